From an optimization exercise on the open Yosys and OpenROAD flow, aimed at small area; shortcuts taken in it are not production practice. Where RTL was checked, it was by simulation tests only, not by an equivalence proof against the original. The runs stand in the order in which they began. Some may have run side by side, so a run need not build on the results above it, and the first need not be the original design. Not every run is shown, and edits may drop behaviour that the tests do not exercise. The RTL of runs 1, 3, 6 and 9 was laid out without a check of its function. Power and IR drop assume default switching activity.

==> design.v <==
`timescale 1ns/1ps
package dma_csr_pkg;
    typedef logic [31:0] csr_word_t;
    typedef logic [3:0]  csr_index_t;
    typedef logic [15:0] dw_len_t;       
    typedef logic [2:0]  tlp_tc_t;
    typedef logic [20:0] cpld_size_t;    
    typedef struct packed {
        logic      psel;
        logic      penable;
        logic      pwrite;
        csr_word_t paddr;
        csr_word_t pwdata;
    } apb_req_t;
    typedef struct packed {
        csr_word_t prdata;
        logic      pready;
        logic      pslverr;
    } apb_rsp_t;
    typedef struct packed {
        logic       valid;
        logic       write;
        csr_index_t index;
        csr_word_t  wdata;
    } csr_access_t;
    typedef struct packed {
        csr_word_t  addr;
        dw_len_t    len;
        tlp_tc_t    tc;
        logic       en_64b;
        logic [7:0] up_addr;
        csr_word_t  count;      
        logic       start;
        logic       int_dis;
    } dma_desc_t;
    typedef struct packed {
        dma_desc_t wr;
        dma_desc_t rd;
    } dma_ctrl_t;
    typedef struct packed {
        csr_word_t  wr_cycles;
        csr_word_t  rd_cycles;
        cpld_size_t cpld_size;
        logic       rd_done;
    } perf_status_t;
endpackage
`timescale 1ns/1ps
module dma_csr (
    input  logic        clk,
    input  logic        rst_n,
    input  logic        psel,
    input  logic        penable,
    input  logic        pwrite,
    input  logic [31:0] paddr,
    input  logic [31:0] pwdata,
    output logic [31:0] prdata,
    output logic        pready,
    output logic        pslverr,
    input  logic        mwr_done_i,
    input  logic [20:0] cpld_data_size_i,
    output logic [31:0] wr_addr_o,
    output logic [15:0] wr_len_o,
    output logic [2:0]  wr_tc_o,
    output logic        wr_64b_o,
    output logic [7:0]  wr_up_addr_o,
    output logic [31:0] wr_count_o,
    output logic        wr_start_o,
    output logic        wr_int_dis_o,
    output logic [31:0] rd_addr_o,
    output logic [15:0] rd_len_o,
    output logic [2:0]  rd_tc_o,
    output logic        rd_64b_o,
    output logic [7:0]  rd_up_addr_o,
    output logic [31:0] rd_count_o,
    output logic        rd_start_o,
    output logic        rd_int_dis_o,
    output logic        init_rst_o,
    output logic        mrd_done_o
);
    logic       pready_q;
    logic [3:0] idx_q;           
    logic       commit;          
    logic [15:0] we;
    always_ff @(posedge clk) begin
        pready_q <= rst_n & psel & penable & ~pready_q;
        idx_q    <= paddr[5:2];
    end
    assign pready  = pready_q;
    assign pslverr = pready_q & idx_q[3] & (idx_q[2] | (idx_q[1] & idx_q[0]));
    assign commit  = pready_q & pwrite;
    always_comb begin
        we = '0;
        we[idx_q] = commit;
    end
    logic init_rst_q;
    logic clr;                   
    assign clr = ~rst_n | init_rst_q;
    logic [31:0] wdata_g;
    logic [15:0] ld;
    assign wdata_g = pwdata & {32{rst_n}};
    assign ld      = we | {16{~rst_n}};
    always_ff @(posedge clk) begin
        if (ld[0]) init_rst_q <= wdata_g[0];
        if (ld[1]) begin
            wr_int_dis_o <= wdata_g[7];
            rd_int_dis_o <= wdata_g[23];
        end
        if (ld[2]) wr_addr_o <= wdata_g;
        if (ld[3]) begin
            wr_len_o     <= wdata_g[15:0];
            wr_tc_o      <= wdata_g[18:16];
            wr_64b_o     <= wdata_g[19];
            wr_up_addr_o <= wdata_g[31:24];
        end
        if (ld[4]) wr_count_o <= wdata_g;
        if (ld[5]) rd_addr_o <= wdata_g;
        if (ld[6]) begin
            rd_len_o     <= wdata_g[15:0];
            rd_tc_o      <= wdata_g[18:16];
            rd_64b_o     <= wdata_g[19];
            rd_up_addr_o <= wdata_g[31:24];
        end
        if (ld[7]) rd_count_o <= wdata_g;
    end
    always_ff @(posedge clk) begin
        if (clr) begin
            wr_start_o <= 1'b0;
            rd_start_o <= 1'b0;
        end else if (we[1]) begin
            wr_start_o <= pwdata[0];
            rd_start_o <= pwdata[16];
        end
    end
    assign init_rst_o = init_rst_q;
    logic [31:0] wcyc_q, rcyc_q;
    logic        wclr_q, winc_q, rclr_q, rinc_q;
    logic        rd_done_q;
    logic        wload, rload;
    assign wload = we[8] & ~clr;
    assign rload = we[9] & ~clr;
    always_ff @(posedge clk) begin
        wclr_q <= clr;
        winc_q <= ~clr & ~we[8] & wr_start_o & ~mwr_done_i;
        rclr_q <= clr;
        rinc_q <= ~clr & ~we[9] & rd_start_o & ~rd_done_q;
        if (wload)       wcyc_q <= pwdata;
        else if (wclr_q) wcyc_q <= '0;
        else             wcyc_q <= wcyc_q + {31'd0, winc_q};
        if (rload)       rcyc_q <= pwdata;
        else if (rclr_q) rcyc_q <= '0;
        else             rcyc_q <= rcyc_q + {31'd0, rinc_q};
    end
    logic [20:0] expect_w;
    logic        eq_q, m_q;
    logic [20:0] obs_q;           
    assign expect_w = 21'(rd_len_o * rd_count_o[20:0]);
    always_ff @(posedge clk) begin
        eq_q <= clr | (expect_w == cpld_data_size_i);
        m_q  <= ~clr & eq_q;
        if (clr)                     rd_done_q <= 1'b0;
        else if (rd_start_o && m_q)  rd_done_q <= 1'b1;
        if (!penable) obs_q <= init_rst_q ? 21'd0 : cpld_data_size_i;
    end
    assign mrd_done_o = rd_done_q;
    logic mwr_done_s, rd_done_s;
    always_ff @(posedge clk) begin
        mwr_done_s <= mwr_done_i;
        rd_done_s  <= rd_done_q;
    end
    always_comb begin
        if (idx_q[3]) begin
            if (idx_q[1])      prdata = {11'h0, obs_q};
            else if (idx_q[0]) prdata = rcyc_q;
            else               prdata = wcyc_q;
        end else begin
            case (idx_q[2:0])
                3'd0: prdata = {8'h14, 4'h0, 4'h2, 8'h16, 7'h0, init_rst_q};
                3'd1: prdata = {7'h0, rd_done_s, rd_int_dis_o, 6'h0, rd_start_o,
                                7'h0, mwr_done_s, wr_int_dis_o, 6'h0, wr_start_o};
                3'd2: prdata = wr_addr_o;
                3'd3: prdata = {wr_up_addr_o, 4'h0, wr_64b_o, wr_tc_o, wr_len_o};
                3'd4: prdata = wr_count_o;
                3'd5: prdata = rd_addr_o;
                3'd6: prdata = {rd_up_addr_o, 4'h0, rd_64b_o, rd_tc_o, rd_len_o};
                3'd7: prdata = rd_count_o;
            endcase
        end
    end
endmodule
==> run.sh <==
#!/bin/bash
# synth_recipe.tcl (not shown) runs the flow's synth.tcl, then flattens the netlist and writes it again
# the make line also repeats each setting of config.mk as NAME=value (left out here)
make -C /OpenROAD-flow-scripts/flow DESIGN_CONFIG=/design/flow/config.mk WORK_HOME=/design/flow/orfs CLKGATE_MAP_FILE= SYNTH_SCRIPT=/design/flow/synth_recipe.tcl finish
==> config.mk <==
export PLATFORM = sky130hd
export DESIGN_NAME = dma_csr
export DESIGN_NICKNAME = dma_csr
export VERILOG_FILES = /design/flow/design.v
export SDC_FILE = /design/flow/constraint.sdc
export NUM_CORES = 4
export LEC_CHECK = 0
export CAP_MARGIN = 20
export CORE_MARGIN = 2
export CORE_UTILIZATION = 40
export SLEW_MARGIN = 20
==> constraint.sdc <==
create_clock -name core_clock -period 6.5 [get_ports {clk}]
set_input_delay 1.3000 -clock core_clock [delete_from_list [all_inputs] [get_ports {clk}]]
set_output_delay 1.3000 -clock core_clock [all_outputs]
set_load 0.01 [all_outputs]
==> results of run 1 <==
## worst max-delay path, cell delays in order, from the launching register on
cell and delay (ps):
edfxtp_1 530, nand2_1 130, fa_1 500, fa_1 610
fa_1 450, fa_1 500, fa_1 520, fa_1 550
inv_1 50, ha_1 340, a21o_1 200, a21o_1 190
a21o_1 210, a21oi_2 160, mux4_2 520, nor3_2 190
nand3_1 130, o41ai_2 270
## cell usage in the layout, fill, tap and decap left out, types with 47 or more instances in the layout
cell               n
a21oi_1           47
and2_1           120
buf_4             78
clkdlybuf4s50_1  286
dfxtp_1           77
edfxtp_1         208
fa_1             150
ha_1              63
inv_1            161
nand2_1          261
o21ai_0           50
xnor2_1           62
xor2_1            59
## final cells by class
class / instances / area (µm²) / share of cell area
clock buffer: 39 / 795 / 0.0334
sequential: 287 / 7830 / 0.329
multi-input combinational: 1201 / 10100 / 0.426
antenna: 1 / 2.50 / 0.000105
tap: 607 / 759 / 0.0320
inverter: 163 / 612 / 0.0257
clock inverter: 17 / 104 / 0.00437
timing repair buffer: 369 / 3550 / 0.149
## repair_timing
| item | CTS | global route |
|---|---|---|
| hold buffers | 0 | 0 |
| setup buffers | 0 | 21 |
| endpoints found under the setup margin | 0 | 1 |
## cell families (layout without fill, tap and decap cells)
family	Yosys count	count (layout)	share of synthesized area
AND/OR/NAND/NOR	546	546	0.143
XOR/XNOR	121	121	0.0563
buffers and inverters	259	588	0.0523
other	0	1	0
adder cells (fa/ha/maj)	213	213	0.201
flip-flops	287	287	0.416
AO/OA/AOI/OAI	246	246	0.0889
multiplexers	75	75	0.0430
## state kept, by name, indices dropped and copies added, names as in the netlist, 3 cells and up
signal and count:
rd_count_o 32, wr_addr_o 32, wr_up_addr_o 8, wr_len_o 16, idx_q 4, wcyc_q 32
rd_addr_o 32, obs_q 21, wr_count_o 32, rd_up_addr_o 8, rcyc_q 32, rd_tc_o 3
wr_tc_o 3, rd_len_o 16
## layer usage
layer	wire length, µm	GRT usage
met2	32800	0.461
met5	23	0
met1	25400	0.329
met4	3110	0.115
met3	6330	0.0758
## power by group through the flow
stage	Sequential [mW]	Clock, mW	Combinational (mW)
2_1_floorplan	2.17	0	1.92
3_3_place_gp	2.18	0	2.84
3_5_place_dp	2.18	0	2.87
4_1_cts	2.14	1.62	2.89
5_1_grt	2.14	1.69	3.22
6_report	2.13	1.60	2.88
## worst paths after layout
| path | slack, ps | start | end | depth (start not counted) |
|---|---|---|---|---|
| min reg2reg | 480 | eq_q | m_q | 1 |
| max reg2reg | 310 | rd_count_o[6] | eq_q | 17 |
| max | 310 | rd_count_o[6] | eq_q | 17 |
| min | 480 | eq_q | m_q | 1 |
## metrics by stage
stage           util  instances  setup slack [ps]
6_report       0.510       2684               311
5_1_grt        0.510       2683              25.4
4_1_cts        0.506       2662              95.6
3_5_place_dp   0.487       2606               151
3_3_place_gp   0.487       2606               169
2_1_floorplan      -       1747               304
==> results.yml, run 1 <==
yosys:
  yosys.cell_count.top_type: "nand2_1"
  synth_area_leader_cell: "edfxtp_1"
  netlist_area_mm2: 0.0188
  synth_edf_count: 208
  avgSynthCellArea_um2: 10.8
  ys_async_sr_fraction: 0
  syn_nets: 2051
  synth_flop_cell: "edfxtp_1"
  synth_top_area_share: 0.332
  yosysWarnings: 1
  yosysSeqAreaShare: 0.416
  synth-seq-cells: 287
  ys_types: 61
  synth.area.top_cells: "edfxtp_1 33%, fa_1 16%, dfxtp_1 8.4%"
  synthCells: 1747
  yosys-top-cells-count: "261 x nand2_1, 208 x edfxtp_1, 161 x inv_1"
worst_hold_path:
  min_path_type: "register to register"
power:
  p_sw_mw: 2.45
  power.share.clock: 0.242
  pwr-share-seq: 0.322
  ir_worst_vdd_v: 0.000224
  power.density_mw_per_mm2: 278
  cellInternalPower_mw: 4.17
  p_comb_frac: 0.435
  finalPower_mw: 6.62
  p_sw_frac: 0.370
  cellLeakagePower_nw: 9.09
floorplanning:
  die_y_um: 221
  die_area_mm2: 0.0488
  die_x_um: 221
  num_rows: 79
  io_pins: 315
  core_mm2: 0.0466
  initial_core_util: 0.405
sta:
  rsz0062_at_grt: "no"
  clock.fmax_mhz: 162
  skew_ps: 23.5
  hold_violations: 0
  tns_ps: 0
  period_needed_ps: 6190
  fin_crit_sh: 0.952
  finalHoldWorstSlack_ps: 478
  slew_headroom: 0.265
  tightest_slew_ps: 1100
  slew_violations: 0
  finalSetupViolCount: 0
grt:
  overflow: 0
  grt_pass1_vias: 15300
  grt_max_degree: 49
  antenna_found_initial: 3
  grt_pass1_wl_um: 99700
  track_usage: 0.274
route:
  firstDrtPassIters: 7
  routed_via_density: 5.46
  wl_per_cell_um: 25.2
  drc: 0
  drt_iter0_drc: 1167
  ant_nets: 0
  vias: 14700
  drt_wl_total_um: 67700
cells_and_area:
  design_area_mm2: 0.0238
  layout-drive-gt1-share: 0.0925
  nets: 2356
  fillCellCount: 4146
  syn2layout_area_growth_pct: 26.2
clocking:
  cts_max_level: 1
  numClockSinks: 287
  numCtsBuffers: 30
  cts_resized: 0
  clockBufferDepth: 3
  cts_tree: "done"
  cts.clk_slew.worst_paths_ps: 60
  cts-root-buf: "clkbuf_16"
  clock_latency_ps: 600
outcome:
  outcome: "no timing/DRC/antenna violations"
placed_design:
  place.gp.congestion: 0.944
  postPlaceCellArea_mm2: 0.0227
  port_buffers: 286
  hpwl_um: 51300
setup_path:
  cp-start-kind: "register"
  path_class: "register to register"
  arrival_ps: 6660
  end_kind: "register"
  required_ps: 6970
  worst-path-max-fanout: 8
job:
  cap_violations: 0
==> run 2, diff against run 1 <==
--- a/design.v
+++ b/design.v
@@ -133,29 +133,43 @@
     end
     assign init_rst_o = init_rst_q;
     logic [31:0] wcyc_q, rcyc_q;
-    logic        wclr_q, winc_q, rclr_q, rinc_q;
+    logic        winc_q, rinc_q;
     logic        rd_done_q;
-    logic        wload, rload;
-    assign wload = we[8] & ~clr;
-    assign rload = we[9] & ~clr;
-    always_ff @(posedge clk) begin
-        wclr_q <= clr;
+    logic [31:0] wdata_c;
+    assign wdata_c = pwdata & {32{~clr}};
+    always_ff @(posedge clk) begin
         winc_q <= ~clr & ~we[8] & wr_start_o & ~mwr_done_i;
-        rclr_q <= clr;
         rinc_q <= ~clr & ~we[9] & rd_start_o & ~rd_done_q;
-        if (wload)       wcyc_q <= pwdata;
-        else if (wclr_q) wcyc_q <= '0;
+        if (we[8] | clr) wcyc_q <= wdata_c;
         else             wcyc_q <= wcyc_q + {31'd0, winc_q};
-        if (rload)       rcyc_q <= pwdata;
-        else if (rclr_q) rcyc_q <= '0;
+        if (we[9] | clr) rcyc_q <= wdata_c;
         else             rcyc_q <= rcyc_q + {31'd0, rinc_q};
     end
-    logic [20:0] expect_w;
     logic        eq_q, m_q;
     logic [20:0] obs_q;           
-    assign expect_w = 21'(rd_len_o * rd_count_o[20:0]);
-    always_ff @(posedge clk) begin
-        eq_q <= clr | (expect_w == cpld_data_size_i);
+    logic [15:0] mul_l;           
+    logic [20:0] mul_c;           
+    logic [4:0]  mul_k;           
+    logic [20:0] mul_a;           
+    logic [20:0] mul_s;
+    logic [15:0] acc_q;
+    logic [20:0] prod_q;
+    logic        s1, s2;          
+    logic        prod_ld;
+    assign s1    = ~penable;
+    assign s2    = penable & ~pready_q;
+    assign mul_l = paddr[2] ? rd_len_o : pwdata[15:0];
+    assign mul_c = paddr[2] ? pwdata[20:0] : rd_count_o[20:0];
+    assign mul_k = s1 ? mul_l[14:10] : s2 ? mul_l[9:5] : mul_l[4:0];
+    assign mul_a = {(s1 ? (mul_c[15:0] & {16{mul_l[15]}}) : acc_q), 5'd0};
+    assign mul_s = mul_a + 21'(mul_c * mul_k);
+    assign prod_ld = (commit & (idx_q[3:1] == 3'b011)) | ~rst_n;
+    always_ff @(posedge clk) begin
+        acc_q <= mul_s[15:0];
+        if (prod_ld) prod_q <= mul_s & {21{rst_n}};
+    end
+    always_ff @(posedge clk) begin
+        eq_q <= clr | (prod_q == cpld_data_size_i);
         m_q  <= ~clr & eq_q;
         if (clr)                     rd_done_q <= 1'b0;
         else if (rd_start_o && m_q)  rd_done_q <= 1'b1;
==> flow/run.sh (new file) <==
#!/bin/bash
# Standard ORFS layout (standard.sh), with the port buffers made of
# the smallest buffer cell instead of the default choice.
set -euo pipefail
export BUFFER_PORTS_ARGS="-buffer_cell sky130_fd_sc_hd__buf_1"
bash standard.sh > standard_flow.log 2>&1
==> standard.sh (new file) <==
#!/bin/bash
# synth_recipe.tcl (not shown) runs the flow's synth.tcl, then flattens the netlist and writes it again
# the make line also repeats each setting of config.mk as NAME=value (left out here)
make -C /OpenROAD-flow-scripts/flow DESIGN_CONFIG=/design/flow/config.mk WORK_HOME=/design/flow/orfs CLKGATE_MAP_FILE= SYNTH_SCRIPT=/design/flow/synth_recipe.tcl "${@:-finish}"
--- a/config.mk
+++ b/config.mk
@@ -8,4 +8,5 @@
 export CAP_MARGIN = 20
 export CORE_MARGIN = 2
 export CORE_UTILIZATION = 40
+export CTS_BUF_LIST = sky130_fd_sc_hd__clkbuf_4
 export SLEW_MARGIN = 20
removed: run.sh
==> results.yml, run 2 <==
setup_path:
  cp-start-kind: "primary input"
  rrSetupSlack_ps: 980
  crit_path_max_incr_delay_ps: 630
  worst-path-max-fanout: 8
  end_kind: "register"
  reg2reg_from: "rd_len_o[7]"
  path_class: "primary input to register"
  arrival_ps: 6440
  slowest_stage: "fa_1"
  critical_path_buf_inv_count: 5
  critPathTopFamily: "adder cells"
  crit_path_cell_trace: "clkbuf_2, buf_12, mux4_2, o21ai_0, buf_4, inv_1, nand2_1, fa_1, fa_1, fa_1, inv_1, fa_1, a21o_1, a21oi_1, nor2b_1, o41a_1, a31o_2, a311oi_1, mux2i_1"
  rr_endpoint: "prod_q[19]"
  required_ps: 7010
  crit_top_cell: "fa_1"
  r2r_cells: 15
power:
  cellLeakagePower_nw: 8.29
  ir_worst_vdd_v: 0.000670
  power.density_mw_per_mm2: 333
floorplanning:
  core_mm2: 0.0430
  initial_core_util: 0.405
  die_area_mm2: 0.0452
  die_y_um: 213
  io_pins: 315
  num_rows: 76
  die_x_um: 213
sta:
  skew_ps: 58.1
  period_needed_ps: 5930
  finalSetupViolCount: 0
  fin_crit_sh: 0.912
  tightest_slew_ps: 1290
  slew_violations: 0
  hold_violations: 0
  rsz0062_at_grt: "no"
  setup_slack_ps: 572
  clock.fmax_mhz: 169
  slew_headroom: 0.135
clocking:
  cts_resized: 0
  clock_latency_ps: 810
  cts_tree: "done"
  cts_max_level: 3
  cts_hold_buf: 0
  numClockSinks: 323
  clockBufferDepth: 3
  cts.clk_slew.worst_paths_ps: 60
  postCtsSetupBuffers: 0
  numCtsBuffers: 90
  cts-root-buf: "clkbuf_4"
cells_and_area:
  layout_common_cells: "284 x buf_1, 229 x edfxtp_1, 140 x clkbuf_4"
  nets: 2122
  final_cells: 2591
  fillCellCount: 4028
  layout-drive-gt1-share: 0.170
  syn2layout_area_growth_pct: 20.6
  layout_commonest_cell: "buf_1"
yosys:
  synth_top_area_share: 0.395
  synth.area.top_cells: "edfxtp_1 39%, dfxtp_1 11%, fa_1 7.5%"
  yosysWarnings: 1
  netlist_area_mm2: 0.0174
  synth_edf_count: 229
  syn_nets: 1716
  ys_types: 67
  yosys.cell_count.top_type: "edfxtp_1"
  synth_area_leader_cell: "edfxtp_1"
  ys_async_sr_fraction: 0
  synthCells: 1526
  synth-seq-cells: 323
  synth_flop_cell: "edfxtp_1"
  yosysSeqAreaShare: 0.503
  yosys-top-cells-count: "229 x edfxtp_1, 136 x nor2_1, 113 x nand2_1"
  avgSynthCellArea_um2: 11.4
worst_hold_path:
  min_from: "rd_done_q"
  min_path_cells: 0
  min_path_type: "register to register"
  min_to: "rd_done_s"
route:
  firstDrtPassIters: 12
  routed_via_density: 5.57
  ant_nets: 0
  drt_wl_total_um: 65900
  drt_iter0_drc: 1711
  vias: 14400
  drc: 0
  wl_per_cell_um: 25.5
grt:
  grt_pass1_vias: 14100
  track_usage: 0.292
  overflow: 0
  antenna_found_initial: 4
  grt_max_degree: 44
  grt_pass1_wl_um: 94600
placed_design:
  dp.cells: 2425
  port_buffers: 286
  dp_worst_setup_slack_ps: -128
  place.gp.congestion: 0.972
  hpwl_um: 50000
job:
  cap_violations: 0
outcome:
  outcome: "no timing/DRC/antenna violations"
## run 2: cell count changes in the layout (fill, tap and decap cells not counted), moves of 67 or more
cell	previous run	this run
clkbuf_4	0	140
nor2_1	43	136
inv_1	161	94
and2_1	120	43
buf_1	0	284
clkdlybuf4s50_1	286	0
nand2_1	261	113
fa_1	150	65
## run 2: through the flow
| step | instance area [µm²] | hold slack [ps] | power (mW) | TNS, ps | util |
|---|---|---|---|---|---|
| final | 21000 | 395 | 6.99 | 0 | 0.489 |
| after CTS | 21000 | 393 | 7.02 | 0 | 0.489 |
| after floorplan | 17400 | 405 | 4.06 | 0 | - |
| after detailed placement | 19800 | 385 | 5.09 | -359 | 0.461 |
| after global placement | 19800 | 385 | 5.06 | -415 | 0.461 |
| after global routing | 21000 | 413 | 7.41 | 0 | 0.489 |
## run 2: cell families (layout without fill, tap and decap cells)
logic type	Yosys count	in the layout	share of synthesized area
AOI/OAI and AO/OA	264	264	0.106
xor gates and xnor gates	105	105	0.0536
and+or+nand+nor	431	431	0.119
muxes	126	126	0.0796
other	0	2	0
DFF	323	323	0.503
adders and majority gates	99	99	0.0991
buffers and inverters	178	656	0.0397
## run 2: layout make-up
cell class / instances / area [µm²] / area share
repair buffers: 396 / 1910 / 0.0911
inverters: 96 / 360 / 0.0172
well taps: 585 / 732 / 0.0349
clock buffers: 140 / 1050 / 0.0500
diodes: 2 / 5.00 / 0.000238
clock inverters: 24 / 133 / 0.00631
flip-flops and latches: 323 / 8760 / 0.417
multi-input cells: 1025 / 8050 / 0.383
## run 2: routing by layer
layer  track usage  vias up  part of all wire
met5             0        -           0.00015
met4         0.160        2             0.056
met3        0.0685      144             0.093
met2         0.446      848              0.44
met1         0.385     7051              0.41
li1              -     6380                 -
## run 2: worst max path at each step
| stage | start | to | slack, ps | cells after the start |
|---|---|---|---|---|
| 6_report | paddr[2] | prod_q[19] | 570 | 19 |
| 2_1_floorplan | penable | prod_q[12] | 10 | 17 |
| 3_3_place_gp | paddr[2] | prod_q[19] | -120 | 19 |
| 4_1_cts | idx_q[1] | prdata[8] | 610 | 8 |
| 3_5_place_dp | paddr[2] | prod_q[19] | -130 | 19 |
| 5_1_grt | paddr[2] | prod_q[19] | 400 | 22 |
## run 2: power breakdown
group          internal (mW)  switching [mW]
Clock                   1.02           0.906
Combinational           1.09            1.40
Sequential              2.45           0.122
Total                   4.57            2.43
==> run 3, diff against run 2 <==
--- a/design.v
+++ b/design.v
@@ -97,7 +97,10 @@
     assign clr = ~rst_n | init_rst_q;
     logic [31:0] wdata_g;
     logic [15:0] ld;
-    assign wdata_g = pwdata & {32{rst_n}};
+    logic zfirst_q;
+    always_ff @(posedge clk)
+        zfirst_q <= rst_n & we[0] & pwdata[0] & ~init_rst_q;
+    assign wdata_g = pwdata & {32{rst_n & ~zfirst_q}};
     assign ld      = we | {16{~rst_n}};
     always_ff @(posedge clk) begin
         if (ld[0]) init_rst_q <= wdata_g[0];
@@ -135,15 +138,16 @@
     logic [31:0] wcyc_q, rcyc_q;
     logic        winc_q, rinc_q;
     logic        rd_done_q;
-    logic [31:0] wdata_c;
-    assign wdata_c = pwdata & {32{~clr}};
+    logic        wsel, rsel;
+    assign wsel = (we[8] & ~init_rst_q) | ~rst_n | zfirst_q;
+    assign rsel = (we[9] & ~init_rst_q) | ~rst_n | zfirst_q;
     always_ff @(posedge clk) begin
         winc_q <= ~clr & ~we[8] & wr_start_o & ~mwr_done_i;
         rinc_q <= ~clr & ~we[9] & rd_start_o & ~rd_done_q;
-        if (we[8] | clr) wcyc_q <= wdata_c;
-        else             wcyc_q <= wcyc_q + {31'd0, winc_q};
-        if (we[9] | clr) rcyc_q <= wdata_c;
-        else             rcyc_q <= rcyc_q + {31'd0, rinc_q};
+        if (wsel) wcyc_q <= wdata_g;
+        else      wcyc_q <= wcyc_q + {31'd0, winc_q};
+        if (rsel) rcyc_q <= wdata_g;
+        else      rcyc_q <= rcyc_q + {31'd0, rinc_q};
     end
     logic        eq_q, m_q;
     logic [20:0] obs_q;           
@@ -162,7 +166,21 @@
     assign mul_c = paddr[2] ? pwdata[20:0] : rd_count_o[20:0];
     assign mul_k = s1 ? mul_l[14:10] : s2 ? mul_l[9:5] : mul_l[4:0];
     assign mul_a = {(s1 ? (mul_c[15:0] & {16{mul_l[15]}}) : acc_q), 5'd0};
-    assign mul_s = mul_a + 21'(mul_c * mul_k);
+    function automatic [21:0] booth_row(input [2:0] b, input [20:0] c);
+        logic       one, two, neg;
+        logic [20:0] m;
+        one = b[0] ^ b[1];
+        two = (b[2] & ~b[1] & ~b[0]) | (~b[2] & b[1] & b[0]);
+        neg = b[2] & ~(b[1] & b[0]);
+        m   = ({21{one}} & c) | ({21{two}} & {c[19:0], 1'b0});
+        booth_row = {neg, m ^ {21{neg}}};
+    endfunction
+    logic [21:0] row0, row1, row2;
+    assign row0  = booth_row({mul_k[1:0], 1'b0}, mul_c);
+    assign row1  = booth_row(mul_k[3:1], mul_c);
+    assign row2  = booth_row({1'b0, mul_k[4:3]}, mul_c);
+    assign mul_s = mul_a + row0[20:0] + {row1[18:0], 2'b0} + {row2[16:0], 4'b0}
+                 + {19'd0, row0[21]} + {17'd0, row1[21], 2'b0};
     assign prod_ld = (commit & (idx_q[3:1] == 3'b011)) | ~rst_n;
     always_ff @(posedge clk) begin
         acc_q <= mul_s[15:0];
==> flow/run.sh (replaced) <==
#!/bin/bash
# The standard ORFS layout (standard.sh) with two changes:
#  * synthesis maps the logic with an area-oriented ABC script (flow/synth.tcl
#    is synth_recipe.tcl with the abc call's -script swapped for
#    flow/abc_area.script and its delay target dropped);
#  * the port buffers use the smallest buffer cell.
set -euo pipefail
here=$(pwd)
export MY_ABC_SCRIPT=$here/flow/abc_area.script
export MY_ABC_NOD=1
export BUFFER_PORTS_ARGS="-buffer_cell sky130_fd_sc_hd__buf_1"
sed "s#SYNTH_SCRIPT=[^ ]*#SYNTH_SCRIPT=$here/flow/synth.tcl#" standard.sh > own_standard.sh
bash own_standard.sh > standard_flow.log 2>&1
==> flow/abc_area.script (new file) <==
strash; dc2; balance; rewrite; refactor; balance; rewrite; rewrite -z; balance; refactor -z; rewrite -z; balance; &get -n; &dch -f; &nf; &put
==> flow/synth.tcl (new file) <==
proc synth {args} { yosys synth -nofsm -noshare {*}$args }
if {[info exists ::env(MY_ABC_SCRIPT)]} {
  proc abc {args} {
    set i [lsearch -exact $args -script]
    if {$i >= 0} { set args [lreplace $args $i [expr {$i+1}] -script $::env(MY_ABC_SCRIPT)] }
    if {[info exists ::env(MY_ABC_NOD)]} {
      set j [lsearch -exact $args -D]
      if {$j >= 0} { set args [lreplace $args $j [expr {$j+1}]] }
    }
    puts "MY_ABC: $args"
    yosys abc {*}$args
  }
}
source $::env(SCRIPTS_DIR)/synth.tcl
# left out here: clear keep_hierarchy, flatten, clean up, hide names made inside functions, write 1_2_yosys.v
--- a/config.mk
+++ b/config.mk
@@ -8,5 +8,8 @@
 export CAP_MARGIN = 20
 export CORE_MARGIN = 2
 export CORE_UTILIZATION = 40
-export CTS_BUF_LIST = sky130_fd_sc_hd__clkbuf_4
+export CTS_BUF_LIST = sky130_fd_sc_hd__clkbuf_16
+export CTS_CLUSTER_DIAMETER = 80
+export CTS_CLUSTER_SIZE = 24
+export GPL_TIMING_DRIVEN = 0
 export SLEW_MARGIN = 20
==> results.yml, run 3 <==
clocking:
  cts.clk_slew.worst_paths_ps: 100
  cts_hold_buf: 0
  numCtsBuffers: 20
  cts_max_level: 1
  clock_latency_ps: 540
  numClockSinks: 324
  clockBufferDepth: 3
  cts_tree: "done"
  cts-root-buf: "clkbuf_16"
sta:
  clock.fmax_mhz: 150
  skew_ps: 22.9
  period_needed_ps: 6680
  tns_ps: -194
  slew_violations: 0
  setup_slack_ps: -183
  finalSetupViolCount: 2
  hold_violations: 0
  rsz0062_at_grt: "yes"
  slew_headroom: 0.340
  fin_crit_sh: 1.03
  tightest_slew_ps: 989
route:
  wl_per_cell_um: 25.6
  drt_iter0_drc: 1285
  drt_wl_total_um: 57900
  vias: 13600
  drc: 0
  routed_via_density: 6.00
  firstDrtPassIters: 6
  ant_nets: 0
grt:
  grtUsageMet1: 0.352
  grt_pass1_vias: 13000
  grt.busiest_layer: "met2"
  overflow: 0
  grt_pass1_wl_um: 83300
  track_usage: 0.271
  grt_util_met3: 0.0403
  grt_max_degree: 36
  grt_use_met2: 0.465
  antenna_found_initial: 2
setup_path:
  worst-path-max-fanout: 6
  crit_path_max_incr_delay_ps: 610
  rrSetupSlack_ps: 60
  rr_endpoint: "prod_q[19]"
  cp-start-kind: "primary input"
  slowest_stage: "mux4_2"
  reg2reg_from: "pready_q"
  r2r_cells: 28
  path_class: "primary input to register"
  end_kind: "register"
  crit_top_cell: "o21a_1"
  required_ps: 6800
  arrival_ps: 6980
cells_and_area:
  layout-drive-gt1-share: 0.101
  fillCellCount: 3516
  layout_common_cells: "283 x buf_1, 229 x edfxtp_1, 117 x a21oi_1"
  fin_util: 0.506
  syn2layout_area_growth_pct: 24.3
  nets: 1887
  layout_commonest_cell: "buf_1"
yosys:
  synth_area_leader_cell: "edfxtp_1"
  netlist_area_mm2: 0.0159
  yosysWarnings: 1
  synth-seq-cells: 324
  avgSynthCellArea_um2: 11.7
  synth.area.top_cells: "edfxtp_1 43%, dfxtp_1 12%, a21oi_1 4.0%"
  synth_top_area_share: 0.434
  syn_nets: 1506
  ys_async_sr_fraction: 0
  synth_edf_count: 229
  yosysSeqAreaShare: 0.553
  ys_types: 50
  synth_flop_cell: "edfxtp_1"
  yosys.cell_count.top_type: "edfxtp_1"
  synthCells: 1350
  yosys-top-cells-count: "229 x edfxtp_1, 128 x a21oi_1, 118 x clkinv_1"
floorplanning:
  initial_core_util: 0.408
  die_area_mm2: 0.0413
  die_y_um: 203
  core_mm2: 0.0389
  die_x_um: 203
  io_pins: 315
  num_rows: 72
placed_design:
  port_buffers: 286
  place.gp.congestion: 0.882
  hpwl_um: 41600
outcome:
  violations: "setup timing"
  outcome: "complete, but fails checks"
power:
  finalPower_mw: 6.67
  power.density_mw_per_mm2: 338
  cellLeakagePower_nw: 6.95
  ir_worst_vdd_v: 0.000235
worst_hold_path:
  min_from: "eq_q"
  min_path_type: "register to register"
  min_path_cells: 2
  min_to: "m_q"
job:
  cap_violations: 0
-- run 3: stage by stage --
step | hold WS (ps) | area [µm²] | setup WS (ps) | cells
4_1_cts | 413 | 19500 | -178 | 2251
3_5_place_dp | 405 | 18500 | -2250 | 2181
5_1_grt | 443 | 19700 | -365 | 2263
6_report | 406 | 19700 | -183 | 2264
2_1_floorplan | 388 | 16000 | -695 | 1350
3_3_place_gp | 405 | 17700 | -3590 | 2154
-- run 3: report_power, final --
part | switching [mW] | total (mW) | internal, mW
clock network | 0.748 | 1.40 | 0.655
registers | 0.108 | 2.59 | 2.48
logic | 1.51 | 2.68 | 1.17
total | 2.36 | 6.67 | 4.31
-- run 3: layout make-up --
cell class / instances / area, µm² / area share
Multi-Input combinational cell: 910 / 7060 / 0.358
Clock inverter: 15 / 148 / 0.00749
Sequential cell: 324 / 8780 / 0.445
Timing Repair Buffer: 356 / 2080 / 0.105
Inverter: 118 / 463 / 0.0235
Timing Repair inverter: 1 / 5.00 / 0.000254
Antenna cell: 1 / 2.50 / 0.000127
Tap cell: 518 / 648 / 0.0329
Clock buffer: 21 / 526 / 0.0267
-- run 3: critical path: cells and delay by family --
family                     cells  cell delay [ps]
AOI/OAI and AO/OA             17             2910
muxes                          1              610
adders and majority gates      3             1290
buffers and inverters          5              450
xor gates and xnor gates       1              100
and+or+nand+nor                3              320
-- run 3: cells by family after synthesis --
kind of cell,count (synthesis),synth area share
xor+xnor,50,0.0276
mux,48,0.0362
flops,324,0.553
buf+inv,118,0.0279
fa+ha+maj,65,0.0659
compound gates,463,0.197
simple gates,282,0.0922
-- run 3: worst max-delay path by stage --
stage,slack [ps],end,cells past startpoint,from
final,-180,prod_q[19],30,paddr[2]
after CTS,-180,prod_q[19],30,paddr[2]
after floorplan,-690,prod_q[19],27,paddr[2]
after global placement,-3590,prod_q[19],28,paddr[2]
after global routing,-370,prod_q[19],30,paddr[2]
after detailed placement,-2250,prod_q[19],29,paddr[2]
-- run 3: per-layer routing --
layer / part of all wire / vias to the layer above / routed length [µm]
met5: 0.00024 / - / 14
met4: 0.034 / 2 / 1970
met3: 0.075 / 118 / 4320
met2: 0.49 / 685 / 28400
met1: 0.40 / 6755 / 23200
li1: - / 6031 / -
-- run 3: what timing repair did --
item,in CTS,in global routing
setup buffers,30,12
pin swaps,15,14
endpoints found under the setup margin,19,3
gates resized for setup,21,17
cloned,4,0
==> run 4, diff against run 3 <==
--- a/design.v
+++ b/design.v
@@ -44,6 +44,41 @@
         logic       rd_done;
     } perf_status_t;
 endpackage
+`timescale 1ns/1ps
+module dma_csr_mac (
+    input  logic [15:0] len_i,
+    input  logic [20:0] count_i,
+    input  logic [20:0] wdata_i,
+    input  logic        swap_i,      
+    input  logic        s1_i,        
+    input  logic        s2_i,        
+    input  logic [15:0] acc_i,
+    output logic [20:0] sum_o
+);
+    logic [15:0] mul_l;           
+    logic [20:0] mul_c;           
+    logic [4:0]  mul_k;           
+    logic [20:0] mul_a;           
+    logic [21:0] row0, row1, row2;
+    function automatic [21:0] booth_row(input [2:0] b, input [20:0] c);
+        logic       one, two, neg;
+        logic [20:0] m;
+        one = b[0] ^ b[1];
+        two = (b[2] & ~b[1] & ~b[0]) | (~b[2] & b[1] & b[0]);
+        neg = b[2] & ~(b[1] & b[0]);
+        m   = ({21{one}} & c) | ({21{two}} & {c[19:0], 1'b0});
+        booth_row = {neg, m ^ {21{neg}}};
+    endfunction
+    assign mul_l = swap_i ? len_i : wdata_i[15:0];
+    assign mul_c = swap_i ? wdata_i : count_i;
+    assign mul_k = s1_i ? mul_l[14:10] : s2_i ? mul_l[9:5] : mul_l[4:0];
+    assign mul_a = {(s1_i ? (mul_c[15:0] & {16{mul_l[15]}}) : acc_i), 5'd0};
+    assign row0  = booth_row({mul_k[1:0], 1'b0}, mul_c);
+    assign row1  = booth_row(mul_k[3:1], mul_c);
+    assign row2  = booth_row({1'b0, mul_k[4:3]}, mul_c);
+    assign sum_o = mul_a + row0[20:0] + {row1[18:0], 2'b0} + {row2[16:0], 4'b0}
+                 + {19'd0, row0[21]} + {17'd0, row1[21], 2'b0};
+endmodule
 `timescale 1ns/1ps
 module dma_csr (
     input  logic        clk,
@@ -151,43 +186,35 @@
     end
     logic        eq_q, m_q;
     logic [20:0] obs_q;           
-    logic [15:0] mul_l;           
-    logic [20:0] mul_c;           
-    logic [4:0]  mul_k;           
-    logic [20:0] mul_a;           
     logic [20:0] mul_s;
     logic [15:0] acc_q;
     logic [20:0] prod_q;
     logic        s1, s2;          
+    logic        s2_q;
     logic        prod_ld;
-    assign s1    = ~penable;
-    assign s2    = penable & ~pready_q;
-    assign mul_l = paddr[2] ? rd_len_o : pwdata[15:0];
-    assign mul_c = paddr[2] ? pwdata[20:0] : rd_count_o[20:0];
-    assign mul_k = s1 ? mul_l[14:10] : s2 ? mul_l[9:5] : mul_l[4:0];
-    assign mul_a = {(s1 ? (mul_c[15:0] & {16{mul_l[15]}}) : acc_q), 5'd0};
-    function automatic [21:0] booth_row(input [2:0] b, input [20:0] c);
-        logic       one, two, neg;
-        logic [20:0] m;
-        one = b[0] ^ b[1];
-        two = (b[2] & ~b[1] & ~b[0]) | (~b[2] & b[1] & b[0]);
-        neg = b[2] & ~(b[1] & b[0]);
-        m   = ({21{one}} & c) | ({21{two}} & {c[19:0], 1'b0});
-        booth_row = {neg, m ^ {21{neg}}};
-    endfunction
-    logic [21:0] row0, row1, row2;
-    assign row0  = booth_row({mul_k[1:0], 1'b0}, mul_c);
-    assign row1  = booth_row(mul_k[3:1], mul_c);
-    assign row2  = booth_row({1'b0, mul_k[4:3]}, mul_c);
-    assign mul_s = mul_a + row0[20:0] + {row1[18:0], 2'b0} + {row2[16:0], 4'b0}
-                 + {19'd0, row0[21]} + {17'd0, row1[21], 2'b0};
-    assign prod_ld = (commit & (idx_q[3:1] == 3'b011)) | ~rst_n;
+    logic        prod_zero_q;     
+    always_ff @(posedge clk)
+        s2_q <= rst_n & psel & ~penable;
+    assign s1    = ~s2_q & ~pready_q;
+    assign s2    = s2_q;
+    dma_csr_mac u_mac (
+        .len_i   (rd_len_o),
+        .count_i (rd_count_o[20:0]),
+        .wdata_i (pwdata[20:0]),
+        .swap_i  (paddr[2]),
+        .s1_i    (s1),
+        .s2_i    (s2),
+        .acc_i   (acc_q),
+        .sum_o   (mul_s)
+    );
+    assign prod_ld = commit & (idx_q[3:1] == 3'b011);
     always_ff @(posedge clk) begin
         acc_q <= mul_s[15:0];
-        if (prod_ld) prod_q <= mul_s & {21{rst_n}};
-    end
-    always_ff @(posedge clk) begin
-        eq_q <= clr | (prod_q == cpld_data_size_i);
+        if (prod_ld) prod_q <= mul_s;
+        prod_zero_q <= ~rst_n | (prod_zero_q & ~prod_ld);
+    end
+    always_ff @(posedge clk) begin
+        eq_q <= clr | ((prod_q & {21{~prod_zero_q}}) == cpld_data_size_i);
         m_q  <= ~clr & eq_q;
         if (clr)                     rd_done_q <= 1'b0;
         else if (rd_start_o && m_q)  rd_done_q <= 1'b1;
==> flow/run.sh (replaced) <==
#!/bin/bash
# The standard ORFS layout (standard.sh) with these changes:
#  * synthesis keeps the multiply-step module dma_csr_mac apart until
#    technology mapping, maps it with ORFS's own (speed) ABC script and the
#    rest of the design with an area-oriented one (flow/abc_area.script,
#    no delay target); flow/synth.tcl is synth_recipe.tcl with that abc
#    call wrapped, and flattens and renames as synth_recipe.tcl does;
#  * the port buffers use the smallest buffer cell.
set -euo pipefail
here=$(pwd)
export MY_ABC_SCRIPT=$here/flow/abc_area.script
export MY_ABC_NOD=1
export MY_ABC_SPEED_MODULES=dma_csr_mac
export SYNTH_KEEP_MODULES=dma_csr_mac
export BUFFER_PORTS_ARGS="-buffer_cell sky130_fd_sc_hd__buf_1"
sed "s#SYNTH_SCRIPT=[^ ]*#SYNTH_SCRIPT=$here/flow/synth.tcl#" standard.sh > own_standard.sh
bash own_standard.sh > standard_flow.log 2>&1
==> flow/synth.tcl (replaced) <==
proc synth {args} { yosys synth -nofsm -noshare {*}$args }
if {[info exists ::env(MY_ABC_SCRIPT)]} {
  proc abc {args} {
    set orig $args
    set i [lsearch -exact $args -script]
    if {$i >= 0} { set args [lreplace $args $i [expr {$i+1}] -script $::env(MY_ABC_SCRIPT)] }
    if {[info exists ::env(MY_ABC_NOD)]} {
      set j [lsearch -exact $args -D]
      if {$j >= 0} { set args [lreplace $args $j [expr {$j+1}]] }
    }
    if {[info exists ::env(MY_ABC_SPEED_MODULES)]} {
      puts "MY_ABC speed: $orig $::env(MY_ABC_SPEED_MODULES)"
      yosys abc {*}$orig {*}$::env(MY_ABC_SPEED_MODULES)
      puts "MY_ABC area: $args $::env(DESIGN_NAME)"
      yosys abc {*}$args $::env(DESIGN_NAME)
    } else {
      puts "MY_ABC: $args"
      yosys abc {*}$args
    }
  }
}
source $::env(SCRIPTS_DIR)/synth.tcl
# left out here: clear keep_hierarchy, flatten, clean up, hide names made inside functions, write 1_2_yosys.v
==> config.mk (replaced) <==
export PLATFORM = sky130hd
export DESIGN_NAME = dma_csr
export DESIGN_NICKNAME = dma_csr
export VERILOG_FILES = /design/flow/design.v
export SDC_FILE = /design/flow/constraint.sdc
export NUM_CORES = 4
export LEC_CHECK = 0
export CAP_MARGIN = 0
export CORE_MARGIN = 2
export CORE_UTILIZATION = 40
export CTS_BUF_LIST = sky130_fd_sc_hd__clkbuf_16
export CTS_CLUSTER_DIAMETER = 90
export CTS_CLUSTER_SIZE = 28
export GPL_TIMING_DRIVEN = 0
export SLEW_MARGIN = 0
==> results.yml, run 4 <==
clocking:
  clockBufferDepth: 3
  numClockSinks: 326
  cts_hold_buf: 0
  cts_max_level: 1
  cts-root-buf: "clkbuf_16"
  cts_tree: "done"
  clock_latency_ps: 540
  numCtsBuffers: 17
  cts.clk_slew.worst_paths_ps: 110
worst_hold_path:
  min_to: "rd_done_s"
  min_from: "rd_done_q"
  min_path_cells: 0
  min_path_type: "register to register"
cells_and_area:
  fillCellCount: 3780
  nets: 1895
  layout-drive-gt1-share: 0.0674
  layout_commonest_cell: "buf_1"
  final_cells: 2286
  design_area_mm2: 0.0192
  syn2layout_area_growth_pct: 17.1
  layout_common_cells: "285 x buf_1, 229 x edfxtp_1, 127 x nand2_1"
placed_design:
  hpwl_um: 45500
  dp.cells: 2251
  postPlaceCellArea_mm2: 0.0185
  port_buffers: 286
  place.gp.congestion: 0.918
sta:
  slew_violations: 0
  hold_violations: 0
  slew_headroom: 0.0741
  finalSetupViolCount: 0
  skew_ps: 31.3
  rsz0062_at_grt: "yes"
  fin_crit_sh: 0.968
  clock.fmax_mhz: 159
  period_needed_ps: 6290
  tightest_slew_ps: 1390
  tns_ps: 0
yosys:
  yosysSeqAreaShare: 0.538
  synth-seq-cells: 326
  netlist_area_mm2: 0.0164
  synth_top_area_share: 0.420
  yosys-top-cells-count: "229 x edfxtp_1, 127 x nand2_1, 101 x a21oi_1"
  ys_types: 68
  syn_nets: 1575
  yosysWarnings: 2
  synthCells: 1419
  avgSynthCellArea_um2: 11.5
  yosys.cell_count.top_type: "edfxtp_1"
  synth_area_leader_cell: "edfxtp_1"
  synth_edf_count: 229
  ys_async_sr_fraction: 0
  synth.area.top_cells: "edfxtp_1 42%, dfxtp_1 12%, fa_1 3.8%"
  synth_flop_cell: "edfxtp_1"
power:
  power.density_mw_per_mm2: 329
  cellLeakagePower_nw: 6.82
  ir_worst_vdd_v: 0.000559
setup_path:
  end_kind: "register"
  arrival_ps: 6570
  r2r_cells: 16
  rrSetupSlack_ps: 530
  required_ps: 6770
  path_class: "primary input to register"
  reg2reg_from: "pready_q"
  cp-start-kind: "primary input"
  worst-path-max-fanout: 10
  rr_endpoint: "prod_q[16]"
route:
  drt_wl_total_um: 60200
  vias: 13900
  drc: 0
  routed_via_density: 6.08
  firstDrtPassIters: 6
  drt_iter0_drc: 1391
  ant_nets: 0
  wl_per_cell_um: 26.3
floorplanning:
  die_x_um: 206
  core_mm2: 0.0406
  die_area_mm2: 0.0426
  die_y_um: 206
  io_pins: 315
  num_rows: 74
  initial_core_util: 0.403
grt:
  overflow: 0
  grt_pass1_vias: 13100
  track_usage: 0.277
  grt_pass1_wl_um: 86900
  grt_max_degree: 43
  antenna_found_initial: 4
outcome:
  outcome: "no timing/DRC/antenna violations"
job:
  cap_violations: 0
==> run 4: routing by layer <==
metal | routed length [µm] | global-route usage
met1 | 24200 | 0.370
met2 | 29100 | 0.465
met3 | 5180 | 0.0435
met4 | 1610 | 0.0773
met5 | 33 | 0
==> run 4: repair_timing <==
| item | in CTS | in global routing |
|---|---|---|
| setup buffers | 3 | 0 |
| resized for setup | 15 | 13 |
| endpoints found under the setup margin | 46 | 6 |
| pin swaps | 1 | 1 |
| hold endpoints to repair | 0 | 0 |
==> run 4: kinds of logic after synthesis <==
logic type / synth area share
DFF: 0.538
and+or+nand+nor: 0.105
muxes: 0.0549
adders and majority gates: 0.0639
buffers and inverters: 0.0233
AOI/OAI and AO/OA: 0.178
xor gates and xnor gates: 0.0370
==> run 4: worst max path at each step <==
stage	end	slack, ps	cells past startpoint	start
2_1_floorplan	prod_q[16]	20	19	paddr[2]
4_1_cts	prod_q[20]	20	21	paddr[2]
6_report	prod_q[16]	210	17	paddr[2]
3_3_place_gp	rd_addr_o[11]	-2820	5	idx_q[0]
3_5_place_dp	prod_q[20]	-1700	22	paddr[2]
5_1_grt	prod_q[20]	0.3	21	paddr[2]
==> run 4: stage by stage <==
| stage | power, mW | setup slack (ps) | hold slack, ps | util |
|---|---|---|---|---|
| detailed placement | 5.06 | -1700 | 395 | 0.456 |
| global route | 6.67 | 0.269 | 422 | 0.471 |
| global placement | 5.03 | -2820 | 398 | 0.446 |
| CTS | 6.31 | 17.6 | 411 | 0.471 |
| floorplan | 4.23 | 20.8 | 405 | - |
| finish | 6.31 | 205 | 416 | 0.472 |
==> run 4: area by class of cell <==
| type | instances | area, µm² | area share |
|---|---|---|---|
| flip-flops and latches | 326 | 8820 | 0.460 |
| multi-input cells | 995 | 7330 | 0.383 |
| repair buffers | 303 | 1390 | 0.0725 |
| well taps | 532 | 666 | 0.0347 |
| clock buffers | 17 | 425 | 0.0222 |
| inverters | 70 | 264 | 0.0138 |
| plain buffers | 26 | 143 | 0.00744 |
| clock inverters | 13 | 118 | 0.00613 |
| diodes | 4 | 10.0 | 0.000522 |
==> run 4: critical path, stage by stage <==
cell and delay [ps]:
buf_2 180, buf_8 190, mux2_1 380, mux2i_2 430, nor3_1 150, a31oi_4 360, buf_2 290, o21ai_1 110
xor2_1 170, fa_1 580, fa_1 430, ha_1 340, a2111o_1 450, o2111a_1 290, o311a_1 370, o31a_1 260
o31a_1 270
==> run 4: Yosys stat by module, one instance, submodules excluded <==
module / cells / copies in the design / flip-flops and latches / cell area (µm²)
dma_csr: 983 / 1 / 326 / 12900
dma_csr_mac: 436 / 1 / 0 / 3450
==> run 4: report_power, final <==
part / leakage, nW / switching, mW / internal, mW
sequential: 3.12 / 0.0912 / 2.49
clock: 0.293 / 0.719 / 0.530
combinational: 3.40 / 1.52 / 0.958
total: 6.82 / 2.33 / 3.97
==> run 5, diff against run 4 <==
--- a/config.mk
+++ b/config.mk
@@ -7,7 +7,7 @@
 export LEC_CHECK = 0
 export CAP_MARGIN = 0
 export CORE_MARGIN = 2
-export CORE_UTILIZATION = 40
+export CORE_UTILIZATION = 65
 export CTS_BUF_LIST = sky130_fd_sc_hd__clkbuf_16
 export CTS_CLUSTER_DIAMETER = 90
 export CTS_CLUSTER_SIZE = 28
==> results.yml, run 5 <==
outcome:
  outcome: "no timing/DRC/antenna violations"
setup_path:
  r2r_cells: 18
  cp-start-kind: "primary input"
  rrSetupSlack_ps: 460
  path_class: "primary input to register"
  crit_path_cell_trace: "buf_4, buf_12, mux4_2, mux2_2, buf_4, ha_1, buf_4, clkbuf_8, nand2_1, o21ai_1, xor2_1, fa_1, fa_1, ha_1, a2111o_1, o2111a_1, o311a_1, o31a_1, o31a_1"
  crit_top_cell: "buf_4"
  required_ps: 6750
  reg2reg_from: "pready_q"
  critPathTopFamily: "compound AO/OA/AOI/OAI gates"
  slowest_stage: "fa_1"
  critical_path_buf_inv_count: 5
  end_kind: "register"
  crit_path_max_incr_delay_ps: 570
  rr_endpoint: "prod_q[16]"
  worst-path-max-fanout: 20
  arrival_ps: 6570
cells_and_area:
  layout_commonest_cell: "buf_1"
  layout_common_cells: "285 x buf_1, 229 x edfxtp_1, 127 x nand2_1"
  nets: 1890
  fillCellCount: 1755
  fin_util: 0.754
  syn2layout_area_growth_pct: 15.0
  layout-drive-gt1-share: 0.0608
sta:
  slew_headroom: 0.111
  clock.fmax_mhz: 158
  hold_violations: 0
  fin_crit_sh: 0.973
  finalSetupViolCount: 0
  tightest_slew_ps: 1330
  skew_ps: 39.0
  setup_slack_ps: 174
  period_needed_ps: 6330
  slew_violations: 0
  rsz0062_at_grt: "yes"
route:
  firstDrtPassIters: 8
  ant_nets: 0
  drt_wl_total_um: 54900
  drc: 0
  drt_iter0_drc: 2637
  wl_per_cell_um: 26.4
  routed_via_density: 6.94
  vias: 14400
power:
  finalPower_mw: 6.22
  cellLeakagePower_nw: 6.77
  ir_worst_vdd_v: 0.000536
  power.density_mw_per_mm2: 330
yosys:
  ys_types: 68
  ys_async_sr_fraction: 0
  syn_nets: 1575
  yosys.cell_count.top_type: "edfxtp_1"
  synth_top_area_share: 0.420
  yosysSeqAreaShare: 0.538
  yosysWarnings: 2
  netlist_area_mm2: 0.0164
  synthCells: 1419
  synth.area.top_cells: "edfxtp_1 42%, dfxtp_1 12%, fa_1 3.8%"
  avgSynthCellArea_um2: 11.5
  synth_edf_count: 229
  synth_flop_cell: "edfxtp_1"
  synth-seq-cells: 326
  synth_area_leader_cell: "edfxtp_1"
  yosys-top-cells-count: "229 x edfxtp_1, 127 x nand2_1, 101 x a21oi_1"
grt:
  grt_max_degree: 43
  grt_pass1_wl_um: 79400
  track_usage: 0.403
  antenna_found_initial: 1
  overflow: 0
  grt_pass1_vias: 13300
placed_design:
  port_buffers: 286
  dp_worst_setup_slack_ps: -1690
  place.gp.congestion: 1.00
  hpwl_um: 40400
clocking:
  cts_max_level: 1
  clockBufferDepth: 3
  cts-root-buf: "clkbuf_16"
  cts_tree: "done"
  clock_latency_ps: 530
  numCtsBuffers: 16
  cts.clk_slew.worst_paths_ps: 110
  numClockSinks: 326
floorplanning:
  die_x_um: 163
  die_y_um: 163
  initial_core_util: 0.656
  io_pins: 315
  num_rows: 58
  die_area_mm2: 0.0265
  core_mm2: 0.0250
job:
  cap_violations: 0
worst_hold_path:
  min_path_cells: 0
  min_path_type: "register to register"
  min_to: "rd_done_s"
  min_from: "rd_done_q"
[run 5: changes by cell type in the layout (fill, tap and decap cells not counted), moves of 2 or more]
cell and change:
clkbuf_2 -2, buf_2 -2, inv_12 -2, o21ai_2 -2, clkbuf_4 +2, clkinv_2 -2, inv_1 +3, diode_2 -3
buf_4 -3
[run 5: timing repair]
action,4_1_cts,5_1_grt
setup buffers,1,0
endpoints found under the setup margin,38,7
hold buffers,0,0
resized for setup,19,12
pin swaps,1,0
[run 5: cell type report]
cell class,instances,area [µm²],share of cell area
inverters,70,267,0.0142
plain buffers,26,169,0.00897
diodes,1,2.50,0.000133
flip-flops and latches,326,8820,0.468
repair buffers,299,1330,0.0708
clock inverters,11,80.1,0.00425
multi-input cells,995,7320,0.389
clock buffers,17,425,0.0226
well taps,330,413,0.0219
[run 5: worst max-delay path by stage]
stage	startpoint	endpoint	slack, ps	depth (start not counted)
floorplan	paddr[2]	prod_q[16]	20	19
CTS	paddr[2]	prod_q[16]	20	20
global route	paddr[2]	prod_q[20]	-30	21
finish	paddr[2]	prod_q[16]	170	19
global placement	idx_q[0]	prdata[9]	-2430	10
detailed placement	paddr[2]	prod_q[20]	-1690	22
[run 5: kinds of logic (layout without fill, tap and decap cells)]
logic type	count (synthesis)	after routing	share of synthesized area
xor+xnor	66	66	0.0370
simple gates	349	349	0.105
fa+ha+maj	65	65	0.0639
mux	76	76	0.0549
other cells	0	1	0
buf+inv	98	423	0.0233
compound gates	439	439	0.178
flops	326	326	0.538
[run 5: power by group]
group | internal (mW) | total (mW) | switching, mW
clock network | 0.493 | 1.16 | 0.668
logic | 0.951 | 2.49 | 1.54
registers | 2.49 | 2.57 | 0.0826
[run 5: per-module statistics from Yosys, one instance, submodules excluded]
module	area, µm²	flip-flops and latches	times used
dma_csr	12900	326	1
dma_csr_mac	3450	0	1
[run 5: per-stage QoR]
step                      hold WS [ps]  setup TNS [ps]  std cells  area [µm²]
after floorplan                    405               0       1419       16400
after global placement             388         -469600       2035       17900
after detailed placement           385          -29040       2047       18200
after CTS                          414               0       2075       18800
after global routing               421           -31.1       2075       18800
final                              417               0       2075       18800
[run 5: per-layer routing]
layer,global-route usage,vias to the layer above,part of all wire
li1,-,6141,-
met1,0.529,6990,0.36
met2,0.666,1094,0.48
met3,0.0675,174,0.11
met4,0.175,0,0.047
met5,0,-,0
==> run 6, diff against run 5 <==
--- a/design.v
+++ b/design.v
@@ -226,23 +226,26 @@
         mwr_done_s <= mwr_done_i;
         rd_done_s  <= rd_done_q;
     end
+    logic [15:0] rdsel;
+    logic        rdsel_w, rdsel_r, rdsel_o;
     always_comb begin
-        if (idx_q[3]) begin
-            if (idx_q[1])      prdata = {11'h0, obs_q};
-            else if (idx_q[0]) prdata = rcyc_q;
-            else               prdata = wcyc_q;
-        end else begin
-            case (idx_q[2:0])
-                3'd0: prdata = {8'h14, 4'h0, 4'h2, 8'h16, 7'h0, init_rst_q};
-                3'd1: prdata = {7'h0, rd_done_s, rd_int_dis_o, 6'h0, rd_start_o,
-                                7'h0, mwr_done_s, wr_int_dis_o, 6'h0, wr_start_o};
-                3'd2: prdata = wr_addr_o;
-                3'd3: prdata = {wr_up_addr_o, 4'h0, wr_64b_o, wr_tc_o, wr_len_o};
-                3'd4: prdata = wr_count_o;
-                3'd5: prdata = rd_addr_o;
-                3'd6: prdata = {rd_up_addr_o, 4'h0, rd_64b_o, rd_tc_o, rd_len_o};
-                3'd7: prdata = rd_count_o;
-            endcase
-        end
-    end
+        rdsel = '0;
+        rdsel[idx_q] = 1'b1;
+    end
+    assign rdsel_w = rdsel[8] | rdsel[12];
+    assign rdsel_r = rdsel[9] | rdsel[13];
+    assign rdsel_o = rdsel[10] | rdsel[11] | rdsel[14] | rdsel[15];
+    assign prdata =
+          ({32{rdsel[0]}} & {8'h14, 4'h0, 4'h2, 8'h16, 7'h0, init_rst_q})
+        | ({32{rdsel[1]}} & {7'h0, rd_done_s, rd_int_dis_o, 6'h0, rd_start_o,
+                            7'h0, mwr_done_s, wr_int_dis_o, 6'h0, wr_start_o})
+        | ({32{rdsel[2]}} & wr_addr_o)
+        | ({32{rdsel[3]}} & {wr_up_addr_o, 4'h0, wr_64b_o, wr_tc_o, wr_len_o})
+        | ({32{rdsel[4]}} & wr_count_o)
+        | ({32{rdsel[5]}} & rd_addr_o)
+        | ({32{rdsel[6]}} & {rd_up_addr_o, 4'h0, rd_64b_o, rd_tc_o, rd_len_o})
+        | ({32{rdsel[7]}} & rd_count_o)
+        | ({32{rdsel_w}}  & wcyc_q)
+        | ({32{rdsel_r}}  & rcyc_q)
+        | ({32{rdsel_o}}  & {11'h0, obs_q});
 endmodule
==> results.yml, run 6 <==
route:
  routed_via_density: 6.97
  met2_length_um: 25200
  routed-wl-met3_um: 6720
  dr.max_layer_used: "met4"
  m1WireLength_um: 19500
  firstDrtPassIters: 7
  drt_iter0_drc: 2222
  vias: 14200
  drt_wl_total_um: 54800
  wl_per_cell_um: 27.0
  ant_nets: 0
  drc: 0
cells_and_area:
  syn2layout_area_growth_pct: 14.6
  seq_area_mm2: 0.00882
  fin_util: 0.759
  layout_commonest_cell: "buf_1"
  nets: 1857
  antenna_cells: 0
  fillCellCount: 1710
  layout_common_cells: "285 x buf_1, 229 x edfxtp_1, 141 x nand2_1"
  layout-drive-gt1-share: 0.0614
  multiInputGateArea_mm2: 0.00705
  final_cells: 2034
power:
  ir_worst_vdd_v: 0.000458
  power.density_mw_per_mm2: 325
  cellLeakagePower_nw: 6.76
  finalPower_mw: 6.01
job:
  cap_violations: 0
sta:
  tightest_slew_ps: 1420
  rsz0062_at_grt: "no"
  period_needed_ps: 6360
  hold_violations: 0
  fin_crit_sh: 0.979
  finalHoldWorstSlack_ps: 440
  clock.fmax_mhz: 157
  slew_violations: 0
  finalSetupViolCount: 0
  slew_headroom: 0.0560
  skew_ps: 14.8
worst_hold_path:
  min_path_type: "register to register"
yosys:
  yosys.cell_count.top_type: "edfxtp_1"
  synth_top_area_share: 0.425
  yosysSeqAreaShare: 0.546
  syn_nets: 1543
  ys_async_sr_fraction: 0
  avgSynthCellArea_um2: 11.7
  synthCells: 1387
  synth.area.top_cells: "edfxtp_1 43%, dfxtp_1 12%, fa_1 3.8%"
  yosys-top-cells-count: "229 x edfxtp_1, 141 x nand2_1, 110 x a21oi_1"
  synth_edf_count: 229
  synth-seq-cells: 326
  netlist_area_mm2: 0.0162
  synth_area_leader_cell: "edfxtp_1"
  ys_types: 70
  synth_flop_cell: "edfxtp_1"
  yosysWarnings: 2
clocking:
  clock_latency_ps: 520
  cts_max_level: 1
  cts-root-buf: "clkbuf_16"
  cts_tree: "done"
  clockBufferDepth: 3
  cts.clk_slew.worst_paths_ps: 100
  numCtsBuffers: 15
  numClockSinks: 326
placed_design:
  place.gp.congestion: 0.997
  port_buffers: 286
  hpwl_um: 39900
  dp.cells: 2009
setup_path:
  end_kind: "register"
  cp-start-kind: "primary input"
  worst-path-max-fanout: 10
  arrival_ps: 6630
  required_ps: 6770
  rrSetupSlack_ps: 570
  path_class: "primary input to register"
grt:
  grt_pass1_vias: 13400
  antenna_found_initial: 0
  track_usage: 0.412
  overflow: 0
  grt_max_degree: 34
  grt_pass1_wl_um: 80300
outcome:
  outcome: "no timing/DRC/antenna violations"
floorplanning:
  die_y_um: 162
  num_rows: 57
  initial_core_util: 0.663
  io_pins: 315
  die_area_mm2: 0.0261
  die_x_um: 162
  core_mm2: 0.0244
-- run 6: cell types whose count changed after synthesis, sizes merged, moves of 15 or more --
cell,delta
a221o,-16
a222oi,+24
a31oi,-18
clkinv,+15
nor2,-18
o21ai,-39
-- run 6: area by class of cell --
| class | count | area share |
|---|---|---|
| flip-flops and latches | 326 | 0.476 |
| multi-input cells | 948 | 0.381 |
| clock buffers | 16 | 0.0216 |
| inverters | 85 | 0.0172 |
| well taps | 324 | 0.0219 |
| repair buffers | 299 | 0.0720 |
| clock inverters | 10 | 0.00250 |
| plain buffers | 26 | 0.00804 |
-- run 6: what timing repair did --
action	CTS	global route
gates cloned	0	0
hold buffers	0	0
setup buffers	1	0
pin swaps	1	0
resized for setup	16	5
setup endpoints to repair	23	5
-- run 6: critical path, cell delays in order --
cell,delay (ps)
buf_4,210
mux4_2,590
mux2i_2,410
nor3_1,150
a31oi_4,360
buf_2,300
o21ai_1,110
xor2_1,170
fa_1,580
fa_1,430
ha_1,350
a2111o_1,450
o2111a_1,310
o311a_1,370
o31a_1,270
o31a_1,250
-- run 6: routing by layer --
layer / vias to the layer above / global-route usage
li1: 6031 / -
met1: 6749 / 0.546
met2: 1188 / 0.650
met3: 204 / 0.0751
met4: 0 / 0.228
met5: - / 0
-- run 6: final timing paths --
kind / from / endpoint / depth (start not counted)
max reg2reg: pready_q / prod_q[16] / 18
max: paddr[2] / prod_q[16] / 16
min: eq_q / m_q / 1
min reg2reg: eq_q / m_q / 1
-- run 6: stage by stage --
step / setup WS (ps) / instance area (µm²) / TNS, ps
5_1_grt: 18.0 / 18500 / 0
3_3_place_gp: -1660 / 17700 / -107620
4_1_cts: 20.6 / 18500 / 0
2_1_floorplan: 20.8 / 16200 / 0
6_report: 139 / 18500 / 0
3_5_place_dp: -1770 / 18000 / -26460
-- run 6: report_power, final --
part / internal (mW) / switching [mW] / total, mW / leakage, nW
registers: 2.49 / 0.0826 / 2.57 / 3.12
clock network: 0.456 / 0.629 / 1.09 / 0.244
logic: 0.946 / 1.41 / 2.36 / 3.39
-- run 6: Yosys stat by module, one instance, submodules excluded --
module	cells inside	area, µm²	flops+latches	copies in the design
dma_csr_mac	436	3450	0	1
dma_csr	951	12700	326	1
-- run 6: logic make-up after synthesis --
| kind of cell | share of synthesized area |
|---|---|
| AND/OR/NAND/NOR | 0.108 |
| adder cells (fa/ha/maj) | 0.0647 |
| XOR/XNOR | 0.0364 |
| flip-flops | 0.546 |
| multiplexers | 0.0440 |
| AO/OA/AOI/OAI | 0.174 |
| buffers and inverters | 0.0271 |
==> run 7, diff against run 6 <==
--- a/design.v
+++ b/design.v
@@ -192,7 +192,7 @@
     logic        s1, s2;          
     logic        s2_q;
     logic        prod_ld;
-    logic        prod_zero_q;     
+    logic        rst_prev_q;      
     always_ff @(posedge clk)
         s2_q <= rst_n & psel & ~penable;
     assign s1    = ~s2_q & ~pready_q;
@@ -207,18 +207,18 @@
         .acc_i   (acc_q),
         .sum_o   (mul_s)
     );
-    assign prod_ld = commit & (idx_q[3:1] == 3'b011);
+    assign prod_ld = (commit & (idx_q[3:1] == 3'b011)) | rst_prev_q;
     always_ff @(posedge clk) begin
         acc_q <= mul_s[15:0];
         if (prod_ld) prod_q <= mul_s;
-        prod_zero_q <= ~rst_n | (prod_zero_q & ~prod_ld);
-    end
-    always_ff @(posedge clk) begin
-        eq_q <= clr | ((prod_q & {21{~prod_zero_q}}) == cpld_data_size_i);
+        rst_prev_q <= ~rst_n;
+    end
+    always_ff @(posedge clk) begin
+        eq_q <= clr | (prod_q == cpld_data_size_i);
         m_q  <= ~clr & eq_q;
         if (clr)                     rd_done_q <= 1'b0;
         else if (rd_start_o && m_q)  rd_done_q <= 1'b1;
-        if (!penable) obs_q <= init_rst_q ? 21'd0 : cpld_data_size_i;
+        if (!penable) obs_q <= cpld_data_size_i;
     end
     assign mrd_done_o = rd_done_q;
     logic mwr_done_s, rd_done_s;
@@ -234,7 +234,7 @@
     end
     assign rdsel_w = rdsel[8] | rdsel[12];
     assign rdsel_r = rdsel[9] | rdsel[13];
-    assign rdsel_o = rdsel[10] | rdsel[11] | rdsel[14] | rdsel[15];
+    assign rdsel_o = (rdsel[10] | rdsel[11] | rdsel[14] | rdsel[15]) & ~init_rst_q;
     assign prdata =
           ({32{rdsel[0]}} & {8'h14, 4'h0, 4'h2, 8'h16, 7'h0, init_rst_q})
         | ({32{rdsel[1]}} & {7'h0, rd_done_s, rd_int_dis_o, 6'h0, rd_start_o,
==> flow/run.sh (replaced) <==
#!/bin/bash
# The standard ORFS layout (standard.sh) with these changes:
#  * synthesis maps the logic with an area-oriented ABC script
#    (flow/abc_area.script, no delay target); flow/synth.tcl is
#    synth_recipe.tcl with that abc
#    call wrapped, and flattens and renames as synth_recipe.tcl does;
#  * the port buffers use the smallest buffer cell.
set -euo pipefail
here=$(pwd)
export MY_ABC_SCRIPT=$here/flow/abc_area.script
export MY_ABC_NOD=1
export BUFFER_PORTS_ARGS="-buffer_cell sky130_fd_sc_hd__buf_1"
sed "s#SYNTH_SCRIPT=[^ ]*#SYNTH_SCRIPT=$here/flow/synth.tcl#" standard.sh > own_standard.sh
bash own_standard.sh > standard_flow.log 2>&1
--- a/config.mk
+++ b/config.mk
@@ -5,11 +5,11 @@
 export SDC_FILE = /design/flow/constraint.sdc
 export NUM_CORES = 4
 export LEC_CHECK = 0
-export CAP_MARGIN = 0
+export CAP_MARGIN = 10
 export CORE_MARGIN = 2
 export CORE_UTILIZATION = 65
 export CTS_BUF_LIST = sky130_fd_sc_hd__clkbuf_16
 export CTS_CLUSTER_DIAMETER = 90
 export CTS_CLUSTER_SIZE = 28
 export GPL_TIMING_DRIVEN = 0
-export SLEW_MARGIN = 0
+export SLEW_MARGIN = 10
==> results.yml, run 7 <==
yosys:
  synth_top_area_share: 0.444
  synth_flop_cell: "edfxtp_1"
  synth-compound-area-share: 0.173
  yosysWarnings: 2
  synth.area.top_cells: "edfxtp_1 44%, dfxtp_1 13%, fa_1 4.0%"
  yosysSeqAreaShare: 0.570
  synth_edf_count: 229
  yosys.cell_count.top_type: "edfxtp_1"
  synth-simple-area-share: 0.0942
  ys_types: 46
  netlist_area_mm2: 0.0155
  yosys-top-cells-count: "229 x edfxtp_1, 122 x clkinv_1, 120 x nand2_1"
  synthCells: 1290
  synth_comb_area_leader: "compound AO/OA/AOI/OAI gates"
  synth_mux_area_frac: 0.0248
  syn_nets: 1445
  synth-xor-area-share: 0.0424
  synth-seq-cells: 326
  ys_async_sr_fraction: 0
  avgSynthCellArea_um2: 12.0
  synthAdderAreaFrac: 0.0668
  synth_area_leader_cell: "edfxtp_1"
grt:
  overflow: 0
  antenna_found_initial: 2
  grtUsageMet1: 0.542
  grt_use_met2: 0.658
  grt_pass1_vias: 12300
  grt_max_degree: 30
  grt.busiest_layer: "met2"
  grt_pass1_wl_um: 75000
  track_usage: 0.409
  grt_util_met3: 0.0789
placed_design:
  port_buffers: 286
  dp_worst_setup_slack_ps: -1360
  hpwl_um: 37400
  dp.cells: 1917
  place.gp.congestion: 0.978
cells_and_area:
  nets: 1792
  layout_common_cells: "285 x buf_1, 229 x edfxtp_1, 122 x clkinv_1"
  fin_util: 0.782
  layout-drive-gt1-share: 0.0644
  fillCellCount: 1519
  seq_area_mm2: 0.00882
  syn2layout_area_growth_pct: 18.2
  final_cells: 1968
  layout_commonest_cell: "buf_1"
  multiInputGateArea_mm2: 0.00644
setup_path:
  end_kind: "register"
  rrSetupSlack_ps: 400
  r2r_cells: 24
  reg2reg_from: "pready_q"
  arrival_ps: 6560
  rr_endpoint: "prod_q[20]"
  required_ps: 6770
  critPathLaunch: "paddr[2]"
  crit_path_end: "prod_q[20]"
  cp-start-kind: "primary input"
  path_class: "primary input to register"
  worst-path-max-fanout: 13
route:
  drt_wl_total_um: 52700
  drt_iter0_drc: 2061
  vias: 13600
  ant_nets: 0
  wl_per_cell_um: 26.8
  firstDrtPassIters: 9
  drc: 0
  routed_via_density: 6.91
outcome:
  outcome: "no timing/DRC/antenna violations"
clocking:
  numClockSinks: 326
  cts_tree: "done"
  cts_hold_buf: 0
  cts_max_level: 1
  cts-root-buf: "clkbuf_16"
  numCtsBuffers: 15
  clockBufferDepth: 3
  cts.clk_slew.worst_paths_ps: 110
  clock_latency_ps: 520
floorplanning:
  die_x_um: 158
  die_y_um: 158
  io_pins: 315
  initial_core_util: 0.661
  num_rows: 56
  die_area_mm2: 0.0251
  core_mm2: 0.0234
sta:
  slew_violations: 0
  finalHoldWorstSlack_ps: 463
  fin_crit_sh: 0.967
  tightest_slew_ps: 1210
  hold_violations: 0
  slew_headroom: 0.195
  rsz0062_at_grt: "yes"
  clock.fmax_mhz: 159
  finalSetupViolCount: 0
  skew_ps: 19.1
  period_needed_ps: 6290
  setup_slack_ps: 215
power:
  power.density_mw_per_mm2: 328
  finalPower_mw: 6.00
  cellLeakagePower_nw: 6.52
  power.share.clock: 0.180
  p_sw_frac: 0.354
  cellInternalPower_mw: 3.88
  p_sw_mw: 2.12
  ir_worst_vdd_v: 0.000400
  p_comb_frac: 0.375
  pwr-share-seq: 0.445
worst_hold_path:
  min_path_cells: 0
  min_path_type: "register to register"
job:
  cap_violations: 0
run 7: cell types whose count changed in the layout (fill, tap and decap cells not counted), moves of 16 or more:
cell / before / now
clkinv_1: 57 / 122
inv_1: 35 / 8
mux2_2: 25 / 0
nand2_1: 141 / 119
o21ai_1: 24 / 2
a21oi_1: 110 / 89
buf_4: 4 / 21
o22ai_1: 44 / 28
run 7: worst min path at each step:
stage                     startpoint        end  slack (ps)
after CTS                  rd_done_q  rd_done_s         440
after global placement     rd_done_q  rd_done_s         410
after floorplan            rd_done_q  rd_done_s         400
after detailed placement   rd_done_q  rd_done_s         430
after global routing       rd_done_q  rd_done_s         450
final                      rd_done_q  rd_done_s         460
run 7: layer usage:
metal,wire length (µm),part of all wire
met5,0,0
met4,2880,0.055
met3,6880,0.13
met2,24500,0.46
met1,18400,0.35
run 7: area by class of cell:
cell class,instances,area share
Sequential cell,326,0.482
Multi-Input combinational cell,843,0.352
Timing Repair Buffer,329,0.0956
Inverter,122,0.0250
Tap cell,319,0.0218
Clock buffer,15,0.0205
Clock inverter,11,0.00287
Antenna cell,3,0.000410
run 7: critical path, cell delays in order:
cell,delay (ps)
buf_4,180
buf_12,160
mux4_2,540
o21ai_4,230
nor3_2,90
a31oi_4,250
buf_4,170
buf_4,210
nor2b_1,70
a21oi_1,180
xnor2_1,110
fa_1,530
clkinv_1,80
fa_1,490
clkinv_1,60
ha_1,300
clkinv_1,70
o21bai_1,80
a21oi_2,190
o21ai_2,90
a31o_1,250
a21o_1,190
a21oi_2,160
o21bai_1,110
a21oi_2,190
o21ai_1,110
xnor2_1,130
run 7: cell families (layout without fill, tap and decap cells):
family,Yosys count,count (layout)
other,0,3
multiplexers,30,30
AND/OR/NAND/NOR,297,297
buffers and inverters,122,477
flip-flops,326,326
adder cells (fa/ha/maj),64,64
AO/OA/AOI/OAI,376,377
XOR/XNOR,75,75
run 7: through the flow:
stage / setup TNS (ps) / cell area [µm²]
floorplan: 0 / 15500
global placement: -116230 / 17000
global route: -14.5 / 18300
detailed placement: -11320 / 17600
CTS: 0 / 18200
finish: 0 / 18300
run 7: what timing repair did:
action | in CTS | in global routing
pin swaps | 2 | 5
resized for setup | 8 | 9
setup buffers | 9 | 10
gates cloned | 2 | 0
setup endpoints to repair | 10 | 4
run 7: power groups by stage:
| stage | registers (mW) | logic (mW) | clock network (mW) |
|---|---|---|---|
| 6_report | 2.67 | 2.25 | 1.08 |
| 5_1_grt | 2.69 | 2.45 | 1.14 |
| 4_1_cts | 2.66 | 2.14 | 1.08 |
| 3_5_place_dp | 2.71 | 2.08 | 0 |
| 3_3_place_gp | 2.71 | 2.01 | 0 |
| 2_1_floorplan | 2.70 | 1.47 | 0 |
==> run 8, diff against run 7 <==
==> flow/run.sh (replaced) <==
#!/bin/bash
# The standard ORFS layout (standard.sh) with these changes:
#  * synthesis keeps the multiply-step module dma_csr_mac apart until
#    technology mapping, maps it with ORFS's own (speed) ABC script and the
#    rest of the design with an area-oriented one (flow/abc_area.script,
#    no delay target); flow/synth.tcl is synth_recipe.tcl with that abc
#    call wrapped, and flattens and renames as synth_recipe.tcl does;
#  * the port buffers use the smallest buffer cell.
set -euo pipefail
here=$(pwd)
export MY_ABC_SCRIPT=$here/flow/abc_area.script
export MY_ABC_NOD=1
export MY_ABC_SPEED_MODULES=dma_csr_mac
export SYNTH_KEEP_MODULES=dma_csr_mac
export BUFFER_PORTS_ARGS="-buffer_cell sky130_fd_sc_hd__buf_1"
sed "s#SYNTH_SCRIPT=[^ ]*#SYNTH_SCRIPT=$here/flow/synth.tcl#" standard.sh > own_standard.sh
bash own_standard.sh > standard_flow.log 2>&1
--- a/config.mk
+++ b/config.mk
@@ -5,11 +5,11 @@
 export SDC_FILE = /design/flow/constraint.sdc
 export NUM_CORES = 4
 export LEC_CHECK = 0
-export CAP_MARGIN = 10
+export CAP_MARGIN = 0
 export CORE_MARGIN = 2
 export CORE_UTILIZATION = 65
 export CTS_BUF_LIST = sky130_fd_sc_hd__clkbuf_16
 export CTS_CLUSTER_DIAMETER = 90
 export CTS_CLUSTER_SIZE = 28
 export GPL_TIMING_DRIVEN = 0
-export SLEW_MARGIN = 10
+export SLEW_MARGIN = 0
==> results.yml, run 8 <==
clocking:
  cts_tree: "done"
  clockBufferDepth: 3
  cts_max_level: 1
  cts_hold_buf: 0
  cts.clk_slew.worst_paths_ps: 110
  numCtsBuffers: 15
  clock_latency_ps: 530
  numClockSinks: 326
  cts-root-buf: "clkbuf_16"
yosys:
  ys_types: 67
  synthCells: 1343
  synth_flop_cell: "edfxtp_1"
  netlist_area_mm2: 0.0159
  ys_async_sr_fraction: 0
  yosysWarnings: 2
  synth-seq-cells: 326
  synth_edf_count: 229
  yosysSeqAreaShare: 0.554
  syn_nets: 1499
  yosys-top-cells-count: "229 x edfxtp_1, 117 x nand2_1, 115 x a21oi_1"
  synth_area_leader_cell: "edfxtp_1"
  yosys.cell_count.top_type: "edfxtp_1"
  avgSynthCellArea_um2: 11.9
  synth.area.top_cells: "edfxtp_1 43%, dfxtp_1 12%, a222oi_1 4.0%"
  synth_top_area_share: 0.432
sta:
  skew_ps: 29.4
  slew_headroom: 0.102
  slew_violations: 0
  finalHoldWorstSlack_ps: 457
  finalSetupViolCount: 0
  period_needed_ps: 6320
  clock.fmax_mhz: 158
  fin_crit_sh: 0.972
  rsz0062_at_grt: "no"
  hold_violations: 0
  tns_ps: 0
  tightest_slew_ps: 1340
setup_path:
  path_class: "primary input to register"
  required_ps: 6770
  worst-path-max-fanout: 20
  end_kind: "register"
  cp-start-kind: "primary input"
  arrival_ps: 6590
route:
  drt_wl_total_um: 55200
  wl_per_cell_um: 27.7
  vias: 14100
  firstDrtPassIters: 9
  drc: 0
  ant_nets: 0
  routed_via_density: 7.06
  drt_iter0_drc: 2597
power:
  cellLeakagePower_nw: 6.73
  finalPower_mw: 6.17
  power.density_mw_per_mm2: 337
  ir_worst_vdd_v: 0.000511
cells_and_area:
  layout_commonest_cell: "buf_1"
  layout-drive-gt1-share: 0.0629
  fillCellCount: 1697
  nets: 1815
  antenna_cells: 0
  seq_area_mm2: 0.00882
  layout_common_cells: "285 x buf_1, 229 x edfxtp_1, 116 x nand2_1"
  multiInputGateArea_mm2: 0.00676
  syn2layout_area_growth_pct: 14.8
  final_cells: 1992
worst_hold_path:
  min_path_type: "register to register"
outcome:
  outcome: "no timing/DRC/antenna violations"
placed_design:
  hpwl_um: 39900
  place.gp.congestion: 1.03
  port_buffers: 286
  dp.cells: 1966
grt:
  track_usage: 0.418
  antenna_found_initial: 2
  grt_pass1_vias: 13100
  grt_max_degree: 34
  overflow: 0
  grt_pass1_wl_um: 80700
job:
  cap_violations: 0
floorplanning:
  initial_core_util: 0.658
  num_rows: 57
  die_area_mm2: 0.0258
  die_x_um: 160
  die_y_um: 160
  core_mm2: 0.0242
  io_pins: 315
-- run 8: cell count changes after synthesis, moves of 17 or more --
cell      delta
clkbuf_1    +17
xnor2_1     -18
inv_1       +27
o21ai_1     +23
clkinv_1    -58
a21oi_1     +18
mux2_2      +26
-- run 8: cell families after synthesis --
kind of cell | Yosys count | synth area share
mux | 59 | 0.0447
compound gates | 415 | 0.179
flops | 326 | 0.554
simple gates | 302 | 0.0945
buf+inv | 120 | 0.0292
fa+ha+maj | 65 | 0.0657
xor+xnor | 56 | 0.0325
-- run 8: area by class of cell --
class                      instances  area share
tap                              324      0.0222
multi-input combinational        897       0.370
clock buffer                      15      0.0205
buffer                            26     0.00794
sequential                       326       0.483
clock inverter                    11     0.00294
timing repair buffer             301      0.0750
inverter                          92      0.0189
-- run 8: critical path, cell delays in order --
cell and delay (ps):
buf_4 160, buf_8 190, mux4_2 340, mux2_4 350, buf_4 230, ha_1 290
buf_4 180, buf_4 200, nand2_1 70, o21ai_1 90, xor2_1 230, fa_1 450
fa_1 490, ha_1 360, a2111o_1 450, o2111a_1 310, o311a_1 370, o31a_1 270
o31a_1 240
-- run 8: metrics by stage --
step | utilization | setup WS (ps) | area (µm²)
after CTS | 0.755 | 21.4 | 18300
after floorplan | - | 20.8 | 15900
after detailed placement | 0.735 | -1710 | 17800
after global routing | 0.756 | 24.3 | 18300
after global placement | 0.720 | -1670 | 17400
final | 0.756 | 181 | 18300
-- run 8: worst paths after layout --
kind                 start         end  slack (ps)  cells after the start
setup / recovery  paddr[2]  prod_q[16]         180                     19
hold / removal        eq_q         m_q         460                      1
setup reg to reg  pready_q  prod_q[16]         550                     18
hold reg to reg       eq_q         m_q         460                      1
-- run 8: Yosys stat by module (local to each module, per instance) --
module | copies in the design | cell area [µm²] | flops+latches
dma_csr_mac | 1 | 3450 | 0
dma_csr | 1 | 12500 | 326
-- run 8: power by group --
part           total [mW]  internal [mW]  leakage, nW  switching (mW)
sequential           2.65           2.55         3.13           0.102
clock                1.08          0.434        0.243           0.642
combinational        2.44          0.984         3.36            1.45
-- run 8: timing repair --
item,in CTS,in global routing
pin swaps,1,0
endpoints found under the hold margin,0,0
resized for setup,15,8
endpoints found under the setup margin,23,4
setup buffers,2,0
-- run 8: routing by layer --
metal / GRT usage / share of wire / up-vias
met5: 0 / 0.00049 / -
met4: 0.181 / 0.047 / 4
met3: 0.0925 / 0.13 / 211
met2: 0.664 / 0.47 / 1232
met1: 0.560 / 0.35 / 6713
li1: - / - / 5908
==> run 9, diff against run 8 <==
--- a/design.v
+++ b/design.v
@@ -186,8 +186,8 @@
     end
     logic        eq_q, m_q;
     logic [20:0] obs_q;           
+    logic        mac_w;           
     logic [20:0] mul_s;
-    logic [15:0] acc_q;
     logic [20:0] prod_q;
     logic        s1, s2;          
     logic        s2_q;
@@ -204,12 +204,12 @@
         .swap_i  (paddr[2]),
         .s1_i    (s1),
         .s2_i    (s2),
-        .acc_i   (acc_q),
+        .acc_i   (obs_q[15:0]),
         .sum_o   (mul_s)
     );
+    assign mac_w = pwrite & (paddr[5:3] == 3'b011);
     assign prod_ld = (commit & (idx_q[3:1] == 3'b011)) | rst_prev_q;
     always_ff @(posedge clk) begin
-        acc_q <= mul_s[15:0];
         if (prod_ld) prod_q <= mul_s;
         rst_prev_q <= ~rst_n;
     end
@@ -218,7 +218,8 @@
         m_q  <= ~clr & eq_q;
         if (clr)                     rd_done_q <= 1'b0;
         else if (rd_start_o && m_q)  rd_done_q <= 1'b1;
-        if (!penable) obs_q <= cpld_data_size_i;
+        if (!penable || mac_w) obs_q[15:0] <= mac_w ? mul_s[15:0] : cpld_data_size_i[15:0];
+        if (!penable) obs_q[20:16] <= cpld_data_size_i[20:16];
     end
     assign mrd_done_o = rd_done_q;
     logic mwr_done_s, rd_done_s;
==> results.yml, run 9 <==
sta:
  hold_violations: 0
  skew_ps: 31.6
  setup_slack_ps: 205
  slew_headroom: 0.239
  finalHoldWorstSlack_ps: 477
  clock.fmax_mhz: 159
  tightest_slew_ps: 1140
  period_needed_ps: 6290
  slew_violations: 0
  finalSetupViolCount: 0
  fin_crit_sh: 0.968
  rsz0062_at_grt: "no"
grt:
  antenna_found_initial: 1
  grt_max_degree: 34
  grt_pass1_vias: 13100
  grt_pass1_wl_um: 78800
  overflow: 0
  track_usage: 0.411
yosys:
  synth_edf_count: 229
  syn_nets: 1502
  yosysWarnings: 2
  ys_types: 74
  yosysSeqAreaShare: 0.539
  yosys.cell_count.top_type: "edfxtp_1"
  yosys-top-cells-count: "229 x edfxtp_1, 119 x nand2_1, 82 x a21oi_1"
  netlist_area_mm2: 0.0158
  synth_top_area_share: 0.436
  synthCells: 1346
  synth-seq-cells: 310
  synth_area_leader_cell: "edfxtp_1"
  ys_async_sr_fraction: 0
  avgSynthCellArea_um2: 11.7
  synth_flop_cell: "edfxtp_1"
  synth.area.top_cells: "edfxtp_1 44%, dfxtp_1 10%, fa_1 3.9%"
placed_design:
  port_buffers: 286
  hpwl_um: 39800
  place.gp.congestion: 0.956
  dp_worst_setup_slack_ps: -1570
cells_and_area:
  fillCellCount: 1698
  layout_commonest_cell: "buf_1"
  layout-drive-gt1-share: 0.0570
  syn2layout_area_growth_pct: 14.7
  layout_common_cells: "285 x buf_1, 229 x edfxtp_1, 118 x nand2_1"
  nets: 1813
power:
  p_sw_mw: 2.13
  ir_worst_vdd_v: 0.000539
  p_comb_frac: 0.382
  p_sw_frac: 0.370
  power.share.clock: 0.184
  cellLeakagePower_nw: 6.58
  pwr-share-seq: 0.434
  cellInternalPower_mw: 3.63
  power.density_mw_per_mm2: 319
setup_path:
  end_kind: "register"
  required_ps: 6820
  arrival_ps: 6620
  path_class: "primary input to register"
  cp-start-kind: "primary input"
  worst-path-max-fanout: 10
floorplanning:
  io_pins: 315
  die_y_um: 160
  core_mm2: 0.0241
  die_x_um: 160
  die_area_mm2: 0.0255
  num_rows: 57
  initial_core_util: 0.654
route:
  vias: 14000
  routed_via_density: 7.03
  drt_wl_total_um: 54800
  ant_nets: 0
  drc: 0
  wl_per_cell_um: 27.5
  firstDrtPassIters: 8
  drt_iter0_drc: 2379
clocking:
  cts_tree: "done"
  cts.clk_slew.worst_paths_ps: 110
  clock_latency_ps: 520
  numClockSinks: 310
  clockBufferDepth: 3
  numCtsBuffers: 15
  cts-root-buf: "clkbuf_16"
  cts_max_level: 1
worst_hold_path:
  min_path_type: "register to register"
outcome:
  outcome: "no timing/DRC/antenna violations"
job:
  cap_violations: 0
[run 9: cell types whose count changed after synthesis, sizes merged, moves of 6 or more]
| cell | before | now |
|---|---|---|
| nor2 | 45 | 63 |
| xor2 | 31 | 42 |
| o2bb2ai | 4 | 17 |
| o22ai | 39 | 26 |
| nand3 | 28 | 51 |
| dfxtp | 97 | 81 |
| a21o | 2 | 10 |
| inv | 28 | 13 |
| and3 | 28 | 22 |
| a31oi | 18 | 11 |
| a222oi | 63 | 57 |
| o21ai | 68 | 80 |
| a21oi | 115 | 82 |
| and4 | 23 | 14 |
[run 9: cells by family (layout without fill, tap and decap cells)]
kind of cell             Yosys count  count (layout)  share of synthesized area
flip-flops                       310             310                      0.539
XOR/XNOR                          66              66                     0.0380
other                              0               3                          0
AND/OR/NAND/NOR                  334             334                      0.102
adder cells (fa/ha/maj)           65              65                     0.0663
buffers and inverters            106             426                     0.0267
AO/OA/AOI/OAI                    402             402                      0.181
multiplexers                      63              63                     0.0473
[run 9: worst paths after layout]
path | start | endpoint | slack (ps) | depth (start not counted)
hold reg to reg | rd_done_q | rd_done_s | 480 | 0
setup / recovery | paddr[2] | obs_q[14] | 210 | 23
hold / removal | rd_done_q | rd_done_s | 480 | 0
setup reg to reg | pready_q | obs_q[14] | 620 | 24
[run 9: repair_timing]
item	CTS	global route
resized for setup	13	3
hold endpoints to repair	0	0
pin swaps	1	1
hold buffers	0	0
setup buffers	2	0
endpoints found under the setup margin	20	3
[run 9: per-stage QoR]
stage	cells	area (µm²)	setup TNS, ps	power (mW)	util
final	1993	18100	0	5.76	0.750
after global routing	1990	18100	0	5.99	0.750
after detailed placement	1967	17600	-19980	4.69	0.730
after global placement	1956	17300	-66110	4.63	0.716
after CTS	1992	18100	0	5.72	0.750
after floorplan	1346	15800	0	3.91	-
[run 9: modules after synthesis (local to each module, per instance)]
module | times used | flops+latches | cells | area [µm²]
dma_csr_mac | 1 | 0 | 420 | 3400
dma_csr | 1 | 310 | 926 | 12400
[run 9: final cells by class]
| class | instances | area [µm²] | area share |
|---|---|---|---|
| plain buffers | 25 | 134 | 0.00740 |
| repair buffers | 299 | 1340 | 0.0740 |
| flip-flops and latches | 310 | 8500 | 0.470 |
| inverters | 76 | 289 | 0.0160 |
| multi-input cells | 930 | 6980 | 0.386 |
| clock inverters | 11 | 63.8 | 0.00353 |
| diodes | 3 | 7.51 | 0.000415 |
| well taps | 324 | 405 | 0.0224 |
| clock buffers | 15 | 375 | 0.0207 |
[run 9: critical path, stage by stage]
cell and delay, ps:
buf_2 180, buf_6 210, buf_4 250, clkdlybuf4s15_2 520, mux2i_1 170, a21oi_1 310
ha_4 300, clkbuf_4 210, and2_1 170, fa_1 410, inv_1 80, fa_1 420
inv_1 70, ha_1 260, nand2_1 100, o211ai_1 140, a211o_1 320, a21o_1 200
a21o_1 180, a21oi_1 170, xnor2_1 280, nor2_1 120, a21oi_1 240
[run 9: layer usage]
layer / global-route usage / wire length [µm]
met1: 0.515 / 18700
met2: 0.683 / 26200
met5: 0 / 0
met4: 0.229 / 3400
met3: 0.0730 / 6540
[run 9: power by group through the flow]
stage,clock network (mW),registers (mW),logic [mW]
after floorplan,0,2.52,1.39
after global placement,0,2.54,2.10
after detailed placement,0,2.54,2.15
after CTS,1.05,2.49,2.18
after global routing,1.12,2.51,2.36
final,1.06,2.50,2.20
==> run 10, diff against run 9 <==
--- a/design.v
+++ b/design.v
@@ -186,8 +186,8 @@
     end
     logic        eq_q, m_q;
     logic [20:0] obs_q;           
-    logic        mac_w;           
     logic [20:0] mul_s;
+    logic [15:0] acc_q;
     logic [20:0] prod_q;
     logic        s1, s2;          
     logic        s2_q;
@@ -204,12 +204,12 @@
         .swap_i  (paddr[2]),
         .s1_i    (s1),
         .s2_i    (s2),
-        .acc_i   (obs_q[15:0]),
+        .acc_i   (acc_q),
         .sum_o   (mul_s)
     );
-    assign mac_w = pwrite & (paddr[5:3] == 3'b011);
     assign prod_ld = (commit & (idx_q[3:1] == 3'b011)) | rst_prev_q;
     always_ff @(posedge clk) begin
+        acc_q <= mul_s[15:0];
         if (prod_ld) prod_q <= mul_s;
         rst_prev_q <= ~rst_n;
     end
@@ -218,8 +218,7 @@
         m_q  <= ~clr & eq_q;
         if (clr)                     rd_done_q <= 1'b0;
         else if (rd_start_o && m_q)  rd_done_q <= 1'b1;
-        if (!penable || mac_w) obs_q[15:0] <= mac_w ? mul_s[15:0] : cpld_data_size_i[15:0];
-        if (!penable) obs_q[20:16] <= cpld_data_size_i[20:16];
+        if (!penable) obs_q <= cpld_data_size_i;
     end
     assign mrd_done_o = rd_done_q;
     logic mwr_done_s, rd_done_s;
--- a/config.mk
+++ b/config.mk
@@ -8,8 +8,8 @@
 export CAP_MARGIN = 0
 export CORE_MARGIN = 2
 export CORE_UTILIZATION = 65
-export CTS_BUF_LIST = sky130_fd_sc_hd__clkbuf_16
-export CTS_CLUSTER_DIAMETER = 90
-export CTS_CLUSTER_SIZE = 28
+export CTS_BUF_LIST = sky130_fd_sc_hd__clkbuf_8
+export CTS_CLUSTER_DIAMETER = 60
+export CTS_CLUSTER_SIZE = 16
 export GPL_TIMING_DRIVEN = 0
 export SLEW_MARGIN = 0
==> results.yml, run 10 <==
cells_and_area:
  multiInputGateArea_mm2: 0.00676
  nets: 1827
  seq_area_mm2: 0.00882
  final_cells: 2014
  syn2layout_area_growth_pct: 15.0
  layout-drive-gt1-share: 0.0716
  layout_commonest_cell: "buf_1"
  antenna_cells: 0
  layout_common_cells: "285 x buf_1, 229 x edfxtp_1, 116 x nand2_1"
  fillCellCount: 1697
setup_path:
  critPathLaunch: "paddr[2]"
  worst-path-max-fanout: 20
  required_ps: 6840
  reg2reg_from: "pready_q"
  arrival_ps: 6690
  path_class: "primary input to register"
  end_kind: "register"
  cp-start-kind: "primary input"
clocking:
  numClockSinks: 326
  cts.clk_slew.worst_paths_ps: 100
  numCtsBuffers: 25
  clockBufferDepth: 3
  cts_max_level: 1
  clock_latency_ps: 600
  cts_tree: "done"
  cts_hold_buf: 0
  cts-root-buf: "clkbuf_8"
yosys:
  synth_mux_area_frac: 0.0447
  synth_flop_cell: "edfxtp_1"
  yosys.cell_count.top_type: "edfxtp_1"
  synth-compound-area-share: 0.179
  yosysWarnings: 2
  syn_nets: 1499
  synthCells: 1343
  ys_async_sr_fraction: 0
  yosys-top-cells-count: "229 x edfxtp_1, 117 x nand2_1, 115 x a21oi_1"
  synthAdderAreaFrac: 0.0657
  synth-simple-area-share: 0.0945
  yosysSeqAreaShare: 0.554
  synth_comb_area_leader: "compound AO/OA/AOI/OAI gates"
  synth.area.top_cells: "edfxtp_1 43%, dfxtp_1 12%, a222oi_1 4.0%"
  synth_area_leader_cell: "edfxtp_1"
  synth_edf_count: 229
  avgSynthCellArea_um2: 11.9
  synth-seq-cells: 326
  ys_types: 67
  netlist_area_mm2: 0.0159
  synth-xor-area-share: 0.0325
  synth_top_area_share: 0.432
floorplanning:
  die_y_um: 160
  die_area_mm2: 0.0258
  die_x_um: 160
  initial_core_util: 0.658
  core_mm2: 0.0242
  num_rows: 57
  io_pins: 315
grt:
  antenna_found_initial: 1
  track_usage: 0.418
  grt_pass1_wl_um: 80800
  grt_max_degree: 34
  grt_pass1_vias: 13100
  overflow: 0
worst_hold_path:
  min_path_type: "register to register"
  min_from: "eq_q"
power:
  cellLeakagePower_nw: 6.77
  ir_worst_vdd_v: 0.000511
  finalPower_mw: 6.13
  power.density_mw_per_mm2: 335
route:
  drc: 0
  routed_via_density: 7.03
  wl_per_cell_um: 27.5
  drt_iter0_drc: 2642
  ant_nets: 0
  firstDrtPassIters: 10
  vias: 14200
  drt_wl_total_um: 55300
sta:
  period_needed_ps: 6350
  slew_headroom: 0.101
  slew_violations: 0
  skew_ps: 28.6
  fin_crit_sh: 0.976
  hold_violations: 0
  clock.fmax_mhz: 158
  finalSetupViolCount: 0
  tightest_slew_ps: 1350
placed_design:
  hpwl_um: 39900
  port_buffers: 286
  dp.cells: 1966
  place.gp.congestion: 1.03
outcome:
  outcome: "no timing/DRC/antenna violations"
job:
  cap_violations: 0
## run 10: cell types whose count changed after synthesis, sizes merged, moves of 7 or more
cell and change:
a21oi +33, nand3 -23, nor2 -18, dfxtp +16, inv +15, o22ai +13
o2bb2ai -13, o21ai -12, xor2 -11, and4 +9, a21o -8, a31oi +7
## run 10: final cells by class
type | instances | area share
sequential | 326 | 0.482
multi-input combinational | 897 | 0.369
timing repair buffer | 303 | 0.0757
tap | 324 | 0.0221
inverter | 92 | 0.0189
clock buffer | 25 | 0.0188
buffer | 26 | 0.00793
clock inverter | 21 | 0.00540
## run 10: kinds of logic after synthesis
group / after synthesis
flip-flops: 326
AO/OA/AOI/OAI: 415
XOR/XNOR: 56
AND/OR/NAND/NOR: 302
buffers and inverters: 120
adder cells (fa/ha/maj): 65
multiplexers: 59
## run 10: stage by stage
step                worst slack (ps)  hold slack, ps  cell area (µm²)  TNS (ps)   util
floorplan                       20.8             405            15900         0      -
global placement               -1670             413            17400    -91940  0.720
detailed placement             -1710             429            17800    -25950  0.735
CTS                            0.183             455            18200         0  0.754
global route                   -4.03             474            18300     -4.03  0.757
finish                           155             449            18300         0  0.757
## run 10: power breakdown
part           total [mW]  internal [mW]  switching, mW  leakage (nW)
clock network        1.05          0.367          0.682         0.276
logic                2.43          0.983           1.45          3.37
registers            2.65           2.55          0.101          3.13
## run 10: worst paths after layout
| kind | end | slack (ps) | cells past startpoint |
|---|---|---|---|
| worst max register to register | prod_q[16] | 470 | 18 |
| worst max-delay path | prod_q[16] | 150 | 19 |
| worst min register to register | m_q | 450 | 1 |
| worst min-delay path | m_q | 450 | 1 |
## run 10: modules after synthesis, one instance, submodules excluded
module / cells / times used / flip-flops and latches / cell area, µm²
dma_csr: 907 / 1 / 326 / 12500
dma_csr_mac: 436 / 1 / 0 / 3450
## run 10: worst max-delay path: stages
cell and delay, ps:
clkbuf_4 190, buf_8 190, mux4_2 350, mux2_4 350, buf_4 230, ha_1 290
clkbuf_4 210, clkbuf_4 230, nand2_1 70, o21ai_1 90, xor2_1 240, fa_1 450
fa_1 490, ha_1 360, a2111o_1 450, o2111a_1 310, o311a_1 370, o31a_1 270
o31a_1 240
## run 10: what timing repair did
item	4_1_cts	5_1_grt
gates resized for setup	10	12
hold endpoints to repair	0	0
setup buffers	0	4
setup endpoints to repair	22	4
pin swaps	0	1
## run 10: per-layer routing
layer | track usage | share of wire
met5 | 0 | 0.00024
met4 | 0.187 | 0.052
met3 | 0.0819 | 0.14
met2 | 0.662 | 0.46
met1 | 0.567 | 0.35
==> run 11, diff against run 10 <==
--- a/design.v
+++ b/design.v
@@ -186,8 +186,8 @@
     end
     logic        eq_q, m_q;
     logic [20:0] obs_q;           
+    logic        mac_w;           
     logic [20:0] mul_s;
-    logic [15:0] acc_q;
     logic [20:0] prod_q;
     logic        s1, s2;          
     logic        s2_q;
@@ -197,6 +197,7 @@
         s2_q <= rst_n & psel & ~penable;
     assign s1    = ~s2_q & ~pready_q;
     assign s2    = s2_q;
+    assign mac_w = pwrite & (paddr[5:3] == 3'b011);
     dma_csr_mac u_mac (
         .len_i   (rd_len_o),
         .count_i (rd_count_o[20:0]),
@@ -204,12 +205,11 @@
         .swap_i  (paddr[2]),
         .s1_i    (s1),
         .s2_i    (s2),
-        .acc_i   (acc_q),
+        .acc_i   (obs_q[15:0]),
         .sum_o   (mul_s)
     );
     assign prod_ld = (commit & (idx_q[3:1] == 3'b011)) | rst_prev_q;
     always_ff @(posedge clk) begin
-        acc_q <= mul_s[15:0];
         if (prod_ld) prod_q <= mul_s;
         rst_prev_q <= ~rst_n;
     end
@@ -218,7 +218,10 @@
         m_q  <= ~clr & eq_q;
         if (clr)                     rd_done_q <= 1'b0;
         else if (rd_start_o && m_q)  rd_done_q <= 1'b1;
-        if (!penable) obs_q <= cpld_data_size_i;
+        if (!penable || mac_w)
+            obs_q[15:0] <= mac_w ? mul_s[15:0] : cpld_data_size_i[15:0];
+        if (!penable)
+            obs_q[20:16] <= cpld_data_size_i[20:16];
     end
     assign mrd_done_o = rd_done_q;
     logic mwr_done_s, rd_done_s;
--- a/config.mk
+++ b/config.mk
@@ -8,8 +8,8 @@
 export CAP_MARGIN = 0
 export CORE_MARGIN = 2
 export CORE_UTILIZATION = 65
-export CTS_BUF_LIST = sky130_fd_sc_hd__clkbuf_8
-export CTS_CLUSTER_DIAMETER = 60
-export CTS_CLUSTER_SIZE = 16
+export CTS_BUF_LIST = sky130_fd_sc_hd__clkbuf_16
+export CTS_CLUSTER_DIAMETER = 90
+export CTS_CLUSTER_SIZE = 28
 export GPL_TIMING_DRIVEN = 0
 export SLEW_MARGIN = 0
==> results.yml, run 11 <==
clocking:
  numCtsBuffers: 15
  numClockSinks: 310
  cts-root-buf: "clkbuf_16"
  cts_max_level: 1
  clockBufferDepth: 3
  cts.clk_slew.worst_paths_ps: 110
  clock_latency_ps: 520
  cts_tree: "done"
floorplanning:
  die_x_um: 160
  num_rows: 57
  die_area_mm2: 0.0255
  io_pins: 315
  initial_core_util: 0.654
  core_mm2: 0.0241
  die_y_um: 160
route:
  firstDrtPassIters: 8
  drt_wl_total_um: 54800
  ant_nets: 0
  drc: 0
  drt_iter0_drc: 2379
  wl_per_cell_um: 27.5
  vias: 14000
  routed_via_density: 7.03
placed_design:
  place.gp.congestion: 0.956
  port_buffers: 286
  hpwl_um: 39800
sta:
  clock.fmax_mhz: 159
  tightest_slew_ps: 1140
  skew_ps: 31.6
  slew_violations: 0
  finalHoldWorstSlack_ps: 477
  hold_violations: 0
  tns_ps: 0
  period_needed_ps: 6290
  slew_headroom: 0.239
  fin_crit_sh: 0.968
  finalSetupViolCount: 0
  rsz0062_at_grt: "no"
yosys:
  synth_area_leader_cell: "edfxtp_1"
  yosys-top-cells-count: "229 x edfxtp_1, 119 x nand2_1, 82 x a21oi_1"
  synthCells: 1346
  netlist_area_mm2: 0.0158
  synth.area.top_cells: "edfxtp_1 44%, dfxtp_1 10%, fa_1 3.9%"
  yosysSeqAreaShare: 0.539
  ys_types: 74
  ys_async_sr_fraction: 0
  synth_top_area_share: 0.436
  syn_nets: 1502
  synth_edf_count: 229
  synth-seq-cells: 310
  avgSynthCellArea_um2: 11.7
  yosysWarnings: 2
  yosys.cell_count.top_type: "edfxtp_1"
  synth_flop_cell: "edfxtp_1"
grt:
  grt_pass1_vias: 13100
  overflow: 0
  antenna_found_initial: 1
  grt_max_degree: 34
  grt_pass1_wl_um: 78800
  track_usage: 0.411
setup_path:
  worst-path-max-fanout: 10
  end_kind: "register"
  arrival_ps: 6620
  required_ps: 6820
  cp-start-kind: "primary input"
  path_class: "primary input to register"
  reg2reg_from: "pready_q"
  rr_endpoint: "obs_q[14]"
  rrSetupSlack_ps: 620
  r2r_cells: 24
outcome:
  outcome: "no timing/DRC/antenna violations"
cells_and_area:
  layout_commonest_cell: "buf_1"
  fillCellCount: 1698
  layout_common_cells: "285 x buf_1, 229 x edfxtp_1, 118 x nand2_1"
  syn2layout_area_growth_pct: 14.7
  fin_util: 0.750
  layout-drive-gt1-share: 0.0570
  nets: 1813
power:
  pwr-share-seq: 0.434
  cellInternalPower_mw: 3.63
  p_sw_frac: 0.370
  cellLeakagePower_nw: 6.58
  power.density_mw_per_mm2: 319
  power.share.clock: 0.184
  p_comb_frac: 0.382
  ir_worst_vdd_v: 0.000539
  p_sw_mw: 2.13
worst_hold_path:
  min_path_type: "register to register"
  min_from: "rd_done_q"
  min_to: "rd_done_s"
  min_path_cells: 0
job:
  cap_violations: 0
-- run 11: cell count changes in the layout (fill, tap and decap cells not counted), moves of 14 or more --
| cell | before | now |
|---|---|---|
| inv_1 | 42 | 20 |
| dfxtp_1 | 97 | 81 |
| clkbuf_16 | 0 | 15 |
| o21ai_0 | 39 | 64 |
| nor2_1 | 43 | 61 |
| nand3_1 | 28 | 51 |
| o21ai_1 | 24 | 10 |
| a21oi_1 | 115 | 81 |
| clkbuf_8 | 25 | 0 |
-- run 11: what timing repair did --
| item | in CTS | in global routing |
|---|---|---|
| setup buffers | 2 | 0 |
| endpoints found under the setup margin | 20 | 3 |
| resized for setup | 13 | 3 |
| hold buffers | 0 | 0 |
| pin swaps | 1 | 1 |
-- run 11: per-module statistics from Yosys (local to each module, per instance) --
module / cells inside / area (µm²)
dma_csr: 926 / 12400
dma_csr_mac: 420 / 3400
-- run 11: per-layer routing --
metal  part of all wire  vias up  global-route usage  wire [µm]
met3               0.12      211              0.0730       6540
met5                  0        -                   0          0
met4              0.062        0               0.229       3400
met2               0.48     1119               0.683      26200
li1                   -     5919                   -          -
met1               0.34     6771               0.515      18700
-- run 11: worst max-delay path by stage --
stage | start | end | slack (ps) | cells past startpoint
after global routing | paddr[2] | obs_q[14] | 40 | 24
after CTS | paddr[2] | prod_q[20] | 20 | 20
final | paddr[2] | obs_q[14] | 210 | 23
after detailed placement | paddr[2] | prod_q[20] | -1570 | 20
after global placement | paddr[2] | prod_q[20] | -1590 | 20
after floorplan | paddr[2] | prod_q[20] | 220 | 20
-- run 11: layout make-up --
class | instances | area (µm²) | area share
Inverter | 76 | 289 | 0.0160
Sequential cell | 310 | 8500 | 0.470
Tap cell | 324 | 405 | 0.0224
Timing Repair Buffer | 299 | 1340 | 0.0740
Buffer | 25 | 134 | 0.00740
Multi-Input combinational cell | 930 | 6980 | 0.386
Antenna cell | 3 | 7.51 | 0.000415
Clock inverter | 11 | 63.8 | 0.00353
Clock buffer | 15 | 375 | 0.0207
-- run 11: power by group through the flow --
stage | Combinational [mW] | Clock, mW | Sequential (mW)
floorplan | 1.39 | 0 | 2.52
global placement | 2.10 | 0 | 2.54
detailed placement | 2.15 | 0 | 2.54
CTS | 2.18 | 1.05 | 2.49
global route | 2.36 | 1.12 | 2.51
finish | 2.20 | 1.06 | 2.50
-- run 11: cell families after synthesis --
kind of cell | share of synthesized area
XOR/XNOR | 0.0380
adder cells (fa/ha/maj) | 0.0663
AO/OA/AOI/OAI | 0.181
AND/OR/NAND/NOR | 0.102
multiplexers | 0.0473
buffers and inverters | 0.0267
flip-flops | 0.539
-- run 11: worst max-delay path: stages --
cell	delay [ps]
buf_2	180
buf_6	210
buf_4	250
clkdlybuf4s15_2	520
mux2i_1	170
a21oi_1	310
ha_4	300
clkbuf_4	210
and2_1	170
fa_1	410
inv_1	80
fa_1	420
inv_1	70
ha_1	260
nand2_1	100
o211ai_1	140
a211o_1	320
a21o_1	200
a21o_1	180
a21oi_1	170
xnor2_1	280
nor2_1	120
a21oi_1	240
-- run 11: per-stage QoR --
stage                     std cells  area, µm²  power (mW)  setup slack [ps]
after floorplan                1346      15800        3.91               217
after global placement         1956      17300        4.63             -1590
after detailed placement       1967      17600        4.69             -1570
after CTS                      1992      18100        5.72              18.0
after global routing           1990      18100        5.99              44.6
final                          1993      18100        5.76               205
==> run 12, diff against run 11 <==
==> flow/abc_area.script (replaced) <==
strash; &get -n; &fraig -x; &put; scorr; dc2; strash; dch -f; &get -n; &nf -R 1000; &put; strash; dch -f; &get -n; &nf -R 1000; &put
==> results.yml, run 12 <==
placed_design:
  place.gp.congestion: 0.945
  dp_worst_setup_slack_ps: -1580
  dp.cells: 1947
  port_buffers: 286
  hpwl_um: 39500
  postPlaceCellArea_mm2: 0.0175
yosys:
  yosys-top-cells-count: "229 x edfxtp_1, 119 x nand2_1, 81 x dfxtp_1"
  synth-seq-cells: 310
  ys_types: 69
  synth_top_area_share: 0.439
  synth_area_leader_cell: "edfxtp_1"
  yosysSeqAreaShare: 0.542
  synthCells: 1331
  syn_nets: 1487
  netlist_area_mm2: 0.0157
  synth_flop_cell: "edfxtp_1"
  ys_async_sr_fraction: 0
  synth.area.top_cells: "edfxtp_1 44%, dfxtp_1 10%, fa_1 4.0%"
  yosys.cell_count.top_type: "edfxtp_1"
  avgSynthCellArea_um2: 11.8
  yosysWarnings: 2
  synth_edf_count: 229
cells_and_area:
  final_cells: 1972
  layout_common_cells: "285 x buf_1, 229 x edfxtp_1, 118 x nand2_1"
  design_area_mm2: 0.0180
  nets: 1799
  layout-drive-gt1-share: 0.0575
  layout_commonest_cell: "buf_1"
  syn2layout_area_growth_pct: 14.7
  fin_util: 0.762
setup_path:
  cp-start-kind: "primary input"
  critical_path_buf_inv_count: 5
  rr_endpoint: "prod_q[20]"
  required_ps: 6750
  critPathTopFamily: "adder cells"
  r2r_cells: 22
  arrival_ps: 6580
  rrSetupSlack_ps: 430
  path_class: "primary input to register"
  crit_path_end: "prod_q[20]"
  slowest_stage: "mux4_2"
  crit_path_max_incr_delay_ps: 510
  critPathLaunch: "paddr[2]"
  crit_path_cell_trace: "buf_2, buf_6, buf_4, buf_6, mux4_2, nor2_1, a21oi_1, ha_2, clkbuf_4, and2_1, fa_1, ha_1, ha_1, a21oi_2, o211ai_1, a21oi_1, o21ai_0, a41o_1, o31ai_2, xnor3_1"
  crit_cells: 20
  worst-path-max-fanout: 10
  reg2reg_from: "s2_q"
  end_kind: "register"
clocking:
  clock_latency_ps: 530
  cts_tree: "done"
  clockBufferDepth: 3
  cts_max_level: 1
  cts_hold_buf: 0
  postCtsSetupBuffers: 0
  cts.clk_slew.worst_paths_ps: 110
  numClockSinks: 310
  cts-root-buf: "clkbuf_16"
  numCtsBuffers: 15
sta:
  slew_violations: 0
  rsz0062_at_grt: "no"
  slew_headroom: 0.133
  finalSetupViolCount: 0
  hold_violations: 0
  clock.fmax_mhz: 158
  setup_slack_ps: 171
  tightest_slew_ps: 1300
  fin_crit_sh: 0.974
  skew_ps: 34.6
  period_needed_ps: 6330
floorplanning:
  initial_core_util: 0.664
  io_pins: 315
  num_rows: 56
  die_y_um: 159
  core_mm2: 0.0236
  die_area_mm2: 0.0254
  die_x_um: 159
power:
  p_sw_mw: 2.12
  p_sw_frac: 0.369
  p_comb_frac: 0.378
  cellLeakagePower_nw: 6.43
  power.density_mw_per_mm2: 319
  cellInternalPower_mw: 3.62
  pwr-share-seq: 0.435
  ir_worst_vdd_v: 0.000509
  power.share.clock: 0.186
outcome:
  outcome: "no timing/DRC/antenna violations"
route:
  drc: 0
  drt_iter0_drc: 2248
  vias: 13800
  firstDrtPassIters: 7
  drt_wl_total_um: 54400
  wl_per_cell_um: 27.6
  routed_via_density: 7.02
  ant_nets: 0
worst_hold_path:
  min_from: "rd_done_q"
  min_path_type: "register to register"
grt:
  track_usage: 0.416
  grt_pass1_vias: 13200
  overflow: 0
  grt_pass1_wl_um: 80000
  grt_max_degree: 33
  antenna_found_initial: 4
job:
  cap_violations: 0
==> run 12: changes by cell type in the layout (fill, tap and decap cells not counted), sizes merged, moves of 6 or more <==
cell    before  now
xor2        42   34
o32ai       29   37
a31oi       11   17
nand3       51   29
mux2        34   28
a22oi       27   41
and3        22   31
a21oi       82   68
a222oi      57   43
nand4       11   38
a22o        16   22
a221oi       9   15
==> run 12: logic make-up after synthesis <==
group,Yosys count,share of synthesized area
AO/OA/AOI/OAI,402,0.184
AND/OR/NAND/NOR,334,0.103
flip-flops,310,0.542
buffers and inverters,104,0.0264
adder cells (fa/ha/maj),65,0.0667
multiplexers,59,0.0446
XOR/XNOR,57,0.0332
==> run 12: final cells by class <==
cell class              count  area, µm²
flip-flops and latches    310       8500
multi-input cells         917       6900
fillers                  1606       5620
repair buffers            297       1320
well taps                 319        399
clock buffers              15        375
inverters                  74        282
plain buffers              28        144
clock inverters            11       73.8
diodes                      1       2.50
==> run 12: worst min-delay path by stage <==
stage | endpoint | slack, ps | depth (start not counted)
after global routing | rd_done_s | 460 | 0
after global placement | m_q | 420 | 1
after detailed placement | rd_done_s | 420 | 0
after CTS | rd_done_s | 440 | 0
final | rd_done_s | 470 | 0
after floorplan | rd_done_s | 400 | 0
==> run 12: worst register-to-register path, cell delays in order (launching register included) <==
cell and delay (ps):
dfxtp_1 600, nor2_1 170, buf_2 220, inv_1 100
buf_2 250, nand2_1 110, o21ai_1 240, nor2_1 100
a22oi_2 400, buf_2 330, o21ai_1 110, xor2_1 170
fa_1 570, fa_1 430, ha_1 280, clkbuf_1 180
a21o_1 190, a21oi_1 140, o21a_1 140, o21ai_0 110
a41o_1 300, o31ai_2 320, xnor3_1 340
==> run 12: what timing repair did <==
| item | CTS | global route |
|---|---|---|
| pin swaps | 1 | 0 |
| resized for setup | 10 | 6 |
| endpoints found under the setup margin | 20 | 3 |
==> run 12: Yosys stat by module, one instance, submodules excluded <==
| module | cells | times used | area, µm² | flip-flops and latches |
|---|---|---|---|---|
| dma_csr | 911 | 1 | 12300 | 310 |
| dma_csr_mac | 420 | 1 | 3400 | 0 |
==> run 12: routing by layer <==
metal / track usage / up-vias / wire (µm)
met4: 0.212 / 4 / 3290
met1: 0.517 / 6623 / 18400
met3: 0.0927 / 217 / 6690
met5: 0 / - / 18
met2: 0.689 / 1115 / 26100
li1: - / 5880 / -
==> run 12: power groups by stage <==
stage / registers, mW / logic, mW / clock network [mW]
2_1_floorplan: 2.52 / 1.39 / 0
3_3_place_gp: 2.54 / 2.09 / 0
3_5_place_dp: 2.53 / 2.14 / 0
4_1_cts: 2.49 / 2.16 / 1.05
5_1_grt: 2.50 / 2.34 / 1.12
6_report: 2.50 / 2.17 / 1.07
==> run 12: stage by stage <==
step	total power [mW]	hold WS [ps]	TNS (ps)
detailed placement	4.67	424	-18680
global placement	4.62	419	-82700
CTS	5.69	443	0
floorplan	3.91	401	0
global route	5.96	464	0
finish	5.74	466	0

## re-timing with driven ports
How much do the figures lean on ideal ports? The routed layouts below were timed once more, with nothing changed but the port constraints.
Step 1: set_driving_cell puts a clkbuf_16 on clk and a buf_2 on each other input, an assumption about the parent block.
Step 2 times the ports against the registers' clock, not the clock port: input delays grow and output delays shrink by t, the midpoint of the rising clock arrivals with the driver on.
Three values: no drivers, after step 1, after step 2; two values: the first two.
| run | t, ns | setup WS [ns] | hold WS [ns] | worst data-port slew with drivers (ns) | cell pins on the clock port's net |
|---|---|---|---|---|---|
| run 1 | 0.643 | 0.311 / 0.311 / 0.311 | 0.478 / 0.478 / 0.478 | 0.10 | 1 |
| run 2 | 0.831 | 0.572 / 0.521 / -0.297 | 0.395 / 0.395 / 0.395 | 0.12 | 1 |
| run 3 | 0.585 | -0.183 / -0.227 / -0.812 | 0.406 / 0.406 / 0.406 | 0.09 | 1 |
| run 4 | 0.576 | 0.205 / 0.206 / -0.370 | 0.416 / 0.416 / 0.416 | 0.09 | 1 |
| run 5 | 0.558 | 0.174 / 0.198 / -0.360 | 0.417 / 0.417 / 0.417 | 0.09 | 1 |
| run 6 | 0.559 | 0.139 / 0.165 / -0.394 | 0.440 / 0.440 / 0.440 | 0.07 | 1 |
| run 7 | 0.561 | 0.215 / 0.235 / -0.326 | 0.463 / 0.463 / 0.463 | 0.08 | 1 |
| run 8 | 0.565 | 0.181 / 0.206 / -0.359 | 0.457 / 0.457 / 0.457 | 0.07 | 1 |
| run 9 | 0.556 | 0.205 / 0.224 / -0.332 | 0.477 / 0.477 / 0.477 | 0.08 | 1 |
| run 10 | 0.635 | 0.155 / 0.177 / -0.458 | 0.449 / 0.449 / 0.449 | 0.07 | 1 |
| run 11 | 0.556 | 0.205 / 0.224 / -0.332 | 0.477 / 0.477 / 0.477 | 0.08 | 1 |
| run 12 | 0.561 | 0.171 / 0.198 / -0.363 | 0.466 / 0.466 / 0.466 | 0.07 | 1 |
Met with ideal ports but missed after step 2: setup timing in 10 of these runs. For run 2, which loses most, drivers alone change the setup slack by -0.051 ns; drivers and shift together by -0.869 ns.
